What follows belongs to an exercise in optimizing a design on an open flow for small area, a short achievable clock period and few clock cycles per item; a production flow would make more cautious choices. In this exercise RTL edits were held to simulation tests only and were not proved equivalent to the original. Order is by start time. A run may have started before the one above it ended, and the first run may already hold edits. Some runs may be left out. An edit can pass the tests and still lose a function that they never use. Power is estimated from default activity; no workload was simulated.

### run.sh
#!/bin/bash
# synth_recipe.tcl (not shown) runs the flow's synth.tcl, then flattens the netlist and writes it again
# the make line also repeats each setting of config.mk as NAME=value (left out here)
make -C /OpenROAD-flow-scripts/flow DESIGN_CONFIG=/design/flow/config.mk WORK_HOME=/design/flow/orfs CLKGATE_MAP_FILE= SYNTH_SCRIPT=/design/flow/synth_recipe.tcl finish
### config.mk
export PLATFORM = sky130hd
export DESIGN_NAME = net_2core2dr
export DESIGN_NICKNAME = net_2core2dr
export VERILOG_FILES = /design/flow/design.v
export SDC_FILE = /design/flow/constraint.sdc
export NUM_CORES = 4
export LEC_CHECK = 0
export CAP_MARGIN = 20
export CORE_AREA = 10 10 550 550
export DIE_AREA = 0 0 560 560
export SLEW_MARGIN = 20
### constraint.sdc
create_clock -name core_clock -period 5.5 [get_ports {clk}]
set_input_delay 1.1000 -clock core_clock [delete_from_list [all_inputs] [get_ports {clk}]]
set_output_delay 1.1000 -clock core_clock [all_outputs]
set_load 0.01 [all_outputs]
### design.v
`default_nettype none
package net_pkg;
  localparam int NID_W  = 2;   
  localparam int NUM_DR = 2;   
  typedef logic [NID_W-1:0]          node_id_t;
  typedef logic [$clog2(NUM_DR)-1:0] dr_id_t;
  typedef logic [3:0]                l2_tag_t;
  typedef logic [31:0]               paddr_t;
  typedef logic [63:0]               line_t;
  typedef logic [2:0]                cmd_t;
  localparam int DR_W     = $clog2(NUM_DR);
  localparam int REQ_W    = NID_W + DR_W + 4 + 3 + 32;
  localparam int DISP_W   = NID_W + DR_W + 4 + 32 + 64;
  localparam int SNACK_W  = NID_W + DR_W + 4 + 32 + 64;
  typedef struct packed {
    node_id_t nid;
    dr_id_t   drid;
    l2_tag_t  l2id;
    cmd_t     cmd;
    paddr_t   paddr;
  } l2todr_req_t;
  typedef struct packed {
    node_id_t nid;
    dr_id_t   drid;
    l2_tag_t  l2id;
    paddr_t   paddr;
    line_t    line;
  } l2todr_disp_t;
  typedef struct packed {
    node_id_t nid;
    dr_id_t   drid;
    l2_tag_t  l2id;
    paddr_t   paddr;
    line_t    line;
  } drtol2_snack_t;
endpackage
`default_nettype wire
`default_nettype none
`timescale 1ns/10ps
module net_rr_arbiter #(
  parameter int N = 4
) (
  input  logic         clk,
  input  logic         rst_n,
  input  logic [N-1:0] req,
  input  logic         advance,   
  output logic [N-1:0] grant
);
  localparam int PTR_W = (N > 1) ? $clog2(N) : 1;
  typedef logic [PTR_W-1:0] ptr_t;
  ptr_t ptr;        
  ptr_t win_idx;
  ptr_t next_ptr;
  always_comb begin
    int   idx;
    logic found;
    grant   = '0;
    win_idx = ptr;
    found   = 1'b0;
    for (int k = 0; k < N; k++) begin
      idx = int'(ptr) + k;
      if (idx >= N) idx = idx - N;
      if (!found && req[idx]) begin
        grant[idx] = 1'b1;
        win_idx    = ptr_t'(idx);
        found      = 1'b1;
      end
    end
  end
  assign next_ptr = (int'(win_idx) == N - 1) ? '0 : win_idx + ptr_t'(1);
  always_ff @(posedge clk) begin
    if (!rst_n) begin
      ptr <= '0;
    end else if (advance) begin
      ptr <= next_ptr;   
    end
  end
endmodule
`default_nettype wire
`default_nettype none
`timescale 1ns/10ps
module net_out_buffer #(
  parameter int W = net_pkg::REQ_W
) (
  input  logic         clk,
  input  logic         rst_n,
  input  logic         in_valid,
  output logic         in_full,
  input  logic [W-1:0] in_pkt,
  output logic         out_valid,
  input  logic         out_retry,
  output logic [W-1:0] out_pkt
);
  logic [W-1:0] mem0;
  logic [W-1:0] mem1;
  logic         wr_ptr;
  logic         rd_ptr;
  logic [1:0]   count;    
  logic         push;
  logic         pop;
  assign in_full   = (count == 2'd2);
  assign out_valid = (count != 2'd0);
  assign out_pkt   = rd_ptr ? mem1 : mem0;   
  assign push = in_valid && !in_full;
  assign pop  = out_valid && !out_retry;
  always_ff @(posedge clk) begin
    if (!rst_n) begin
      wr_ptr <= 1'b0;
      rd_ptr <= 1'b0;
      count  <= 2'd0;
    end else begin
      if (push) begin
        wr_ptr <= ~wr_ptr;
      end
      if (pop) begin
        rd_ptr <= ~rd_ptr;
      end
      case ({push, pop})
        2'b10:   count <= count + 2'd1;
        2'b01:   count <= count - 2'd1;
        default: count <= count;   
      endcase
    end
  end
  always_ff @(posedge clk) begin
    if (push && !wr_ptr) mem0 <= in_pkt;
    if (push &&  wr_ptr) mem1 <= in_pkt;
  end
endmodule
`default_nettype wire
`default_nettype none
`timescale 1ns/10ps
module net_l2todr_switch #(
  parameter int NUM_SRC = 4,
  parameter int W       = net_pkg::REQ_W
) (
  input  logic                         clk,
  input  logic                         rst_n,
  input  logic [NUM_SRC-1:0]           src_valid,
  output logic [NUM_SRC-1:0]           src_retry,
  input  logic [NUM_SRC*W-1:0]         src_pkt,
  output logic [net_pkg::NUM_DR-1:0]   dr_valid,
  input  logic [net_pkg::NUM_DR-1:0]   dr_retry,
  output logic [net_pkg::NUM_DR*W-1:0] dr_pkt
);
  localparam int NUM_DR = net_pkg::NUM_DR;
  localparam int NID_W  = net_pkg::NID_W;
  localparam int DR_W   = net_pkg::DR_W;
  localparam int DRID_LSB = W - NID_W - DR_W;
  logic [NUM_SRC-1:0] dr_req   [NUM_DR];
  logic [NUM_SRC-1:0] dr_grant [NUM_DR];
  logic [NUM_DR-1:0]  dr_full;
  always_comb begin
    for (int d = 0; d < NUM_DR; d++) begin
      for (int i = 0; i < NUM_SRC; i++) begin
        dr_req[d][i] = src_valid[i] &&
                       (src_pkt[i*W + DRID_LSB +: DR_W] == d[DR_W-1:0]);
      end
    end
  end
  for (genvar d = 0; d < NUM_DR; d++) begin : g_dr
    logic         push;      
    logic [W-1:0] win_pkt;
    assign push = |dr_grant[d] && !dr_full[d];
    always_comb begin
      win_pkt = src_pkt[0 +: W];
      for (int i = 0; i < NUM_SRC; i++) begin
        if (dr_grant[d][i]) win_pkt = src_pkt[i*W +: W];
      end
    end
    net_rr_arbiter #(
      .N(NUM_SRC)
    ) u_arb (
      .clk,
      .rst_n,
      .req     (dr_req[d]),
      .advance (push),
      .grant   (dr_grant[d])
    );
    net_out_buffer #(
      .W(W)
    ) u_buf (
      .clk,
      .rst_n,
      .in_valid  (|dr_grant[d]),
      .in_full   (dr_full[d]),
      .in_pkt    (win_pkt),
      .out_valid (dr_valid[d]),
      .out_retry (dr_retry[d]),
      .out_pkt   (dr_pkt[d*W +: W])
    );
  end
  always_comb begin
    for (int i = 0; i < NUM_SRC; i++) begin
      src_retry[i] = 1'b1;
      for (int d = 0; d < NUM_DR; d++) begin
        if (dr_grant[d][i] && !dr_full[d]) src_retry[i] = 1'b0;
      end
    end
  end
endmodule
`default_nettype wire
`default_nettype none
`timescale 1ns/10ps
module net_snack_router #(
  parameter int NUM_SRC = 4
) (
  input  logic                         clk,
  input  logic                         rst_n,
  input  logic [net_pkg::NUM_DR-1:0]   dr_valid,
  output logic [net_pkg::NUM_DR-1:0]   dr_retry,
  input  logic [net_pkg::NUM_DR*net_pkg::SNACK_W-1:0] dr_snack,
  output logic [NUM_SRC-1:0]           l2_valid,
  input  logic [NUM_SRC-1:0]           l2_retry,
  output logic [NUM_SRC*net_pkg::SNACK_W-1:0]         l2_snack
);
  localparam int NUM_DR = net_pkg::NUM_DR;
  localparam int NID_W  = net_pkg::NID_W;
  localparam int DR_W   = net_pkg::DR_W;
  localparam int W = net_pkg::SNACK_W;
  logic [NUM_DR-1:0]  node_req   [NUM_SRC];
  logic [NUM_DR-1:0]  node_grant [NUM_SRC];
  logic [NUM_SRC-1:0] node_full;
  always_comb begin
    for (int n = 0; n < NUM_SRC; n++) begin
      for (int d = 0; d < NUM_DR; d++) begin
        node_req[n][d] = dr_valid[d] && (dr_snack[d*W + W - NID_W +: NID_W] == n[NID_W-1:0]);
      end
    end
  end
  for (genvar n = 0; n < NUM_SRC; n++) begin : g_node
    logic         push;
    logic [W-1:0] win_snack;
    assign push = |node_grant[n] && !node_full[n];
    always_comb begin
      win_snack = dr_snack[0 +: W];
      for (int d = 0; d < NUM_DR; d++) begin
        if (node_grant[n][d]) win_snack = dr_snack[d*W +: W];
      end
    end
    net_rr_arbiter #(
      .N(NUM_DR)
    ) u_arb (
      .clk,
      .rst_n,
      .req     (node_req[n]),
      .advance (push),
      .grant   (node_grant[n])
    );
    net_out_buffer #(
      .W(W)
    ) u_buf (
      .clk,
      .rst_n,
      .in_valid  (|node_grant[n]),
      .in_full   (node_full[n]),
      .in_pkt    (win_snack),
      .out_valid (l2_valid[n]),
      .out_retry (l2_retry[n]),
      .out_pkt   (l2_snack[n*W +: W])
    );
  end
  always_comb begin
    for (int d = 0; d < NUM_DR; d++) begin
      dr_retry[d] = 1'b1;
      for (int n = 0; n < NUM_SRC; n++) begin
        if (node_grant[n][d] && !node_full[n]) dr_retry[d] = 1'b0;
      end
    end
  end
endmodule
`default_nettype wire
`default_nettype none
`timescale 1ns/10ps
module net_2core2dr #(
  parameter int NUM_SRC = 4
) (
  input  logic                       clk,
  input  logic                       rst_n,
  input  logic [NUM_SRC-1:0]         l2todr_req_valid,
  output logic [NUM_SRC-1:0]         l2todr_req_retry,
  input  logic [NUM_SRC*net_pkg::REQ_W-1:0]           l2todr_req,
  output logic [net_pkg::NUM_DR-1:0] dr_req_valid,
  input  logic [net_pkg::NUM_DR-1:0] dr_req_retry,
  output logic [net_pkg::NUM_DR*net_pkg::REQ_W-1:0]   dr_req,
  input  logic [NUM_SRC-1:0]         l2todr_disp_valid,
  output logic [NUM_SRC-1:0]         l2todr_disp_retry,
  input  logic [NUM_SRC*net_pkg::DISP_W-1:0]          l2todr_disp,
  output logic [net_pkg::NUM_DR-1:0] dr_disp_valid,
  input  logic [net_pkg::NUM_DR-1:0] dr_disp_retry,
  output logic [net_pkg::NUM_DR*net_pkg::DISP_W-1:0]  dr_disp,
  input  logic [net_pkg::NUM_DR-1:0] dr_snack_valid,
  output logic [net_pkg::NUM_DR-1:0] dr_snack_retry,
  input  logic [net_pkg::NUM_DR*net_pkg::SNACK_W-1:0] dr_snack,
  output logic [NUM_SRC-1:0]         l2_snack_valid,
  input  logic [NUM_SRC-1:0]         l2_snack_retry,
  output logic [NUM_SRC*net_pkg::SNACK_W-1:0]         l2_snack
);
  net_l2todr_switch #(
    .NUM_SRC (NUM_SRC),
    .W       (net_pkg::REQ_W)
  ) u_req_switch (
    .clk,
    .rst_n,
    .src_valid (l2todr_req_valid),
    .src_retry (l2todr_req_retry),
    .src_pkt   (l2todr_req),
    .dr_valid  (dr_req_valid),
    .dr_retry  (dr_req_retry),
    .dr_pkt    (dr_req)
  );
  net_l2todr_switch #(
    .NUM_SRC (NUM_SRC),
    .W       (net_pkg::DISP_W)
  ) u_disp_switch (
    .clk,
    .rst_n,
    .src_valid (l2todr_disp_valid),
    .src_retry (l2todr_disp_retry),
    .src_pkt   (l2todr_disp),
    .dr_valid  (dr_disp_valid),
    .dr_retry  (dr_disp_retry),
    .dr_pkt    (dr_disp)
  );
  net_snack_router #(
    .NUM_SRC(NUM_SRC)
  ) u_snack_router (
    .clk,
    .rst_n,
    .dr_valid (dr_snack_valid),
    .dr_retry (dr_snack_retry),
    .dr_snack (dr_snack),
    .l2_valid (l2_snack_valid),
    .l2_retry (l2_snack_retry),
    .l2_snack (l2_snack)
  );
endmodule
`default_nettype wire
==> results of run 1 <==
-- metrics by stage --
stage / total power [uW] / instances / utilization, % / hold WS (ns)
after floorplan: 31600 / 4510 / - / 0.450
after global placement: 44600 / 9795 / 30.8 / 0.475
after detailed placement: 44900 / 9795 / 30.8 / 0.493
after CTS: 56300 / 10100 / 32.7 / 0.502
after global routing: 58100 / 10200 / 32.8 / 0.549
final: 55700 / 10200 / 32.8 / 0.502
-- layout make-up --
| type | instances | area (sq um) |
|---|---|---|
| Tap cell | 3900 | 4880 |
| Clock buffer | 212 | 4480 |
| Fill cell | 28500 | 195000 |
| Timing Repair Buffer | 1695 | 17200 |
| Inverter | 21 | 78.8 |
| Antenna cell | 84 | 210 |
| Clock inverter | 88 | 898 |
| Multi-Input combinational cell | 2732 | 24500 |
| Sequential cell | 1448 | 43100 |
-- per-layer routing --
metal / vias up / routed length (um) / GRT usage, %
met5: - / 284 / 0
met4: 46 / 11800 / 7.18
met2: 2158 / 161000 / 33.8
li1: 20800 / - / -
met1: 24700 / 122000 / 21.9
met3: 513 / 27700 / 6.48
-- kinds of logic after synthesis --
kind of cell	count (synthesis)	synth area share [%]
mux	1417	22.8
buf+inv	330	2.15
xor+xnor	36	0.458
compound gates	725	7.95
simple gates	515	3.32
flops	1448	62.6
fa+ha+maj	39	0.709
-- what timing repair did --
item,CTS,global route
gates resized for setup,1,5
hold buffers,0,0
setup endpoints to repair,3,5
-- worst max-delay path: cells and delay by family --
family | cells | cell delay, ns
AND/OR/NAND/NOR | 2 | 0.37
buffers and inverters | 2 | 1.39
AO/OA/AOI/OAI | 3 | 0.85
multiplexers | 1 | 0.49
-- placed cells by master (no fill, tap or decap), types with 47 or more instances in the layout --
cell | synthesis | routed
buf_4 | 17 | 122
clkdlybuf4s50_1 | 0 | 1524
mux2i_1 | 299 | 299
nor2_1 | 350 | 335
a21o_1 | 298 | 294
mux2_2 | 1107 | 1107
edfxtp_1 | 1404 | 1404
clkbuf_16 | 0 | 173
a211oi_1 | 302 | 301
buf_12 | 0 | 47
diode_2 | 0 | 84
-- power breakdown --
group,total [uW],internal [uW],switching [uW]
Sequential,18200,17100,1010
Clock,11100,6450,4690
Combinational,26500,11300,15200
-- sequential cells by signal, indices dropped and copies added, names as in the netlist, 8 cells and up --
signal / count
u_snack_router.g_node.u_buf.count: 8
u_snack_router.g_node.u_buf.mem1: 412
u_snack_router.g_node.u_buf.mem0: 412
u_req_switch.g_dr.u_buf.mem0: 84
u_disp_switch.g_dr.u_buf.mem1: 206
u_disp_switch.g_dr.u_buf.mem0: 206
u_req_switch.g_dr.u_buf.mem1: 84
-- worst min path at each step --
stage / from / to / slack (ns) / depth (start not counted)
2_1_floorplan: u_snack_router.g_node[0].u_arb.ptr / u_snack_router.g_node[0].u_arb.ptr / 0.45 / 2
3_3_place_gp: u_snack_router.g_node[3].u_buf.count[1] / u_snack_router.g_node[3].u_buf.count[1] / 0.47 / 2
3_5_place_dp: u_disp_switch.g_dr[1].u_buf.count[1] / u_disp_switch.g_dr[1].u_buf.count[1] / 0.49 / 2
4_1_cts: u_disp_switch.g_dr[1].u_buf.count[1] / u_disp_switch.g_dr[1].u_buf.count[1] / 0.50 / 2
5_1_grt: u_snack_router.g_node[3].u_buf.count[1] / u_snack_router.g_node[3].u_buf.count[1] / 0.55 / 2
6_report: u_disp_switch.g_dr[1].u_buf.count[1] / u_disp_switch.g_dr[1].u_buf.count[1] / 0.50 / 2
==> summary.txt, run 1 <==
Critical Path Source l2todr_req[39]; Num CTS Buffers ~170; CP arrival roughly 4.2 ns; area of the die approximately 310000 sq um; power density over the cells around 590 nW/um^2; first-pass GRT wire length ~430 mm; skew final ~0.060 ns; Iteration-0 DRC Markers about 4300; Via density 4.74; total gr overflow 0; port buffer count between 1500 and 2000; crit end category output pin; top cells by count, synth edfxtp_1, mux2_2, nor2_1, a211oi_1, mux2i_1; maxcap violations 0; Worst-Skew Late Latency between 0.8 and 0.9 ns; Pleak between 0.03 and 0.04 uW; clock sink total approximately 1400; CP required around 4.4 ns; ranking of synthesized cells by area edfxtp_1, mux2_2, mux2i_1, a211oi_1, a21o_1; Tcrit/Tclk final between 90% and 100%; Yosys cell types 60; top_reg_cell synth edfxtp_1; DR DRC count 0; DP HPWL around 250 mm; CP most frequent cell clkdlybuf4s50_1; clock-pin slew on the worst setup and hold paths approximately 0.060 ns; CP Max Fanout 7; vias in the first global route approximately 50000; DRT Pass-1 Iters 6; CP Capture Point l2todr_req_retry[1]; Max Transition Viols Final 0; Detailed Route WL roughly 320 mm; initial core utilization a little under a quarter; max_slew headroom 11.3%; Worst R2R Setup Slack between 1 and 1.5 ns; Min-Delay Path Class reg2reg; die width about 560 um; initial antenna violation count between 150 and 200; final-stage net count roughly 7000; time the worst path needs with I/O delays and setup around 5.3 ns; Post-synth EDFFs roughly 1400; Slowest Stage Delay on Critical Path between 0.7 and 0.8 ns; Achievable Freq around 190 MHz; worst r2r src u_disp_switch.g_dr[0].u_arb.ptr[1]; status finished clean; Synth Cell Area about 69000 sq um; io pins 1526; Layout area overhead 38.5%; CP Class in2out; design area 95300 sq um; final-report hold violation count 0; post-CTS setup buffers 0; Synth Register Bits about 1400; area leader, netlist edfxtp_1; Slowest cell on crit path clkdlybuf4s50_1; Core ar. slightly below 300000 sq um; vias between 40000 and 50000; Final Worst Setup Slack ~0.20 ns; largest net degree at the start of global routing ~140; FF-to-FF path depth 12; CTS tree done; layout cell share with drive strength beyond 1 25.7%; H-tree levels 4; slew at the pin closest to its max-slew limit 1.33 ns; Ys Warns 16; CP cell instances clkdlybuf4s50_1 -> nor2b_1 -> mux4_2 -> nand2_1 -> o21ai_0 -> a211o_1 -> a22oi_1 -> clkdlybuf4s50_1; RSZ-0062 raised after global routing false; GRT Total Usage between 10% and 20%; Max VDD drop ~510 uV; total negative setup slack 0 ns; setup violators final 0; die height 560 um; Syn Inst Count about 4500; CTS root buf clkbuf_16; sequential share of the synthesized area ~63%; GPL Wtd Cong ~0.94; CP Launch Type primary input; Post-DP Area approximately 90000 sq um; share of the synthesized area in the top cell type ~61%; count leader, synth edfxtp_1; async set-or-reset flop fraction in the synthesized netlist 0%; Synth Area per Inst about 15 sq um; Final ANT Viol Nets 0; reg2reg end u_disp_switch.g_dr[0].u_buf.mem1[92]; Max Root-Sink Buffers 4; dpl ws around 0.24 ns; DR WL/cell between 30 and 40 um; Row Count between 150 and 200
Testbench counts, summed over its fixed seeds: cycles 4,970, items 16,000.
==> inputs of run 2 (changes only) <==
--- a/design.v
+++ b/design.v
@@ -47,31 +47,23 @@
   output logic [N-1:0] grant
 );
-  localparam int PTR_W = (N > 1) ? $clog2(N) : 1;
-  typedef logic [PTR_W-1:0] ptr_t;
-  ptr_t ptr;        
-  ptr_t win_idx;
-  ptr_t next_ptr;
-  always_comb begin
-    int   idx;
-    logic found;
-    grant   = '0;
-    win_idx = ptr;
-    found   = 1'b0;
-    for (int k = 0; k < N; k++) begin
-      idx = int'(ptr) + k;
-      if (idx >= N) idx = idx - N;
-      if (!found && req[idx]) begin
-        grant[idx] = 1'b1;
-        win_idx    = ptr_t'(idx);
-        found      = 1'b1;
-      end
+  logic [N-1:0] prio;
+  always_comb begin
+    logic [2*N-1:0] dbl;
+    logic [2*N-1:0] gnt2;
+    logic           seen;
+    dbl  = {req, req};
+    gnt2 = '0;
+    seen = 1'b0;
+    for (int k = 0; k < 2*N; k++) begin
+      if (k < N && prio[k]) seen = 1'b1;
+      if (seen && dbl[k] && !(|gnt2)) gnt2[k] = 1'b1;
     end
+    grant = gnt2[N-1:0] | gnt2[2*N-1:N];
   end
-  assign next_ptr = (int'(win_idx) == N - 1) ? '0 : win_idx + ptr_t'(1);
   always_ff @(posedge clk) begin
     if (!rst_n) begin
-      ptr <= '0;
+      prio <= N'(1);
     end else if (advance) begin
-      ptr <= next_ptr;   
+      prio <= {grant[N-2:0], grant[N-1]};   
     end
   end
@@ -86,5 +78,5 @@
   input  logic         rst_n,
   input  logic         in_valid,
-  output logic         in_full,
+  output logic         in_ready,
   input  logic [W-1:0] in_pkt,
   output logic         out_valid,
@@ -92,38 +84,14 @@
   output logic [W-1:0] out_pkt
 );
-  logic [W-1:0] mem0;
-  logic [W-1:0] mem1;
-  logic         wr_ptr;
-  logic         rd_ptr;
-  logic [1:0]   count;    
-  logic         push;
-  logic         pop;
-  assign in_full   = (count == 2'd2);
-  assign out_valid = (count != 2'd0);
-  assign out_pkt   = rd_ptr ? mem1 : mem0;   
-  assign push = in_valid && !in_full;
-  assign pop  = out_valid && !out_retry;
+  assign in_ready = !out_valid || !out_retry;
   always_ff @(posedge clk) begin
     if (!rst_n) begin
-      wr_ptr <= 1'b0;
-      rd_ptr <= 1'b0;
-      count  <= 2'd0;
-    end else begin
-      if (push) begin
-        wr_ptr <= ~wr_ptr;
-      end
-      if (pop) begin
-        rd_ptr <= ~rd_ptr;
-      end
-      case ({push, pop})
-        2'b10:   count <= count + 2'd1;
-        2'b01:   count <= count - 2'd1;
-        default: count <= count;   
-      endcase
+      out_valid <= 1'b0;
+    end else if (in_ready) begin
+      out_valid <= in_valid;
     end
   end
   always_ff @(posedge clk) begin
-    if (push && !wr_ptr) mem0 <= in_pkt;
-    if (push &&  wr_ptr) mem1 <= in_pkt;
+    if (in_ready) out_pkt <= in_pkt;
   end
 endmodule
@@ -150,5 +118,5 @@
   logic [NUM_SRC-1:0] dr_req   [NUM_DR];
   logic [NUM_SRC-1:0] dr_grant [NUM_DR];
-  logic [NUM_DR-1:0]  dr_full;
+  logic [NUM_DR-1:0]  dr_ready;
   always_comb begin
     for (int d = 0; d < NUM_DR; d++) begin
@@ -162,9 +130,10 @@
     logic         push;      
     logic [W-1:0] win_pkt;
-    assign push = |dr_grant[d] && !dr_full[d];
+    logic [W-1:0] out_pkt;
+    assign push = |dr_req[d] && dr_ready[d];
     always_comb begin
-      win_pkt = src_pkt[0 +: W];
+      win_pkt = '0;
       for (int i = 0; i < NUM_SRC; i++) begin
-        if (dr_grant[d][i]) win_pkt = src_pkt[i*W +: W];
+        win_pkt = win_pkt | ({W{dr_grant[d][i]}} & src_pkt[i*W +: W]);
       end
     end
@@ -183,11 +152,15 @@
       .clk,
       .rst_n,
-      .in_valid  (|dr_grant[d]),
-      .in_full   (dr_full[d]),
+      .in_valid  (|dr_req[d]),
+      .in_ready  (dr_ready[d]),
       .in_pkt    (win_pkt),
       .out_valid (dr_valid[d]),
       .out_retry (dr_retry[d]),
-      .out_pkt   (dr_pkt[d*W +: W])
+      .out_pkt   (out_pkt)
     );
+    always_comb begin
+      dr_pkt[d*W +: W] = out_pkt;
+      dr_pkt[d*W + DRID_LSB +: DR_W] = d[DR_W-1:0];
+    end
   end
   always_comb begin
@@ -195,5 +168,5 @@
       src_retry[i] = 1'b1;
       for (int d = 0; d < NUM_DR; d++) begin
-        if (dr_grant[d][i] && !dr_full[d]) src_retry[i] = 1'b0;
+        if (dr_grant[d][i] && dr_ready[d]) src_retry[i] = 1'b0;
       end
     end
@@ -217,54 +190,50 @@
   localparam int NUM_DR = net_pkg::NUM_DR;
   localparam int NID_W  = net_pkg::NID_W;
-  localparam int DR_W   = net_pkg::DR_W;
   localparam int W = net_pkg::SNACK_W;
-  logic [NUM_DR-1:0]  node_req   [NUM_SRC];
-  logic [NUM_DR-1:0]  node_grant [NUM_SRC];
-  logic [NUM_SRC-1:0] node_full;
+  logic [NUM_DR-1:0]  grant;
+  logic               ready;
+  logic               push;
+  logic [W-1:0]       win_snack;
+  logic [NUM_SRC-1:0] win_dec;
+  logic [W-1:0]       held;
+  assign ready = !(|(l2_valid & l2_retry));
+  assign push  = |dr_valid && ready;
+  net_rr_arbiter #(
+    .N(NUM_DR)
+  ) u_arb (
+    .clk,
+    .rst_n,
+    .req     (dr_valid),
+    .advance (push),
+    .grant   (grant)
+  );
   always_comb begin
+    win_snack = '0;
+    for (int d = 0; d < NUM_DR; d++) begin
+      win_snack = win_snack | ({W{grant[d]}} & dr_snack[d*W +: W]);
+    end
     for (int n = 0; n < NUM_SRC; n++) begin
-      for (int d = 0; d < NUM_DR; d++) begin
-        node_req[n][d] = dr_valid[d] && (dr_snack[d*W + W - NID_W +: NID_W] == n[NID_W-1:0]);
-      end
+      win_dec[n] = win_snack[W-NID_W +: NID_W] == n[NID_W-1:0];
     end
   end
-  for (genvar n = 0; n < NUM_SRC; n++) begin : g_node
-    logic         push;
-    logic [W-1:0] win_snack;
-    assign push = |node_grant[n] && !node_full[n];
-    always_comb begin
-      win_snack = dr_snack[0 +: W];
-      for (int d = 0; d < NUM_DR; d++) begin
-        if (node_grant[n][d]) win_snack = dr_snack[d*W +: W];
-      end
+  always_ff @(posedge clk) begin
+    if (!rst_n) begin
+      l2_valid <= '0;
+    end else if (ready) begin
+      l2_valid <= win_dec & {NUM_SRC{|dr_valid}};
+    end
+  end
+  always_ff @(posedge clk) begin
+    if (ready) held <= win_snack;
+  end
+  always_comb begin
+    for (int n = 0; n < NUM_SRC; n++) begin
+      l2_snack[n*W +: W] = held;
+      l2_snack[n*W + W - NID_W +: NID_W] = n[NID_W-1:0];
     end
-    net_rr_arbiter #(
-      .N(NUM_DR)
-    ) u_arb (
-      .clk,
-      .rst_n,
-      .req     (node_req[n]),
-      .advance (push),
-      .grant   (node_grant[n])
-    );
-    net_out_buffer #(
-      .W(W)
-    ) u_buf (
-      .clk,
-      .rst_n,
-      .in_valid  (|node_grant[n]),
-      .in_full   (node_full[n]),
-      .in_pkt    (win_snack),
-      .out_valid (l2_valid[n]),
-      .out_retry (l2_retry[n]),
-      .out_pkt   (l2_snack[n*W +: W])
-    );
   end
   always_comb begin
     for (int d = 0; d < NUM_DR; d++) begin
-      dr_retry[d] = 1'b1;
-      for (int n = 0; n < NUM_SRC; n++) begin
-        if (node_grant[n][d] && !node_full[n]) dr_retry[d] = 1'b0;
-      end
+      dr_retry[d] = !(grant[d] && ready);
     end
   end
==> summary.txt, run 2 <==
switching share of total power 36.6% (-0.87 points); CP Launch Type primary input; Pint 9080 uW (-74%); Max Root-Sink Buffers 3 (-1); Ys Warns 19 (+3); Sw Pwr 5240 uW (-75%); Synth Cell Area 23000 sq um (-67%); Row Count 198 (unchanged); non-filler cells in the finished layout 6990 (-31%); Post-synth EDFFs 387 (-72%); Via density 3.51 (-26%); CTS resizes 0 (-1); CP arrival 3.72 ns (-0.48 ns); initial antenna violation count 242 (+53%); RSZ-0062 raised after global routing false; fillers 32500 (+14%); crit end category output pin; total negative setup slack 0 ns (unchanged); die height 560 um (unchanged); Comb power frac 34.8% (-13 points); count leader, synth edfxtp_1; clock share of power 30.0% (+10 points); CP required 4.40 ns (about the same); H-tree levels 2 (-2); first-pass GRT wire length 325 mm (-24%); worst r2r src u_disp_switch.g_dr[1].u_arb.prio[0]; Achievable Freq 207 MHz (+10%); Flop pwr share 35.3% (+2.7 points); area of the die 314000 sq um (unchanged); initial core utilization 7.91% (-16 points); commonest non-fill, non-tap cell in the layout clkdlybuf4s50_1; clock-pin slew on the worst setup and hold paths 0.07 ns (about the same); hold path cells 2 (unchanged); port buffer count 1513 (-0.79%); Worst Hold Endpoint u_disp_switch.g_dr[1].u_arb.prio[3]; Yosys cell types 54 (-10%); layout cell share with drive strength beyond 1 5.63% (-20 points); DRT Pass-1 Iters 5 (-1); commonest cells after routing, fill and taps aside clkdlybuf4s50_1, edfxtp_1, a22o_1; DR DRC count 0 (unchanged); CTS tree done; vias in the first global route 24200 (-50%); area leader, netlist edfxtp_1; Syn Inst Count 1825 (-60%); Pleak 0.0144 uW (-57%); time the worst path needs with I/O delays and setup 4.82 ns (-0.480 ns); reg2reg end u_disp_switch.g_dr[1].u_buf.out_pkt[34]; Layout area overhead 85.8%; setup violators final 0 (unchanged); clock sink total 413 (-71%); final-report hold violation count 0 (unchanged); post-CTS setup buffers 0 (unchanged); Worst-Skew Late Latency 0.74 ns (-0.08 ns); Max Transition Viols Final 0 (unchanged); vias 24500 (-49%); CP Max Fanout 5 (-2); Tcrit/Tclk final 87.7% (-8.7 points); GRT Total Usage 16.1% (-3.2 points); power density over the cells 335 nW/um^2 (-43%); skew final 0.0300 ns (-0.0297 ns); CTS root buf clkbuf_16; Core ar. 291000 sq um (unchanged); largest registers u_disp_switch.g_dr.u_buf.out_pkt (204), u_snack_router.held (101), u_req_switch.g_dr.u_buf.out_pkt (82); Detailed Route WL 268 mm (-17%); async set-or-reset flop fraction in the synthesized netlist 0% (unchanged); Final ANT Viol Nets 0 (unchanged); Synth Area per Inst 12.6 sq um (-17%); share of the synthesized area in the top cell type 50.5% (-11 points); DR WL/cell 38.3 um (+21%); DP HPWL 232 mm (-6.4%); cell count after placement 6809 (-30%); top cells by count, synth edfxtp_1, a22o_1, buf_4, a221o_1, clkbuf_1; die width 560 um (unchanged); CTS Hold Bufs 0 (unchanged); status finished clean; max_slew headroom 26.4% (+15 points); FF-to-FF path depth 6 (-6); Iteration-0 DRC Markers 2447 (-43%); top_reg_cell synth edfxtp_1; final-stage net count 3777 (-45%); maxcap violations 0 (unchanged); slew at the pin closest to its max-slew limit 1.10 ns (-0.226 ns); largest net degree at the start of global routing 104 (-27%); final hold slack 0.497 ns (-0.00502 ns); CP Class in2out; total gr overflow 0 (unchanged); Synth Register Bits 413 (-71%); GPL Wtd Cong 0.977 (+4.3%); Num CTS Buffers 59 (-66%); Worst R2R Setup Slack 2.01 ns (+0.88 ns); Top reg by flops u_disp_switch.g_dr.u_buf.out_pkt; Max VDD drop 304 uV (-41%); sequential share of the synthesized area 52.8% (-9.8 points); Worst Hold Launch u_disp_switch.g_dr[1].u_arb.prio[3]; io pins 1526 (unchanged); Min-Delay Path Class reg2reg; max FFs per register about 200; ranking of synthesized cells by area edfxtp_1, a22o_1, a221o_1, buf_4, dfxtp_1
run 2: changes by cell type in the layout (fill, tap and decap cells not counted), moves of 37 or more:
| cell | before | now |
|---|---|---|
| mux2_2 | 1107 | 0 |
| edfxtp_1 | 1404 | 387 |
| a22o_1 | 0 | 348 |
| nor2_1 | 335 | 6 |
| a211oi_1 | 301 | 0 |
| mux2i_1 | 299 | 3 |
| a21o_1 | 294 | 1 |
| a221o_1 | 1 | 287 |
| clkbuf_16 | 173 | 60 |
| buf_4 | 122 | 35 |
| buf_12 | 47 | 3 |
| a22oi_1 | 10 | 52 |
| ha_1 | 38 | 0 |
| nand2_1 | 37 | 74 |
run 2: logic make-up (layout without fill, tap and decap cells):
| group | count (synthesis) | count (layout) | share of synthesized area, % |
|---|---|---|---|
| other cells | 2 | 82 | 0.0327 |
| compound gates | 778 | 778 | 30.1 |
| flops | 413 | 413 | 52.8 |
| mux | 4 | 4 | 0.196 |
| simple gates | 148 | 148 | 3.16 |
| buf+inv | 480 | 1665 | 13.7 |
run 2: critical path: stages:
cell and delay [ns]:
clkdlybuf4s50_1 0.59, nor2b_1 0.40, a21oi_1 0.14, a31oi_1 0.33
nor2_4 0.07, a21boi_0 0.26, clkdlybuf4s50_1 0.80
run 2: per-stage QoR:
stage | power, uW | instance area, sq um | utilization, % | worst slack (ns)
after floorplan | 6360 | 23000 | - | 0.0352
after global placement | 10200 | 40400 | 13.9 | 0.554
after detailed placement | 10200 | 40400 | 13.9 | 0.594
after CTS | 14600 | 42500 | 14.6 | 0.569
after global routing | 14800 | 42600 | 14.6 | 0.486
final | 14300 | 42700 | 14.7 | 0.677
run 2: worst max-delay path by stage:
stage	slack [ns]	start	endpoint
global route	0.49	l2todr_disp[100]	l2todr_disp_retry[1]
detailed placement	0.59	l2todr_disp[100]	l2todr_disp_retry[1]
global placement	0.55	l2todr_disp[100]	l2todr_disp_retry[1]
finish	0.68	l2todr_disp[100]	l2todr_disp_retry[1]
floorplan	0.04	l2_snack_retry[0]	dr_snack_retry[1]
CTS	0.57	l2todr_disp[100]	l2todr_disp_retry[1]
run 2: power groups by stage:
| stage | clock network [uW] | registers (uW) | logic [uW] |
|---|---|---|---|
| floorplan | 0 | 4650 | 1710 |
| global placement | 0 | 5130 | 5050 |
| detailed placement | 0 | 5130 | 5060 |
| CTS | 4480 | 5080 | 5080 |
| global route | 4550 | 5090 | 5190 |
| finish | 4290 | 5050 | 4980 |
run 2: per-layer routing:
metal  routed length (um)  vias up  GRT usage [%]
li1                     -     9696              -
met1               101000    12100           18.4
met2               117000     2040           25.3
met3                39600      495           9.76
met4                 9250      156           4.44
met5                  991        -              0
run 2: final cells by class:
class	instances	area, sq um	share of cell area (%)
Inverter	2	7.51	0.0176
Tap cell	3900	4880	11.4
Clock inverter	40	539	1.26
Multi-Input combinational cell	942	7900	18.5
Sequential cell	413	12100	28.4
Clock buffer	70	1560	3.65
Antenna cell	70	175	0.410
Timing Repair Buffer	1553	15500	36.3
Testbench counts for the RTL of run 2, summed over its fixed seeds: cycles 4,998, items 16,000.
==> inputs of run 3 (changes only) <==
--- a/design.v
+++ b/design.v
@@ -116,57 +116,82 @@
   localparam int DR_W   = net_pkg::DR_W;
   localparam int DRID_LSB = W - NID_W - DR_W;
-  logic [NUM_SRC-1:0] dr_req   [NUM_DR];
-  logic [NUM_SRC-1:0] dr_grant [NUM_DR];
-  logic [NUM_DR-1:0]  dr_ready;
+  logic [NUM_SRC-1:0] to_dr  [NUM_DR];   
+  logic [NUM_SRC-1:0] tok    [NUM_DR];   
+  logic [NUM_SRC-1:0] take   [NUM_DR];   
+  logic [NUM_DR-1:0]  ready;
+  logic [NUM_SRC-1:0] acc;               
   always_comb begin
     for (int d = 0; d < NUM_DR; d++) begin
       for (int i = 0; i < NUM_SRC; i++) begin
-        dr_req[d][i] = src_valid[i] &&
-                       (src_pkt[i*W + DRID_LSB +: DR_W] == d[DR_W-1:0]);
+        to_dr[d][i] = src_pkt[i*W + DRID_LSB +: DR_W] == d[DR_W-1:0];
       end
     end
   end
+  assign ready = ~(dr_valid & dr_retry);
+  always_comb begin
+    for (int d = 0; d < NUM_DR; d++) take[d] = tok[d] & {NUM_SRC{ready[d]}};
+    for (int i = 0; i < NUM_SRC; i++) begin
+      src_retry[i] = 1'b1;
+      for (int d = 0; d < NUM_DR; d++) begin
+        if (to_dr[d][i] && take[d][i]) src_retry[i] = 1'b0;
+      end
+    end
+    acc = src_valid & ~src_retry;
+  end
   for (genvar d = 0; d < NUM_DR; d++) begin : g_dr
-    logic         push;      
+    logic         push;        
     logic [W-1:0] win_pkt;
     logic [W-1:0] out_pkt;
-    assign push = |dr_req[d] && dr_ready[d];
+    logic [NUM_SRC-1:0] wait_d;    
+    logic [NUM_SRC-1:0] fresh;     
+    logic [NUM_SRC-1:0] cand;
+    logic [NUM_SRC-1:0] pick;
+    logic [NUM_SRC-1:0] prio;      
+    logic [NUM_SRC-1:0] prio_nx;
+    assign push = |(take[d] & src_valid & to_dr[d]);
     always_comb begin
       win_pkt = '0;
       for (int i = 0; i < NUM_SRC; i++) begin
-        win_pkt = win_pkt | ({W{dr_grant[d][i]}} & src_pkt[i*W +: W]);
+        win_pkt = win_pkt | ({W{take[d][i]}} & src_pkt[i*W +: W]);
+      end
+    end
+    always_ff @(posedge clk) begin
+      if (!rst_n) begin
+        dr_valid[d] <= 1'b0;
+      end else if (ready[d]) begin
+        dr_valid[d] <= push;
       end
     end
-    net_rr_arbiter #(
-      .N(NUM_SRC)
-    ) u_arb (
-      .clk,
-      .rst_n,
-      .req     (dr_req[d]),
-      .advance (push),
-      .grant   (dr_grant[d])
-    );
-    net_out_buffer #(
-      .W(W)
-    ) u_buf (
-      .clk,
-      .rst_n,
-      .in_valid  (|dr_req[d]),
-      .in_ready  (dr_ready[d]),
-      .in_pkt    (win_pkt),
-      .out_valid (dr_valid[d]),
-      .out_retry (dr_retry[d]),
-      .out_pkt   (out_pkt)
-    );
+    always_ff @(posedge clk) begin
+      if (ready[d]) out_pkt <= win_pkt;
+    end
     always_comb begin
       dr_pkt[d*W +: W] = out_pkt;
       dr_pkt[d*W + DRID_LSB +: DR_W] = d[DR_W-1:0];
     end
-  end
-  always_comb begin
-    for (int i = 0; i < NUM_SRC; i++) begin
-      src_retry[i] = 1'b1;
-      for (int d = 0; d < NUM_DR; d++) begin
-        if (dr_grant[d][i] && dr_ready[d]) src_retry[i] = 1'b0;
+    assign wait_d  = src_valid & to_dr[d] & ~acc;
+    assign fresh   = acc | ~src_valid;
+    assign prio_nx = push ? {tok[d][NUM_SRC-2:0], tok[d][NUM_SRC-1]} : prio;
+    assign cand    = (|wait_d) ? wait_d : (|acc) ? acc : fresh;
+    always_comb begin
+      logic [2*NUM_SRC-1:0] dbl;
+      logic [2*NUM_SRC-1:0] gnt2;
+      logic                 seen;
+      dbl  = {cand, cand};
+      gnt2 = '0;
+      seen = 1'b0;
+      for (int k = 0; k < 2*NUM_SRC; k++) begin
+        if (k < NUM_SRC && prio_nx[k]) seen = 1'b1;
+        if (seen && dbl[k] && !(|gnt2)) gnt2[k] = 1'b1;
+      end
+      pick = gnt2[NUM_SRC-1:0] | gnt2[2*NUM_SRC-1:NUM_SRC];
+    end
+    always_ff @(posedge clk) begin
+      if (!rst_n) begin
+        prio   <= NUM_SRC'(1);
+        tok[d] <= NUM_SRC'(1);
+      end else begin
+        prio   <= prio_nx;
+        tok[d] <= pick;
       end
     end
==> flow/run.sh (new file) <==
#!/bin/bash
# The standard layout, with every port buffered by the smallest
# plain buffer instead of the delay buffer buffer_ports picks by default
set -euo pipefail
export BUFFER_PORTS_ARGS="-buffer_cell sky130_fd_sc_hd__buf_1"
bash standard.sh > standard.log 2>&1
==> standard.sh (new file) <==
#!/bin/bash
# synth_recipe.tcl (not shown) runs the flow's synth.tcl, then flattens the netlist and writes it again
# the make line also repeats each setting of config.mk as NAME=value (left out here)
make -C /OpenROAD-flow-scripts/flow DESIGN_CONFIG=/design/flow/config.mk WORK_HOME=/design/flow/orfs CLKGATE_MAP_FILE= SYNTH_SCRIPT=/design/flow/synth_recipe.tcl "${@:-finish}"
--- a/config.mk
+++ b/config.mk
@@ -9,3 +9,4 @@
 export CORE_AREA = 10 10 550 550
 export DIE_AREA = 0 0 560 560
+export SETUP_SLACK_MARGIN = 2.6
 export SLEW_MARGIN = 20
removed: run.sh
==> summary.txt, run 3 <==
reg2reg end u_disp_switch.g_dr[1].out_pkt[76]; Synth Cell Area 23700 sq um (+3.1%); async set-or-reset flop fraction in the synthesized netlist 0% (unchanged); design area 35300 sq um (-17%); sequential share of the synthesized area 52.6% (-0.22 points); area occupied by multi-input gates 8700 sq um (+10%); ranking of synthesized cells by area edfxtp_1, a22oi_1, buf_4, nand2_1, a22o_1; fillers 33500 (+3.1%); DR DRC count 0 (unchanged); hold path cells 2 (unchanged); Min-Delay Path Class reg2reg; Layout area overhead 49.2%; Synth Register Bits 429 (+3.9%); met2 usage 20.4% (-4.9 points); initial core utilization 8.15% (+0.24 points); clock sink total 429 (+3.9%); time the worst path needs with I/O delays and setup 3.05 ns (-1.77 ns); worst r2r src u_disp_switch.dr_valid[1]; Slowest Stage Delay on Critical Path 0.31 ns (-0.49 ns); final-stage net count 4201 (+11%); met3 Usage GRT 8.11% (-1.7 points); Iteration-0 DRC Markers 4106 (+68%); Worst-Skew Late Latency 0.76 ns (+0.02 ns); Pleak 0.0119 uW (-17%); total gr overflow 0 (unchanged); Core ar. 291000 sq um (unchanged); vias 27400 (+12%); die height 560 um (unchanged); final-report hold violation count 0 (unchanged); Final ANT Viol Nets 0 (unchanged); Post-DP Area 32000 sq um (-21%); DP HPWL 208 mm (-10%); area leader, netlist edfxtp_1; crit end category output pin; area of the die 314000 sq um (unchanged); first-pass GRT wire length 300 mm (-7.5%); CP arrival 1.95 ns (-1.77 ns); CP Max Fanout 5 (unchanged); Max VDD drop 237 uV (-22%); largest delay contributor family on the critical path buffers and inverters; max_slew headroom 21.9% (-4.5 points); RSZ-0062 raised after global routing true; top_reg_cell synth edfxtp_1; Max Transition Viols Final 0 (unchanged); DR WL/cell 32.9 um (-14%); CP Launch Type primary input; max FFs per register 204 (unchanged); Slowest cell on crit path buf_1; CP cell instances buf_1 -> nor2_4 -> o21a_4 -> nand2_2 -> buf_6; Post-synth EDFFs 387 (unchanged); Worst R2R Setup Slack 2.74 ns (+0.73 ns); largest net degree at the start of global routing 106 (+1.9%); Buffers & Inverters on Critical Path 2 (unchanged); initial antenna violation count 216 (-11%); busiest layer in global routing met2; CTS Hold Bufs 0 (unchanged); port buffer count 1513 (unchanged); Tcrit/Tclk final 55.5% (-32 points); Worst Hold Launch u_req_switch.g_dr[1].prio[1]; status finished clean; FF-to-FF path depth 6 (unchanged); Via density 3.69 (+5.1%); layout cell share with drive strength beyond 1 9.21% (+3.6 points); Syn Inst Count 2180 (+19%); met1 Use GR 18.2% (-0.19 points); CTS root buf clkbuf_16; Reg area 12500 sq um (+2.9%); power density over the cells 442 nW/um^2 (+32%); commonest non-fill, non-tap cell in the layout buf_1; Max Root-Sink Buffers 3 (unchanged); CP Class in2out; Yosys cell types 71 (+31%); slew at the pin closest to its max-slew limit 1.17 ns (+0.0661 ns); Worst Hold Endpoint u_req_switch.g_dr[1].prio[1]; Ys Warns 28 (+9); count leader, synth a22oi_1; Num CTS Buffers 56 (-5.1%); GPL Wtd Cong 1.01 (+3.5%); clock-pin slew on the worst setup and hold paths 0.06 ns (about the same); vias in the first global route 25500 (+5.4%); largest registers u_disp_switch.g_dr.out_pkt (204), u_snack_router.held (101), u_req_switch.g_dr.out_pkt (82); Achievable Freq 327 MHz (+58%); Detailed Route WL 244 mm (-8.7%); maxcap violations 0 (unchanged); GRT Total Usage 14.5% (-1.6 points); commonest cells after routing, fill and taps aside buf_1, a22oi_1, edfxtp_1; DRT Pass-1 Iters 6 (+1); H-tree levels 2 (unchanged); die width 560 um (unchanged); Top reg by flops u_disp_switch.g_dr.out_pkt; skew final 0.0522 ns (+0.0222 ns); CTS tree done; top cells by count, synth a22oi_1, edfxtp_1, nand2_1, buf_4, clkbuf_1; critical path depth 5 (-2); Row Count 198 (unchanged); setup violators final 0 (unchanged); Synth Area per Inst 10.9 sq um (-14%); share of the synthesized area in the top cell type 49.0% (-1.5 points); io pins 1526 (unchanged); total negative setup slack 0 ns (unchanged); CP required 4.40 ns (about the same)
[run 3: cell count changes in the layout (fill, tap and decap cells not counted), sizes merged, moves of 11 or more]
cell / previous run / this run
a21boi: 8 / 19
a21oi: 8 / 28
a221o: 287 / 1
a22o: 349 / 104
a22oi: 52 / 577
buf: 40 / 1601
clkdlybuf4s50: 1513 / 0
dfxtp: 26 / 42
diode: 70 / 81
mux2i: 3 / 21
nand2: 78 / 325
nor2: 10 / 50
o21ai: 48 / 17
[run 3: layout make-up]
type	instances	share of cell area, %
flip-flops and latches	429	35.3
multi-input cells	1280	24.6
repair buffers	1611	19.8
well taps	3900	13.8
clock buffers	59	4.00
clock inverters	47	1.65
diodes	81	0.573
inverters	17	0.198
[run 3: through the flow]
step	power (uW)	hold slack, ns	std cells	setup WS [ns]	util (%)
2_1_floorplan	7890	0.432	2190	1.36	-
3_3_place_gp	11100	0.453	7162	1.47	11.0
3_5_place_dp	11100	0.456	7162	1.41	11.0
4_1_cts	15600	0.470	7333	2.24	12.0
5_1_grt	16000	0.500	7369	2.42	12.1
6_report	15600	0.473	7424	2.45	12.2
[run 3: where the power goes]
part / switching [uW] / internal [uW]
combinational: 4140 / 1590
sequential: 1110 / 4690
clock: 1750 / 2350
total: 7000 / 8630
[run 3: cell families after synthesis]
kind of cell,count (synthesis),share of synthesized area (%)
flip-flops,429,52.6
other,2,0.0317
AO/OA/AOI/OAI,801,25.9
AND/OR/NAND/NOR,431,7.40
multiplexers,27,1.17
buffers and inverters,490,12.9
[run 3: how the worst max path moves through the flow]
stage                                        from                       to  slack, ns
final                           dr_snack_valid[1]        dr_snack_retry[0]       2.45
after global routing      u_disp_switch.tok[1][3]     l2todr_disp_retry[3]       2.42
after CTS                 u_disp_switch.tok[1][3]     l2todr_disp_retry[3]       2.24
after detailed placement         dr_disp_retry[1]  u_disp_switch.tok[1][0]       1.41
after global placement           dr_disp_retry[1]  u_disp_switch.tok[1][0]       1.47
after floorplan                 l2_snack_retry[2]        dr_snack_retry[1]       1.36
[run 3: per-layer routing]
layer  vias to the layer above  routed length [um]  part of all wire [%]
li1                      10700                   -                     -
met3                       447               37200                    15
met1                     13600               97600                    40
met5                         -                 776                  0.32
met4                       116               10400                   4.2
met2                      2465               98400                    40
[run 3: timing repair]
item	4_1_cts	5_1_grt
setup buffers	55	7
pin swaps	13	7
hold endpoints to repair	0	0
gates resized for setup	104	19
endpoints found under the setup margin	74	15
cloned	10	3
[run 3: worst min-delay path, stage by stage (launching register included)]
cell	delay [ns]
dfxtp_1	0.32
nand2_1	0.05
a21oi_1	0.05
Testbench counts for the RTL of run 3, summed over its fixed seeds: cycles 5,087, items 16,000.
==> inputs of run 4 (changes only) <==
--- a/design.v
+++ b/design.v
@@ -151,5 +151,5 @@
     assign push = |(take[d] & src_valid & to_dr[d]);
     always_comb begin
-      win_pkt = '0;
+      win_pkt = {W{!ready[d]}} & out_pkt;
       for (int i = 0; i < NUM_SRC; i++) begin
         win_pkt = win_pkt | ({W{take[d][i]}} & src_pkt[i*W +: W]);
@@ -164,5 +164,5 @@
     end
     always_ff @(posedge clk) begin
-      if (ready[d]) out_pkt <= win_pkt;
+      out_pkt <= win_pkt;
     end
     always_comb begin
@@ -217,4 +217,6 @@
   localparam int W = net_pkg::SNACK_W;
   logic [NUM_DR-1:0]  grant;
+  logic               prio;        
+  logic               busy;        
   logic               ready;
   logic               push;
@@ -222,19 +224,25 @@
   logic [NUM_SRC-1:0] win_dec;
   logic [W-1:0]       held;
-  assign ready = !(|(l2_valid & l2_retry));
+  logic [W-1:0]       next_snack;
+  assign busy  = |(l2_valid & l2_retry);
+  assign ready = !busy;
   assign push  = |dr_valid && ready;
-  net_rr_arbiter #(
-    .N(NUM_DR)
-  ) u_arb (
-    .clk,
-    .rst_n,
-    .req     (dr_valid),
-    .advance (push),
-    .grant   (grant)
-  );
+  assign grant[0] = dr_valid[0] && (!prio || !dr_valid[1]);
+  assign grant[1] = dr_valid[1] && ( prio || !dr_valid[0]);
+  always_ff @(posedge clk) begin
+    if (!rst_n) begin
+      prio <= 1'b0;
+    end else if (push) begin
+      prio <= grant[0];
+    end
+  end
+  assign dr_retry[0] = busy || (dr_valid[1] &&  prio);
+  assign dr_retry[1] = busy || (dr_valid[0] && !prio);
   always_comb begin
-    win_snack = '0;
+    win_snack  = '0;
+    next_snack = {W{busy}} & held;
     for (int d = 0; d < NUM_DR; d++) begin
-      win_snack = win_snack | ({W{grant[d]}} & dr_snack[d*W +: W]);
+      win_snack  = win_snack | ({W{grant[d]}} & dr_snack[d*W +: W]);
+      next_snack = next_snack | ({W{grant[d] && ready}} & dr_snack[d*W +: W]);
     end
     for (int n = 0; n < NUM_SRC; n++) begin
@@ -250,5 +258,5 @@
   end
   always_ff @(posedge clk) begin
-    if (ready) held <= win_snack;
+    held <= next_snack;
   end
   always_comb begin
@@ -258,9 +266,4 @@
     end
   end
-  always_comb begin
-    for (int d = 0; d < NUM_DR; d++) begin
-      dr_retry[d] = !(grant[d] && ready);
-    end
-  end
 endmodule
 `default_nettype wire
==> summary.txt, run 4 <==
status finished clean; final hold slack 0.466 ns (-0.00734 ns); CP Class in2out; layout cell share with drive strength beyond 1 8.68% (-0.53 points); skew final 0.0770 ns (+0.0248 ns); DR DRC count 0 (unchanged); count leader, synth a22oi_1; CP arrival 1.95 ns (about the same); CTS tree done; Row Count 198 (unchanged); Pwr Total 14200 uW (-9.3%); Post-synth EDFFs 0 (-100%); Layout area overhead 48.6%; CTS Hold Bufs 0 (unchanged); Syn Inst Count 2628 (+21%); area of the die 314000 sq um (unchanged); routed length on met3 33.4 mm (-10%); port buffer count 1513 (unchanged); commonest non-fill, non-tap cell in the layout buf_1; crit end category output pin; Final Util 11.4% (-0.80 points); CP Max Fanout 6 (+1); ranking of synthesized cells by area dfxtp_1, a22oi_1, buf_4, nand3_1, nand2_1; CP Launch Type primary input; Final ANT Viol Nets 0 (unchanged); Max VDD drop 263 uV (+11%); Pleak 0.0113 uW (-5.0%); Synth Cell Area 22200 sq um (-6.2%); max FFs per register 204 (unchanged); area leader, netlist dfxtp_1; Synth Register Bits 428 (-0.23%); io pins 1526 (unchanged); cell count after placement 7581 (+5.9%); Max Root-Sink Buffers 3 (unchanged); max_slew headroom 19.9% (-2.0 points); clock sink total 428 (-0.23%); CP required 4.40 ns (about the same); fillers 34000 (+1.7%); top cells by count, synth a22oi_1, dfxtp_1, nand2_1, buf_4, nand3_1; vias 29000 (+5.8%); Worst R2R Setup Slack 2.84 ns (+0.10 ns); initial antenna violation count 253 (+17%); slew at the pin closest to its max-slew limit 1.20 ns (+0.0294 ns); initial core utilization 7.65% (-0.51 points); final-report hold violation count 0 (unchanged); DP HPWL 218 mm (+4.5%); Max Transition Viols Final 0 (unchanged); power density over the cells 430 nW/um^2 (-2.9%); time the worst path needs with I/O delays and setup 3.05 ns (-0.00694 ns); Tcrit/Tclk final 55.4% (-0.13 points); Num CTS Buffers 56 (unchanged); GRT Total Usage 15.0% (+0.52 points); Iteration-0 DRC Markers 3444 (-16%); die width 560 um (unchanged); total negative setup slack 0 ns (unchanged); Core ar. 291000 sq um (unchanged); Synth Area per Inst 8.46 sq um (-22%); first-pass GRT wire length 311 mm (+3.4%); final-stage net count 4582 (+9.1%); Achievable Freq 328 MHz (+0.23%); max layer used met5; Worst-Skew Late Latency 0.75 ns (about the same); CTS root buf clkbuf_16; die height 560 um (unchanged); wl on met1 82.3 mm (-16%); maxcap violations 0 (unchanged); DR WL/cell 32.3 um (-1.8%); Yosys cell types 76 (+7.0%); setup violators final 0 (unchanged); largest net degree at the start of global routing 106 (unchanged); total gr overflow 0 (unchanged); Top reg by flops u_disp_switch.g_dr.out_pkt; async set-or-reset flop fraction in the synthesized netlist 0% (unchanged); Detailed Route WL 253 mm (+3.4%); clock-pin slew on the worst setup and hold paths 0.06 ns (about the same); GPL Wtd Cong 0.948 (-6.2%); DRT Pass-1 Iters 13 (+7); RSZ-0062 raised after global routing true; Min-Delay Path Class reg2reg; commonest cells after routing, fill and taps aside buf_1, a22oi_1, dfxtp_1; Ys Warns 25 (-11%); non-filler cells in the finished layout 7817 (+5.3%); Via density 3.71 (+0.49%); top_reg_cell synth dfxtp_1; vias in the first global route 27000 (+5.9%); H-tree levels 2 (unchanged); sequential share of the synthesized area 38.6% (-14 points); largest registers u_disp_switch.g_dr.out_pkt (204), u_snack_router.held (101), u_req_switch.g_dr.out_pkt (82); share of the synthesized area in the top cell type 38.6% (-10 points); Met2 Routed Length 122 mm (+24%)
[run 4: cell count changes after synthesis, moves of 96 or more]
cell	delta
inv_1	+96
nand3_1	+285
dfxtp_1	+386
a222oi_1	+103
edfxtp_1	-387
a22o_1	-103
[run 4: timing repair]
action	4_1_cts	5_1_grt
gates resized for setup	165	11
setup endpoints to repair	127	35
pin swaps	8	4
gates cloned	3	1
setup buffers	27	6
[run 4: path summary, 6_finish.rpt]
path	start	to	depth (start not counted)
setup / recovery	dr_disp_retry[0]	l2todr_disp_retry[1]	5
hold / removal	u_disp_switch.g_dr[1].prio[2]	u_disp_switch.g_dr[1].prio[2]	2
hold reg to reg	u_disp_switch.g_dr[1].prio[2]	u_disp_switch.g_dr[1].prio[2]	2
setup reg to reg	u_disp_switch.dr_valid[1]	u_disp_switch.tok[1][2]	9
[run 4: worst max-delay path, stage by stage]
cell and delay, ns:
buf_6 0.13, a21bo_2 0.25, o22ai_4 0.16, inv_2 0.08
buf_4 0.19
[run 4: cell families (layout without fill, tap and decap cells)]
kind of cell / count (synthesis) / count (layout) / synth area share, %
AO/OA/AOI/OAI: 818 / 818 / 29.2
AND/OR/NAND/NOR: 719 / 721 / 14.6
buffers and inverters: 635 / 1810 / 16.3
flip-flops: 428 / 428 / 38.6
multiplexers: 26 / 26 / 1.23
other: 2 / 114 / 0.0338
[run 4: layout make-up]
type	count	area [sq um]	share of cell area, %
Antenna cell	102	255	0.773
Clock inverter	22	298	0.902
Tap cell	3900	4880	14.8
Multi-Input combinational cell	1577	10300	31.1
Timing Repair Buffer	1597	6680	20.2
Sequential cell	428	8670	26.3
Inverter	116	440	1.33
Clock buffer	75	1510	4.58
[run 4: per-layer routing]
metal | track usage, % | up-vias
li1 | - | 11900
met1 | 14.8 | 13800
met2 | 26.0 | 2417
met3 | 7.76 | 645
met4 | 7.06 | 154
met5 | 0.137 | -
[run 4: through the flow]
stage	instance area (sq um)	worst slack, ns
3_5_place_dp	30200	1.55
5_1_grt	32900	2.44
4_1_cts	32700	2.36
2_1_floorplan	22300	2.56
6_report	33000	2.45
3_3_place_gp	30200	0.255
[run 4: power breakdown]
group          total, uW  leakage, uW  switching [uW]  internal [uW]
Combinational       5320      0.00682            3690           1630
Sequential          5010      0.00361            1050           3970
Clock               3850     0.000877            1730           2120
Total              14200       0.0113            6460           7720
Testbench counts for the RTL of run 4, summed over its fixed seeds: cycles 5,087, items 16,000.
==> inputs of run 5 (changes only) <==
==> flow/run.sh (replaced) <==
#!/bin/bash
# The standard layout, with two changes to how it is made:
# - every port is buffered by the smallest plain buffer instead of the
#   delay buffer buffer_ports picks by default
# - the handshake pins of each channel (valids, retries and the routing
#   field bits of its inputs) are placed side by side on the die edge,
#   so the short input-to-retry paths do not cross the die
set -euo pipefail
export BUFFER_PORTS_ARGS="-buffer_cell sky130_fd_sc_hd__buf_1"
G_REQ="l2todr_req_valid* l2todr_req_retry* dr_req_valid* dr_req_retry* l2todr_req[39] l2todr_req[81] l2todr_req[123] l2todr_req[165]"
G_DISP="l2todr_disp_valid* l2todr_disp_retry* dr_disp_valid* dr_disp_retry* l2todr_disp[100] l2todr_disp[203] l2todr_disp[306] l2todr_disp[409]"
G_SNACK="dr_snack_valid* dr_snack_retry* l2_snack_valid* l2_snack_retry* dr_snack[101] dr_snack[102] dr_snack[204] dr_snack[205]"
export PLACE_PINS_ARGS="-group_pins {$G_REQ} -group_pins {$G_DISP} -group_pins {$G_SNACK}"
bash standard.sh > standard.log 2>&1
==> summary.txt, run 5 <==
simple-gate share of the synthesized area 14.6% (unchanged); time the worst path needs with I/O delays and setup 2.92 ns (-0.125 ns); Min-Delay Path Class reg2reg; async set-or-reset flop fraction in the synthesized netlist 0% (unchanged); final-report hold violation count 0 (unchanged); initial core utilization 7.65% (unchanged); Layout area overhead 48.7%; total negative setup slack 0 ns (unchanged); final-stage net count 4565 (-0.37%); power density over the cells 439 nW/um^2 (+2.2%); Ys Warns 25 (unchanged); top cells by count, synth a22oi_1, dfxtp_1, nand2_1, buf_4, nand3_1; DP HPWL 209 mm (-4.0%); largest delay contributor family on the critical path buffers and inverters; CTS root buf clkbuf_16; Yosys cell types 76 (unchanged); CTS tree done; skew final 0.0482 ns (-0.0288 ns); Synth Cell Area 22200 sq um (unchanged); Pwr Total 14500 uW (+2.3%); largest registers u_disp_switch.g_dr.out_pkt (204), u_snack_router.held (101), u_req_switch.g_dr.out_pkt (82); share of the synthesized area in the top cell type 38.6% (unchanged); Pleak 0.0113 uW (about the same); slew at the pin closest to its max-slew limit 1.18 ns (-0.0204 ns); total gr overflow 0 (unchanged); post-synthesis compound-gate area fraction 29.2% (unchanged); largest net degree at the start of global routing 105 (-0.94%); vias in the first global route 27100 (+0.29%); Buffers & Inverters on Critical Path 4 (+1); setup violators final 0 (unchanged); Synth Register Bits 428 (unchanged); area of the die 314000 sq um (unchanged); initial antenna violation count 248 (-2.0%); DR DRC count 0 (unchanged); adder-cell area share of the yosys netlist 0% (unchanged); CTS Hold Bufs 0 (unchanged); GPL Wtd Cong 0.940 (-0.85%); Max Root-Sink Buffers 3 (unchanged); Max Transition Viols Final 0 (unchanged); Top reg by flops u_disp_switch.g_dr.out_pkt; first-pass GRT wire length 306 mm (-1.4%); status finished clean; Num CTS Buffers 56 (unchanged); commonest non-fill, non-tap cell in the layout buf_1; DR WL/cell 31.6 um (-2.1%); Syn Inst Count 2628 (unchanged); max_slew headroom 21.4% (+1.4 points); H-tree levels 2 (unchanged); Post-synth EDFFs 0 (unchanged); sequential share of the synthesized area 38.6% (unchanged); main combinational cell family by area after synthesis compound AO/OA/AOI/OAI gates; Iteration-0 DRC Markers 3354 (-2.6%); top_reg_cell synth dfxtp_1; CP Class in2out; Slowest cell on crit path a21boi_4; CP Max Fanout 7 (+1); Critical Path Source dr_req_retry[0]; CP most frequent cell buf_12; port buffer count 1513 (unchanged); Worst Hold Launch u_disp_switch.g_dr[1].prio[2]; Detailed Route WL 246 mm (-2.6%); Worst R2R Setup Slack 2.81 ns (-0.03 ns); Tcrit/Tclk final 53.1% (-2.3 points); Core ar. 291000 sq um (unchanged); commonest cells after routing, fill and taps aside buf_1, a22oi_1, dfxtp_1; Slowest Stage Delay on Critical Path 0.19 ns (-0.06 ns); clock-pin slew on the worst setup and hold paths 0.06 ns (about the same); die width 560 um (unchanged); area leader, netlist dfxtp_1; maxcap violations 0 (unchanged); Via density 3.72 (+0.33%); DRT Pass-1 Iters 11 (-2); die height 560 um (unchanged); CP cell instances buf_12 -> a21boi_4 -> buf_12 -> mux2_4 -> inv_2 -> buf_6; Row Count 198 (unchanged); RSZ-0062 raised after global routing true; post-synthesis xor/xnor area fraction 0% (unchanged); vias 28900 (-0.11%); Worst-Skew Late Latency 0.76 ns (about the same); clock sink total 428 (unchanged); Max VDD drop 261 uV (-0.70%); Synth Area per Inst 8.46 sq um (unchanged); io pins 1526 (unchanged); worst r2r src u_disp_switch.dr_valid[1]; ranking of synthesized cells by area dfxtp_1, a22oi_1, buf_4, nand3_1, nand2_1; CP required 4.40 ns (about the same); Achievable Freq 342 MHz (+4.3%); max FFs per register 204 (unchanged); GRT Total Usage 14.7% (-0.31 points); CP arrival 1.82 ns (-0.13 ns); Final ANT Viol Nets 0 (unchanged); count leader, synth a22oi_1; layout cell share with drive strength beyond 1 8.67% (about the same); crit end category output pin; CP Launch Type primary input; mux share of post-synthesis cell area 1.23% (unchanged)
run 5: changes by cell type in the layout (fill, tap and decap cells not counted), moves of 4 or more:
cell and delta:
buf_2 +6, dfxtp_4 +4, buf_8 -5, buf_12 +8
buf_4 -24, clkinvlp_4 +6, clkinv_2 +9, clkbuf_1 -7
clkbuf_8 +4, dfxtp_1 -5, diode_2 -25
run 5: area by class of cell:
| cell class | instances | area [sq um] |
|---|---|---|
| clock inverter | 33 | 399 |
| fill | 34000 | 258000 |
| antenna | 77 | 193 |
| clock buffer | 72 | 1540 |
| inverter | 116 | 438 |
| sequential | 428 | 8690 |
| multi-input combinational | 1576 | 10300 |
| tap | 3900 | 4880 |
| timing repair buffer | 1581 | 6670 |
run 5: what timing repair did:
item | in CTS | in global routing
endpoints found under the hold margin | 0 | 0
setup endpoints to repair | 147 | 13
resized for setup | 172 | 17
gates cloned | 6 | 0
pin swaps | 6 | 8
setup buffers | 25 | 9
run 5: worst reg2reg max path: stages, from the launching register on:
cell and delay [ns]:
dfxtp_4 0.38, buf_6 0.13, buf_4 0.13, buf_4 0.16
a21bo_1 0.21, a222oi_1 0.58, o221a_1 0.36, a21boi_1 0.10
o32ai_2 0.16, nor4b_2 0.11, a32o_1 0.26
run 5: metrics by stage:
| stage | utilization, % | worst slack [ns] | area (sq um) | hold WS (ns) | cells |
|---|---|---|---|---|---|
| floorplan | - | 2.56 | 22300 | 0.433 | 2638 |
| global placement | 10.4 | 1.76 | 30100 | 0.452 | 7561 |
| detailed placement | 10.4 | 1.70 | 30100 | 0.452 | 7561 |
| CTS | 11.3 | 2.45 | 32800 | 0.461 | 7697 |
| global route | 11.3 | 2.56 | 33000 | 0.496 | 7742 |
| finish | 11.4 | 2.58 | 33100 | 0.460 | 7783 |
run 5: worst paths after layout:
path / endpoint / cells after the start
setup / recovery: l2todr_req_retry[1] / 6
hold / removal: u_disp_switch.g_dr[1].prio[2] / 2
setup reg to reg: u_disp_switch.tok[1][2] / 10
hold reg to reg: u_disp_switch.g_dr[1].prio[2] / 2
run 5: routing by layer:
metal | share of wire, % | up-vias | GRT usage (%)
met3 | 12 | 642 | 7.37
met5 | 0.42 | - | 0.152
met1 | 35 | 13900 | 15.3
li1 | - | 11900 | -
met4 | 5.7 | 144 | 6.52
met2 | 47 | 2360 | 24.8
run 5: report_power, final:
| part | internal [uW] | switching (uW) |
|---|---|---|
| Sequential | 3970 | 1070 |
| Clock | 2310 | 1760 |
| Combinational | 1640 | 3770 |
| Total | 7910 | 6590 |
run 5: cell families (layout without fill, tap and decap cells):
| logic type | count (synthesis) | count (layout) |
|---|---|---|
| flip-flops | 428 | 428 |
| buffers and inverters | 635 | 1802 |
| other | 2 | 89 |
| AND/OR/NAND/NOR | 719 | 720 |
| multiplexers | 26 | 26 |
| AO/OA/AOI/OAI | 818 | 818 |
==> inputs of run 6 (changes only) <==
--- a/config.mk
+++ b/config.mk
@@ -8,4 +8,6 @@
 export CAP_MARGIN = 20
 export CORE_AREA = 10 10 550 550
+export CTS_CLUSTER_DIAMETER = 100
+export CTS_CLUSTER_SIZE = 30
 export DIE_AREA = 0 0 560 560
 export SETUP_SLACK_MARGIN = 2.6
==> summary.txt, run 6 <==
CP most frequent cell buf_12; hold path cells 2 (unchanged); first-pass GRT wire length 305 mm (-0.38%); clock sink total 428 (unchanged); Final ANT Viol Nets 0 (unchanged); Ys Warns 25 (unchanged); CP required 4.40 ns (about the same); fillers 34100 (+0.19%); final-report hold violation count 0 (unchanged); setup violators final 0 (unchanged); Min-Delay Path Class reg2reg; max_slew headroom 17.4% (-4.0 points); Buffers & Inverters on Critical Path 4 (unchanged); time the worst path needs with I/O delays and setup 2.95 ns (+0.0310 ns); commonest cells after routing, fill and taps aside buf_1, a22oi_1, dfxtp_1; DP HPWL 209 mm (unchanged); cell count after placement 7561 (unchanged); Iteration-0 DRC Markers 3521 (+5.0%); Achievable Freq 339 MHz (-1.1%); slew at the pin closest to its max-slew limit 1.24 ns (+0.0593 ns); Max VDD drop 291 uV (+12%); io pins 1526 (unchanged); top cells by count, synth a22oi_1, dfxtp_1, nand2_1, buf_4, nand3_1; maxcap violations 0 (unchanged); DRT Pass-1 Iters 10 (-1); Syn Inst Count 2628 (unchanged); initial core utilization 7.65% (unchanged); Via density 3.70 (-0.57%); CP cell instances buf_12 -> a21boi_4 -> buf_12 -> mux2_4 -> inv_1 -> buf_6; non-filler cells in the finished layout 7722 (-0.78%); ranking of synthesized cells by area dfxtp_1, a22oi_1, buf_4, nand3_1, nand2_1; CP arrival 1.85 ns (+0.03 ns); Slowest Stage Delay on Critical Path 0.27 ns (+0.08 ns); Synth Register Bits 428 (unchanged); Synth Cell Area 22200 sq um (unchanged); area leader, netlist dfxtp_1; Worst Hold Launch u_disp_switch.g_dr[1].prio[2]; Layout area overhead 44.9%; GRT Total Usage 14.6% (-0.054 points); Core ar. 291000 sq um (unchanged); Top reg by flops u_disp_switch.g_dr.out_pkt; vias in the first global route 26800 (-1.0%); H-tree levels 2 (unchanged); Row Count 198 (unchanged); port buffer count 1513 (unchanged); Worst-Skew Late Latency 0.72 ns (-0.04 ns); clock-pin slew on the worst setup and hold paths 0.08 ns (+0.02 ns); DR DRC count 0 (unchanged); die width 560 um (unchanged); Synth Area per Inst 8.46 sq um (unchanged); async set-or-reset flop fraction in the synthesized netlist 0% (unchanged); CTS root buf clkbuf_16; Num CTS Buffers 34 (-39%); total gr overflow 0 (unchanged); vias 28500 (-1.3%); Worst R2R Setup Slack 2.88 ns (+0.07 ns); GPL Wtd Cong 0.940 (unchanged); Max Root-Sink Buffers 3 (unchanged); Max Transition Viols Final 0 (unchanged); top_reg_cell synth dfxtp_1; CP Max Fanout 8 (+1); layout cell share with drive strength beyond 1 7.17% (-1.5 points); largest registers u_disp_switch.g_dr.out_pkt (204), u_snack_router.held (101), u_req_switch.g_dr.out_pkt (82); Worst Hold Endpoint u_disp_switch.g_dr[1].prio[2]; largest net degree at the start of global routing 105 (unchanged); Reg area 8670 sq um (-0.19%); skew final 0.0509 ns (+0.00270 ns); count leader, synth a22oi_1; area of the die 314000 sq um (unchanged); largest delay contributor family on the critical path buffers and inverters; CTS Hold Bufs 0 (unchanged); FF-to-FF path depth 9 (-1); CTS tree done; Detailed Route WL 245 mm (-0.40%); worst r2r src u_req_switch.dr_valid[0]; CP Class in2out; CP Launch Type primary input; status finished clean; die height 560 um (unchanged); power density over the cells 414 nW/um^2 (-5.7%); commonest non-fill, non-tap cell in the layout buf_1; Pleak 0.0109 uW (-3.8%); crit end category output pin; Tcrit/Tclk final 53.7% (+0.56 points); DR WL/cell 31.7 um (+0.38%); area occupied by multi-input gates 10200 sq um (about the same); Post-synth EDFFs 0 (unchanged); Slowest cell on crit path mux2_4; final-stage net count 4533 (-0.70%); total negative setup slack 0 ns (unchanged); max FFs per register 204 (unchanged); RSZ-0062 raised after global routing true; sequential share of the synthesized area 38.6% (unchanged); reg2reg end u_req_switch.tok[0][0]; initial antenna violation count 249 (+0.40%); share of the synthesized area in the top cell type 38.6% (unchanged); Critical Path Source dr_req_retry[0]; Yosys cell types 76 (unchanged)
==> run 6: repair_timing <==
action,CTS,global route
pin swaps,8,4
setup buffers,20,4
endpoints found under the setup margin,144,11
resized for setup,155,12
hold endpoints to repair,0,0
gates cloned,6,0
==> run 6: report_power, final <==
| group | internal (uW) | switching (uW) |
|---|---|---|
| clock network | 1280 | 1650 |
| registers | 3960 | 1060 |
| logic | 1620 | 3760 |
==> run 6: worst min-delay path, delay by kind of cell, from the launching register on <==
family	cells	cell delay, ns
flops	1	0.32
simple gates	1	0.05
compound gates	1	0.05
==> run 6: logic make-up (layout without fill, tap and decap cells) <==
group / Yosys count / count (layout) / share of synthesized area (%)
buffers and inverters: 635 / 1748 / 16.3
other: 2 / 82 / 0.0338
AND/OR/NAND/NOR: 719 / 720 / 14.6
AO/OA/AOI/OAI: 818 / 818 / 29.2
flip-flops: 428 / 428 / 38.6
multiplexers: 26 / 26 / 1.23
==> run 6: how the worst max path moves through the flow <==
stage                     depth (start not counted)  slack [ns]                      to
after global placement                            9        1.76  u_req_switch.tok[0][3]
after CTS                                         1        2.45            l2_snack[85]
after floorplan                                   5        2.56    l2todr_disp_retry[2]
final                                             6        2.55     l2todr_req_retry[1]
after detailed placement                          9        1.70  u_req_switch.tok[0][1]
after global routing                              6        2.53     l2todr_req_retry[1]
==> run 6: metal layers <==
| layer | GRT usage (%) | up-vias | share of wire, % |
|---|---|---|---|
| li1 | - | 11800 | - |
| met1 | 15.2 | 13700 | 35 |
| met2 | 24.3 | 2289 | 46 |
| met3 | 7.33 | 658 | 12 |
| met4 | 7.42 | 153 | 6.2 |
| met5 | 0.229 | - | 0.45 |
==> run 6: layout make-up <==
cell class                      count  area share (%)
Multi-Input combinational cell   1576            31.8
Sequential cell                   428            26.9
Timing Repair Buffer             1571            20.5
Tap cell                         3900            15.2
Clock buffer                       36            2.73
Inverter                          116            1.36
Clock inverter                     25            1.02
Antenna cell                       70           0.544
==> run 6: per-stage QoR <==
step | cell area (sq um) | setup slack, ns | util [%] | power (uW) | hold WS, ns
floorplan | 22300 | 2.56 | - | 7350 | 0.433
global placement | 30100 | 1.76 | 10.4 | 10300 | 0.452
detailed placement | 30100 | 1.70 | 10.4 | 10300 | 0.452
CTS | 32000 | 2.45 | 11.0 | 13500 | 0.466
global route | 32100 | 2.53 | 11.1 | 14000 | 0.499
finish | 32200 | 2.55 | 11.1 | 13300 | 0.466
==> inputs of run 7 (changes only) <==
--- a/config.mk
+++ b/config.mk
@@ -7,8 +7,8 @@
 export LEC_CHECK = 0
 export CAP_MARGIN = 20
-export CORE_AREA = 10 10 550 550
+export CORE_AREA = 10 10 520 520
 export CTS_CLUSTER_DIAMETER = 100
 export CTS_CLUSTER_SIZE = 30
-export DIE_AREA = 0 0 560 560
+export DIE_AREA = 0 0 530 530
 export SETUP_SLACK_MARGIN = 2.6
 export SLEW_MARGIN = 20
==> summary.txt, run 7 <==
status finished clean; CTS tree done; Max Root-Sink Buffers 3 (unchanged); CP required 4.40 ns (about the same); Yosys cell types 76 (unchanged); Tcrit/Tclk final 52.4% (-1.3 points); wl on met1 76.2 mm (-11%); total negative setup slack 0 ns (unchanged); dpl ws 1.82 ns (+0.122 ns); hold path cells 2 (unchanged); slew at the pin closest to its max-slew limit 1.29 ns (+0.0471 ns); DR WL/cell 30.4 um (-4.3%); Row Count 187 (-5.6%); initial core utilization 8.57% (+0.92 points); Final ANT Viol Nets 0 (unchanged); area of the die 281000 sq um (-10%); die width 530 um (-5.4%); Synth Area per Inst 8.46 sq um (unchanged); largest net degree at the start of global routing 105 (unchanged); Pleak 0.0109 uW (+0.32%); CP most frequent cell buf_6; CP arrival 1.78 ns (-0.07 ns); time the worst path needs with I/O delays and setup 2.88 ns (-0.0729 ns); Layout area overhead 42.5%; Syn Inst Count 2628 (unchanged); Worst R2R Setup Slack 2.86 ns (-0.02 ns); max layer used met5; DRT Pass-1 Iters 10 (unchanged); Top reg by flops u_disp_switch.g_dr.out_pkt; maxcap violations 0 (unchanged); clock-pin slew on the worst setup and hold paths 0.09 ns (about the same); DR DRC count 0 (unchanged); Num CTS Buffers 31 (-8.8%); max_slew headroom 14.3% (-3.1 points); top cells by count, synth a22oi_1, dfxtp_1, nand2_1, buf_4, nand3_1; CTS Hold Bufs 0 (unchanged); CP Launch Type primary input; CP cell instances buf_6 -> a21boi_4 -> buf_12 -> mux2i_4 -> buf_6; max FFs per register 204 (unchanged); reg2reg end u_snack_router.held[92]; largest registers u_disp_switch.g_dr.out_pkt (204), u_snack_router.held (101), u_req_switch.g_dr.out_pkt (82); worst r2r src u_snack_router.l2_valid[0]; sequential share of the synthesized area 38.6% (unchanged); share of the synthesized area in the top cell type 38.6% (unchanged); Post-synth EDFFs 0 (unchanged); area leader, netlist dfxtp_1; setup violators final 0 (unchanged); port buffer count 1513 (unchanged); first-pass GRT wire length 274 mm (-10%); count leader, synth a22oi_1; ranking of synthesized cells by area dfxtp_1, a22oi_1, buf_4, nand3_1, nand2_1; Final Worst Setup Slack 2.62 ns (+0.0729 ns); area occupied by multi-input gates 10200 sq um (about the same); CTS root buf clkbuf_16; GRT Total Usage 14.4% (-0.22 points); Core ar. 259000 sq um (-11%); DP HPWL 187 mm (-11%); RSZ-0062 raised after global routing false; routed length on met3 29.9 mm (+0.44%); fillers 30200 (-11%); io pins 1526 (unchanged); Worst Hold Launch u_disp_switch.g_dr[1].prio[2]; final hold slack 0.473 ns (+0.00698 ns); Max VDD drop 315 uV (+8.5%); power density over the cells 415 nW/um^2 (+0.27%); final-report hold violation count 0 (unchanged); crit end category output pin; Achievable Freq 347 MHz (+2.5%); final-stage net count 4548 (+0.33%); Synth Register Bits 428 (unchanged); commonest cells after routing, fill and taps aside buf_1, a22oi_1, dfxtp_1; CP Class in2out; Reg area 8680 sq um (+0.10%); vias 28300 (-0.92%); CP Max Fanout 9 (+1); skew final 0.0272 ns (-0.0237 ns); Synth Cell Area 22200 sq um (unchanged); Pwr Total 13100 uW (-1.4%); Detailed Route WL 220 mm (-10%); total gr overflow 0 (unchanged); die height 530 um (-5.4%); Slowest cell on crit path mux2i_4; vias in the first global route 26100 (-2.5%); Ys Warns 25 (unchanged); H-tree levels 1 (-1); top_reg_cell synth dfxtp_1; GPL Wtd Cong 0.949 (+0.93%); Min-Delay Path Class reg2reg; Met2 Routed Length 99.3 mm (-13%); clock sink total 428 (unchanged); initial antenna violation count 205 (-18%); commonest non-fill, non-tap cell in the layout buf_1; Iteration-0 DRC Markers 3608 (+2.5%); async set-or-reset flop fraction in the synthesized netlist 0% (unchanged); Max Transition Viols Final 0 (unchanged); Slowest Stage Delay on Critical Path 0.18 ns (-0.09 ns); Worst Hold Endpoint u_disp_switch.g_dr[1].prio[2]; Worst-Skew Late Latency 0.74 ns (+0.02 ns); layout cell share with drive strength beyond 1 7.59% (+0.42 points); Via density 3.90 (+5.5%); FF-to-FF path depth 6 (-3)
-- run 7: cell count changes in the layout (fill, tap and decap cells not counted), sizes merged --
| cell | previous run | this run |
|---|---|---|
| diode | 70 | 83 |
| bufinv | 0 | 1 |
| bufbuf | 5 | 4 |
| clkbuf | 39 | 34 |
| and2 | 21 | 20 |
| clkdlybuf4s15 | 3 | 2 |
| clkinvlp | 1 | 3 |
| inv | 130 | 127 |
| buf | 1560 | 1582 |
-- run 7: kinds of logic after synthesis --
kind of cell / count (synthesis) / synth area share, %
AO/OA/AOI/OAI: 818 / 29.2
multiplexers: 26 / 1.23
flip-flops: 428 / 38.6
buffers and inverters: 635 / 16.3
AND/OR/NAND/NOR: 719 / 14.6
other: 2 / 0.0338
-- run 7: layer usage --
| metal | global-route usage, % | up-vias |
|---|---|---|
| li1 | - | 11800 |
| met5 | 0 | - |
| met1 | 15.3 | 13500 |
| met2 | 23.2 | 2262 |
| met3 | 7.63 | 545 |
| met4 | 7.53 | 120 |
-- run 7: critical path: cells and delay by family --
| kind | cells | cell delay (ns) |
|---|---|---|
| buf+inv | 3 | 0.41 |
| compound gates | 1 | 0.08 |
| mux | 1 | 0.18 |
-- run 7: worst max path at each step --
stage,from,endpoint,slack (ns),depth (start not counted)
after CTS,u_snack_router.held[9],l2_snack[318],2.57,1
after global placement,dr_req_retry[1],u_req_switch.tok[0][3],1.83,9
after floorplan,dr_disp_retry[1],l2todr_disp_retry[2],2.56,5
final,dr_req_retry[1],l2todr_req_retry[0],2.62,5
after global routing,u_req_switch.dr_valid[1],l2todr_req_retry[0],2.60,4
after detailed placement,dr_req_retry[1],l2todr_req_retry[0],1.82,5
-- run 7: per-stage QoR --
| step | instances | utilization, % | area (sq um) |
|---|---|---|---|
| 2_1_floorplan | 2638 | - | 22300 |
| 3_3_place_gp | 7080 | 11.4 | 29600 |
| 3_5_place_dp | 7081 | 11.4 | 29600 |
| 4_1_cts | 7164 | 12.1 | 31400 |
| 5_1_grt | 7207 | 12.2 | 31500 |
| 6_report | 7251 | 12.2 | 31700 |
-- run 7: cell type report --
class | instances | share of cell area [%]
repair buffers | 1590 | 20.9
clock buffers | 32 | 2.49
diodes | 83 | 0.656
clock inverters | 25 | 1.37
multi-input cells | 1575 | 32.4
flip-flops and latches | 428 | 27.4
inverters | 116 | 1.38
well taps | 3402 | 13.4
-- run 7: what timing repair did --
action / 4_1_cts / 5_1_grt
setup endpoints to repair: 126 / 8
pin swaps: 4 / 2
setup buffers: 22 / 4
gates resized for setup: 143 / 6
cloned: 4 / 0
-- run 7: power breakdown --
group	total [uW]	switching, uW	internal [uW]
registers	5000	1040	3960
clock network	2870	1640	1230
logic	5270	3650	1620

## static timing again, ports no longer ideal
In the flow no input, the clock included, has a driving cell. The finished layouts below were timed again as built, in two steps. Step 1: set_driving_cell puts a clkbuf_16 on clk and a buf_2 on each other input, an assumption about the parent block. Step 2 times the ports against the registers' clock, not the clock port: input delays grow and output delays shrink by t, the midpoint of the rising clock arrivals with the driver on. a / b / c = ideal / step 1 / step 2; a / b = the first two.
run	t (ns)	slack for setup (ns)	hold WS [ns]	worst setup path after step 2
run 1	0.907	0.197 / 0.098 / 0.098	0.502 / 0.502 / 0.502	input to output
run 2	0.805	0.677 / 0.596 / 0.596	0.497 / 0.497 / 0.497	input to output
run 3	0.800	2.446 / 2.231 / 1.817	0.473 / 0.473 / 0.473	input to register
run 4	0.793	2.453 / 2.145 / 1.865	0.466 / 0.466 / 0.466	input to register
run 5	0.822	2.578 / 2.510 / 2.071	0.460 / 0.460 / 0.460	input to register
run 6	0.774	2.547 / 2.479 / 2.076	0.466 / 0.466 / 0.466	input to register
run 7	0.818	2.620 / 2.557 / 2.001	0.473 / 0.473 / 0.473	input to register
After both steps every run listed still meets setup and hold. The setup slack of run 3, which loses most, moves by -0.215 ns with the drivers and by -0.629 ns with both steps.
